This design comes from an exercise in tuning for small area on the open sky130 flow, not from production work.
The RTL was checked by simulation tests, not by an equivalence proof against the original design.
Runs are listed by start time; runs that overlapped did not see each other's results, and the first one shown may already differ from the original design.
Not every run is shown, and edits may drop behaviour that the tests do not exercise.
No activity file was given, so power comes from the tool's default toggle rates.

$ cat run.sh
#!/bin/bash
# synth_recipe.tcl (not shown) runs the flow's synth.tcl, then flattens the netlist and writes it again
# the make line also repeats each setting of config.mk as NAME=value (left out here)
make -C /OpenROAD-flow-scripts/flow DESIGN_CONFIG=/design/flow/config.mk WORK_HOME=/design/flow/orfs CLKGATE_MAP_FILE= SYNTH_SCRIPT=/design/flow/synth_recipe.tcl finish
$ cat config.mk
export PLATFORM = sky130hd
export DESIGN_NAME = udp_rx_top
export DESIGN_NICKNAME = udp_rx_top
export VERILOG_FILES = /design/flow/design.v
export SDC_FILE = /design/flow/constraint.sdc
export NUM_CORES = 4
export LEC_CHECK = 0
export CAP_MARGIN = 20
export CORE_MARGIN = 2
export CORE_UTILIZATION = 45
export SLEW_MARGIN = 20
export SYNTH_MEMORY_MAX_BITS = 8192
$ cat constraint.sdc
create_clock -name core_clock -period 9.0 [get_ports {clk_125m}]
set_input_delay 1.8000 -clock core_clock [delete_from_list [all_inputs] [get_ports {clk_125m}]]
set_output_delay 1.8000 -clock core_clock [all_outputs]
set_load 0.01 [all_outputs]
$ cat design.v
package udp_rx_pkg;
	localparam logic [47:0] FPGA_MAC  = 48'h00D0_0800_0002;
	localparam logic [31:0] FPGA_IP   = 32'hC0A8_006E;    
	localparam logic [15:0] FPGA_PORT = 16'd8080;
	localparam logic [15:0] ETH_TYPE_IP    = 16'h0800;
	localparam logic [15:0] ETH_TYPE_ARP   = 16'h0806;
	localparam logic [7:0]  IP_VER_IHL     = 8'h45;       
	localparam logic [7:0]  PROTO_UDP      = 8'h11;
	localparam logic [15:0] ARP_OP_REQUEST = 16'h0001;
	localparam int ETH_LEN  = 14;
	localparam int IP_LEN   = 20;
	localparam int UDP_LEN  = 8;
	localparam int FLAG_LEN = 4;
	localparam int ARP_LEN  = 28;
	localparam logic [31:0] FLAG_AD    = 32'hAD86_86DA;
	localparam logic [31:0] FLAG_MOTOR = 32'hE1EC_0C0D;
	localparam logic [31:0] FLAG_DDC   = 32'hDDC0_0264;
	localparam logic [31:0] FLAG_DDR   = 32'hDD30_DD30;
	localparam logic [31:0] BASE_AD    = 32'h4000_0000;
	localparam logic [31:0] BASE_MOTOR = 32'h0000_0000;
	localparam logic [31:0] BASE_DDC   = 32'h8000_0000;
	localparam logic [31:0] BASE_DDR   = 32'hC000_0000;
	localparam logic [31:0] SUM_OFFSET = 32'h0000_0010;
	localparam int DATA_W     = 16;
	localparam int BEAT_BYTES = DATA_W / 8;
	localparam int ADDR_W     = 32;
	localparam int ID_W       = 4;
	localparam int LEN_W      = 8;                        
	localparam int MAX_PAYLOAD     = 512;
	localparam int WDOG_W          = 9;                   
	localparam int FIFO_DEPTH      = 4;
	localparam int BEAT_FIFO_DEPTH = MAX_PAYLOAD / BEAT_BYTES;
	typedef struct packed {
		logic [ADDR_W-1:0] addr;
		logic [ID_W-1:0]   id;
		logic [LEN_W-1:0]  len;                           
	} wr_desc_t;
	typedef logic [DATA_W-1:0] beat_t;
	function automatic logic flag_known(input logic [31:0] flag);
		flag_known = (flag == FLAG_AD) || (flag == FLAG_MOTOR) ||
			(flag == FLAG_DDC) || (flag == FLAG_DDR);
	endfunction
	function automatic logic [ADDR_W-1:0] flag_base(input logic [31:0] flag);
		case (flag)
			FLAG_AD:    flag_base = BASE_AD;
			FLAG_MOTOR: flag_base = BASE_MOTOR;
			FLAG_DDC:   flag_base = BASE_DDC;
			FLAG_DDR:   flag_base = BASE_DDR;
			default:    flag_base = '0;
		endcase
	endfunction
	function automatic logic [ID_W-1:0] flag_id(input logic [31:0] flag);
		case (flag)
			FLAG_AD:    flag_id = ID_W'(1);
			FLAG_MOTOR: flag_id = ID_W'(2);
			FLAG_DDC:   flag_id = ID_W'(3);
			FLAG_DDR:   flag_id = ID_W'(4);
			default:    flag_id = '0;
		endcase
	endfunction
endpackage
`timescale 1ns/1ps
module stage_fifo #(
	parameter int  WIDTH     = 8,
	parameter int  DEPTH     = 4
) (
	input  logic     clk_125m,
	input  logic     sys_rst,
	input  logic     i_push,
	input  logic [WIDTH-1:0] i_data,
	input  logic     i_pop,
	output logic [WIDTH-1:0] o_data,
	output logic     o_full,
	output logic     o_empty
);
	localparam int PTR_W = (DEPTH > 1) ? $clog2(DEPTH) : 1;
	logic [WIDTH-1:0] mem [DEPTH];
	logic [PTR_W-1:0] wr_ptr, rd_ptr;
	logic [PTR_W:0]   count;
	function automatic logic [PTR_W-1:0] ptr_inc(input logic [PTR_W-1:0] ptr);
		ptr_inc = (ptr == PTR_W'(DEPTH - 1)) ? '0 : ptr + 1'b1;
	endfunction
	always_ff @(posedge clk_125m) begin
		if (i_push)
			mem[wr_ptr] <= i_data;
	end
	always_ff @(posedge clk_125m) begin
		if (sys_rst) begin
			wr_ptr <= '0;
			rd_ptr <= '0;
			count  <= '0;
		end else begin
			if (i_push)
				wr_ptr <= ptr_inc(wr_ptr);
			if (i_pop)
				rd_ptr <= ptr_inc(rd_ptr);
			case ({i_push, i_pop})
				2'b10:   count <= count + 1'b1;
				2'b01:   count <= count - 1'b1;
				default: count <= count;
			endcase
		end
	end
	assign o_data  = mem[rd_ptr];                         
	assign o_full  = (count == (PTR_W + 1)'(DEPTH));
	assign o_empty = (count == '0);
endmodule
`timescale 1ns/1ps
module eth_frame_parser (
	input  logic                 clk_125m,
	input  logic                 sys_rst,
	input  logic [7:0]           i_rx_data,
	input  logic                 i_rx_valid,
	input  logic                 i_rx_last,
	input  logic                 i_desc_full,
	input  logic                 i_beat_full,
	output logic                 o_rx_ready,
	output logic                 o_desc_push,
	output udp_rx_pkg::wr_desc_t o_desc,
	output logic                 o_beat_push,
	output udp_rx_pkg::beat_t    o_beat,
	output logic [47:0]          o_pc_mac,
	output logic [31:0]          o_pc_ip,
	output logic                 o_trig_arp
);
	localparam int UDP_BASE  = udp_rx_pkg::ETH_LEN + udp_rx_pkg::IP_LEN;
	localparam int FLAG_BASE = UDP_BASE + udp_rx_pkg::UDP_LEN;
	localparam int HDR_LAST  = FLAG_BASE + udp_rx_pkg::FLAG_LEN - 1;
	localparam int ARP_LAST  = udp_rx_pkg::ETH_LEN + udp_rx_pkg::ARP_LEN - 1;
	localparam int BEAT_SH   = $clog2(udp_rx_pkg::BEAT_BYTES);
	localparam int PH_W      = (BEAT_SH > 0) ? BEAT_SH : 1;
	typedef enum logic [2:0] {
		ST_IDLE, ST_ETH, ST_ARP, ST_HDR, ST_DESC, ST_PAYLOAD, ST_DISCARD
	} prs_state_t;
	prs_state_t        state;
	logic [6:0]        byte_cnt;                           
	logic [PH_W-1:0]   phase;                              
	logic [udp_rx_pkg::LEN_W:0]    beats_left;
	logic [udp_rx_pkg::DATA_W-9:0] beat_sr;
	logic              rx_fire;
	logic [47:0] da_mac, sa_mac, arp_sha;
	logic [31:0] src_ip, dst_ip, flag, arp_spa;
	logic [23:0] arp_tpa_hi;
	logic [15:0] dst_port, udp_len, arp_op;
	logic [7:0]  type_hi, ip_ver, ip_proto;
	logic        arp_ok;
	logic [15:0] pay_len, n_beats, beats_m1;
	logic        hdr_ok, arp_match, arp_accept, phase_last;
	assign rx_fire    = i_rx_valid && o_rx_ready;
	assign phase_last = (phase == PH_W'(udp_rx_pkg::BEAT_BYTES - 1));
	assign arp_match  = (arp_op == udp_rx_pkg::ARP_OP_REQUEST) && ({arp_tpa_hi, i_rx_data} == udp_rx_pkg::FPGA_IP);
	assign arp_accept = (state == ST_ARP) && rx_fire && i_rx_last &&
		((byte_cnt == ARP_LAST) ? arp_match : (arp_ok && byte_cnt > ARP_LAST));
	assign pay_len  = udp_len - 16'(udp_rx_pkg::UDP_LEN + udp_rx_pkg::FLAG_LEN);
	assign n_beats  = pay_len >> BEAT_SH;
	assign beats_m1 = n_beats - 16'd1;
	assign hdr_ok = (da_mac == udp_rx_pkg::FPGA_MAC) && (sa_mac == o_pc_mac) &&
		(ip_ver == udp_rx_pkg::IP_VER_IHL) && (ip_proto == udp_rx_pkg::PROTO_UDP) &&
		(src_ip == o_pc_ip) && (dst_ip == udp_rx_pkg::FPGA_IP) &&
		(dst_port == udp_rx_pkg::FPGA_PORT) && udp_rx_pkg::flag_known(flag) &&
		(udp_len > 16'(udp_rx_pkg::UDP_LEN + udp_rx_pkg::FLAG_LEN)) &&
		((pay_len % udp_rx_pkg::BEAT_BYTES) == 0) && (pay_len <= udp_rx_pkg::MAX_PAYLOAD);
	always_comb begin
		case (state)
			ST_ETH, ST_ARP, ST_HDR, ST_DISCARD: o_rx_ready = 1'b1;
			ST_PAYLOAD:                         o_rx_ready = !i_beat_full;
			default:                            o_rx_ready = 1'b0;
		endcase
	end
	assign o_desc_push = (state == ST_DESC) && hdr_ok && !i_desc_full;
	assign o_beat_push = (state == ST_PAYLOAD) && rx_fire && phase_last;
	assign o_beat      = {beat_sr, i_rx_data};             
	always_comb begin
		o_desc.addr = udp_rx_pkg::flag_base(flag) | udp_rx_pkg::SUM_OFFSET;
		o_desc.id   = udp_rx_pkg::flag_id(flag);
		o_desc.len  = beats_m1[udp_rx_pkg::LEN_W-1:0];
	end
	always_ff @(posedge clk_125m) begin
		if (rx_fire) begin
			case (state)
				ST_ETH: begin
					if (byte_cnt < 6)
						da_mac <= {da_mac[39:0], i_rx_data};
					else if (byte_cnt < 12)
						sa_mac <= {sa_mac[39:0], i_rx_data};
					else if (byte_cnt == 12)
						type_hi <= i_rx_data;
				end
				ST_HDR: begin
					if (byte_cnt == udp_rx_pkg::ETH_LEN)
						ip_ver <= i_rx_data;
					if (byte_cnt == udp_rx_pkg::ETH_LEN + 9)
						ip_proto <= i_rx_data;
					if (byte_cnt >= udp_rx_pkg::ETH_LEN + 12 && byte_cnt < udp_rx_pkg::ETH_LEN + 16)
						src_ip <= {src_ip[23:0], i_rx_data};
					if (byte_cnt >= udp_rx_pkg::ETH_LEN + 16 && byte_cnt < UDP_BASE)
						dst_ip <= {dst_ip[23:0], i_rx_data};
					if (byte_cnt == UDP_BASE + 2 || byte_cnt == UDP_BASE + 3)
						dst_port <= {dst_port[7:0], i_rx_data};
					if (byte_cnt == UDP_BASE + 4 || byte_cnt == UDP_BASE + 5)
						udp_len <= {udp_len[7:0], i_rx_data};
					if (byte_cnt >= FLAG_BASE)
						flag <= {flag[23:0], i_rx_data};
				end
				ST_ARP: begin
					if (byte_cnt == udp_rx_pkg::ETH_LEN + 6 || byte_cnt == udp_rx_pkg::ETH_LEN + 7)
						arp_op <= {arp_op[7:0], i_rx_data};
					if (byte_cnt >= udp_rx_pkg::ETH_LEN + 8 && byte_cnt < udp_rx_pkg::ETH_LEN + 14)
						arp_sha <= {arp_sha[39:0], i_rx_data};    
					if (byte_cnt >= udp_rx_pkg::ETH_LEN + 14 && byte_cnt < udp_rx_pkg::ETH_LEN + 18)
						arp_spa <= {arp_spa[23:0], i_rx_data};    
					if (byte_cnt >= udp_rx_pkg::ETH_LEN + 24 && byte_cnt < ARP_LAST)
						arp_tpa_hi <= {arp_tpa_hi[15:0], i_rx_data};
					if (byte_cnt == ARP_LAST)
						arp_ok <= arp_match;
				end
				ST_PAYLOAD: beat_sr <= (udp_rx_pkg::DATA_W - 8)'({beat_sr, i_rx_data});
				default: ;
			endcase
		end
	end
	always_ff @(posedge clk_125m) begin
		if (sys_rst) begin
			state      <= ST_IDLE;
			byte_cnt   <= '0;
			phase      <= '0;
			beats_left <= '0;
			o_pc_mac   <= '0;
			o_pc_ip    <= '0;
			o_trig_arp <= 1'b0;
		end else begin
			o_trig_arp <= arp_accept;
			if (arp_accept) begin
				o_pc_mac <= arp_sha;
				o_pc_ip  <= arp_spa;
			end
			if (rx_fire && byte_cnt != '1)
				byte_cnt <= byte_cnt + 1'b1;
			case (state)
				ST_IDLE: begin
					byte_cnt <= '0;
					state    <= ST_ETH;
				end
				ST_ETH: if (rx_fire) begin
					if (i_rx_last)
						state <= ST_IDLE;                         
					else if (byte_cnt == udp_rx_pkg::ETH_LEN - 1) begin
						if ({type_hi, i_rx_data} == udp_rx_pkg::ETH_TYPE_ARP)
							state <= ST_ARP;
						else if ({type_hi, i_rx_data} == udp_rx_pkg::ETH_TYPE_IP)
							state <= ST_HDR;
						else
							state <= ST_DISCARD;
					end
				end
				ST_HDR: if (rx_fire) begin
					if (i_rx_last)
						state <= ST_IDLE;
					else if (byte_cnt == HDR_LAST)
						state <= ST_DESC;
				end
				ST_DESC: begin
					phase      <= '0;
					beats_left <= n_beats[udp_rx_pkg::LEN_W:0];
					if (!hdr_ok)
						state <= ST_DISCARD;
					else if (!i_desc_full)
						state <= ST_PAYLOAD;                      
				end
				ST_PAYLOAD: if (rx_fire) begin
					phase <= phase_last ? '0 : phase + 1'b1;
					if (phase_last)
						beats_left <= beats_left - 1'b1;
					if (i_rx_last)
						state <= ST_IDLE;
					else if (phase_last && beats_left == 1)
						state <= ST_DISCARD;                      
				end
				ST_ARP, ST_DISCARD: if (rx_fire && i_rx_last) state <= ST_IDLE;
				default: state <= ST_IDLE;
			endcase
		end
	end
endmodule
`timescale 1ns/1ps
module axi_burst_writer (
	input  logic                         clk_125m,
	input  logic                         sys_rst,
	input  udp_rx_pkg::wr_desc_t         i_desc,
	input  logic                         i_desc_empty,
	input  udp_rx_pkg::beat_t            i_beat,
	input  logic                         i_beat_empty,
	input  logic                         i_awready,
	input  logic                         i_wready,
	input  logic                         i_bvalid,
	input  logic [1:0]                   i_bresp,
	output logic                         o_desc_pop,
	output logic                         o_beat_pop,
	output logic [udp_rx_pkg::ID_W-1:0]   o_awid,
	output logic [udp_rx_pkg::ADDR_W-1:0] o_awaddr,
	output logic [udp_rx_pkg::LEN_W-1:0]  o_awlen,
	output logic                         o_awvalid,
	output logic [udp_rx_pkg::DATA_W-1:0] o_wdata,
	output logic                         o_wlast,
	output logic                         o_wvalid,
	output logic                         o_bready,
	output logic                         o_wr_timeout
);
	typedef enum logic [2:0] {W_IDLE, W_ADDR, W_DATA, W_RESP, W_TIMEOUT} wr_state_t;
	wr_state_t         state, state_nx;
	logic [udp_rx_pkg::WDOG_W-1:0] wdog;
	logic [udp_rx_pkg::LEN_W:0]    beats_rem;                         
	logic              wdog_fire;
	logic              w_fire;
	assign wdog_fire = wdog[udp_rx_pkg::WDOG_W-1];
	assign w_fire    = o_wvalid && i_wready;
	always_comb begin
		state_nx = state;
		case (state)
			W_IDLE: if (!i_desc_empty) state_nx = W_ADDR;
			W_ADDR: begin
				if (wdog_fire)
					state_nx = W_TIMEOUT;
				else if (i_awready)
					state_nx = W_DATA;
			end
			W_DATA: begin
				if (wdog_fire)
					state_nx = W_TIMEOUT;
				else if (w_fire && o_wlast)
					state_nx = W_RESP;
			end
			W_RESP: begin
				if (wdog_fire)
					state_nx = W_TIMEOUT;
				else if (i_bvalid)
					state_nx = W_IDLE;
			end
			W_TIMEOUT: begin
				if (beats_rem == '0 || (o_beat_pop && beats_rem == 1))
					state_nx = W_IDLE;
			end
			default: state_nx = W_IDLE;
		endcase
	end
	always_ff @(posedge clk_125m) begin
		if (sys_rst) begin
			state        <= W_IDLE;
			wdog         <= '0;
			beats_rem    <= '0;
			o_wr_timeout <= 1'b0;
		end else begin
			state        <= state_nx;
			o_wr_timeout <= (state_nx == W_TIMEOUT) && (state != W_TIMEOUT);
			if (state_nx != state || state == W_IDLE || state == W_TIMEOUT || w_fire)
				wdog <= '0;
			else
				wdog <= wdog + 1'b1;
			if (o_desc_pop)
				beats_rem <= {1'b0, i_desc.len} + 1'b1;
			else if (o_beat_pop)
				beats_rem <= beats_rem - 1'b1;
		end
	end
	always_ff @(posedge clk_125m) begin
		if (o_desc_pop) begin
			o_awaddr <= i_desc.addr;
			o_awid   <= i_desc.id;
			o_awlen  <= i_desc.len;
		end
	end
	assign o_desc_pop = (state == W_IDLE) && !i_desc_empty;
	assign o_awvalid  = (state == W_ADDR);
	assign o_wvalid   = (state == W_DATA) && !i_beat_empty;
	assign o_wdata    = i_beat;
	assign o_wlast    = (state == W_DATA) && (beats_rem == 1);
	assign o_bready   = (state == W_RESP);
	assign o_beat_pop = w_fire ||
		((state == W_TIMEOUT) && !i_beat_empty && beats_rem != '0);
endmodule
`timescale 1ns/1ps
module udp_rx_top (
	input  logic                         clk_125m,
	input  logic                         sys_rst,
	input  logic [7:0]                   i_rx_data,
	input  logic                         i_rx_valid,
	input  logic                         i_rx_last,
	output logic                         o_rx_ready,
	output logic [udp_rx_pkg::ID_W-1:0]   o_awid,
	output logic [udp_rx_pkg::ADDR_W-1:0] o_awaddr,
	output logic [udp_rx_pkg::LEN_W-1:0]  o_awlen,
	output logic                         o_awvalid,
	input  logic                         i_awready,
	output logic [udp_rx_pkg::DATA_W-1:0] o_wdata,
	output logic                         o_wlast,
	output logic                         o_wvalid,
	input  logic                         i_wready,
	input  logic                         i_bvalid,
	input  logic [1:0]                   i_bresp,
	output logic                         o_bready,
	output logic [47:0]                  o_pc_mac,
	output logic [31:0]                  o_pc_ip,
	output logic                         o_trig_arp,
	output logic                         o_wr_timeout
);
	udp_rx_pkg::wr_desc_t desc_in, desc_out;
	udp_rx_pkg::beat_t    beat_in, beat_out;
	logic     desc_push, desc_pop, desc_full, desc_empty;
	logic     beat_push, beat_pop, beat_full, beat_empty;
	eth_frame_parser i_eth_frame_parser (
		.clk_125m    (clk_125m),
		.sys_rst     (sys_rst),
		.i_rx_data   (i_rx_data),
		.i_rx_valid  (i_rx_valid),
		.i_rx_last   (i_rx_last),
		.i_desc_full (desc_full),
		.i_beat_full (beat_full),
		.o_rx_ready  (o_rx_ready),
		.o_desc_push (desc_push),
		.o_desc      (desc_in),
		.o_beat_push (beat_push),
		.o_beat      (beat_in),
		.o_pc_mac    (o_pc_mac),
		.o_pc_ip     (o_pc_ip),
		.o_trig_arp  (o_trig_arp)
	);
	stage_fifo #(.WIDTH(udp_rx_pkg::ADDR_W + udp_rx_pkg::ID_W + udp_rx_pkg::LEN_W), .DEPTH(udp_rx_pkg::FIFO_DEPTH)) i_desc_fifo (
		.clk_125m (clk_125m),
		.sys_rst  (sys_rst),
		.i_push   (desc_push),
		.i_data   (desc_in),
		.i_pop    (desc_pop),
		.o_data   (desc_out),
		.o_full   (desc_full),
		.o_empty  (desc_empty)
	);
	stage_fifo #(.WIDTH(udp_rx_pkg::DATA_W), .DEPTH(udp_rx_pkg::BEAT_FIFO_DEPTH)) i_beat_fifo (
		.clk_125m (clk_125m),
		.sys_rst  (sys_rst),
		.i_push   (beat_push),
		.i_data   (beat_in),
		.i_pop    (beat_pop),
		.o_data   (beat_out),
		.o_full   (beat_full),
		.o_empty  (beat_empty)
	);
	axi_burst_writer i_axi_burst_writer (
		.clk_125m     (clk_125m),
		.sys_rst      (sys_rst),
		.i_desc       (desc_out),
		.i_desc_empty (desc_empty),
		.i_beat       (beat_out),
		.i_beat_empty (beat_empty),
		.i_awready    (i_awready),
		.i_wready     (i_wready),
		.i_bvalid     (i_bvalid),
		.i_bresp      (i_bresp),
		.o_desc_pop   (desc_pop),
		.o_beat_pop   (beat_pop),
		.o_awid       (o_awid),
		.o_awaddr     (o_awaddr),
		.o_awlen      (o_awlen),
		.o_awvalid    (o_awvalid),
		.o_wdata      (o_wdata),
		.o_wlast      (o_wlast),
		.o_wvalid     (o_wvalid),
		.o_bready     (o_bready),
		.o_wr_timeout (o_wr_timeout)
	);
endmodule
==> flow_metrics.env, run 1 <==
export IMPL_cp_buffers_inverters=3
export IMPL_synth_commonest_cells="edfxtp_1, mux4_2, nor2_1"
export IMPL_crit_fanout=25
export IMPL_grt_max_degree=170
export IMPL_ant_nets=0
export IMPL_globalplace_congestion=0.840
export IMPL_clk_transition_reported_paths_ps=60
export IMPL_finalWirelength_um=438000
export IMPL_grt_first_pass_wirelength_um=628000
export IMPL_clock_skew_ps=118
export IMPL_place_worst_setup_slack_ps=2160
export IMPL_grt_pass1_vias=87000
export IMPL_htreeDepth=5
export IMPL_yosysWarnings=4
export IMPL_drv_cap=0
export IMPL_yosys_area_top_type_share_pct=75.5
export IMPL_dieArea_sq_um=406000
export IMPL_setup_ws_ps=1260
export IMPL_drtPass1Iterations=6
export IMPL_post_drt_wl_per_cell_um=30.3
export IMPL_async_flop_share_pct=0
export IMPL_cp_start_kind="register"
export IMPL_drt_initial_drc_count=9344
export IMPL_finalCritPeriodShare_pct=86.0
export IMPL_crit_path_cell_trace="buf_12, buf_4, mux4_2, mux2i_1, a22oi_1, nand4_1, a211o_1, a31oi_1, clkdlybuf4s50_1"
export IMPL_cts_buffer_depth=4
export IMPL_final_hold_viol_count=0
export IMPL_cts_sinks=4703
export IMPL_place_area_sq_um=190000
export IMPL_cts_root_buf="clkbuf_16"
export IMPL_final_nets=8856
export IMPL_clkLatencyLatePin_ps=1020
export IMPL_cp_required_ps=7200
export IMPL_antenna_found_initial=13
export IMPL_crit_family="compound AO/OA/AOI/OAI gates"
export IMPL_hold_buffers=0
export IMPL_arrival_ps=5940
export IMPL_status="complete, no violations"
export IMPL_critPathKind="reg2out"
export IMPL_fmax_mhz=129
export IMPL_vdd_drop_max_mv=0.164
export IMPL_pin_count=164
export IMPL_fin_util_pct=51.4
export IMPL_layout_min_cycle_time_ps=7740
export IMPL_viasPerCell=5.93
export IMPL_power_density_nw_per_um2=214
export IMPL_port_buffers=130
export IMPL_fp_dieW_um=637
export IMPL_worst_pin_slew_ps=1350
export IMPL_overflow=0
export IMPL_cts_resized=0
export IMPL_avgSynthCellArea_sq_um=22.0
export IMPL_yosysSeqAreaShare_pct=77.3
export IMPL_worstSetupEndpointType="output pin"
export IMPL_yosysTopAreaCell="edfxtp_1"
export IMPL_slew_headroom_pct=9.81
export IMPL_synthCells=8203
export IMPL_cts_made_buffers=466
export IMPL_synth_cell_type_count=79
export IMPL_ys_seq_elements=4703
export IMPL_slowest_delay_ps=970
export IMPL_drive_gt1_share_pct=25.1
export IMPL_slowest_stage="dfxtp_4"
export IMPL_start_util_pct=45.2
export IMPL_fp_dieH_um=637
export IMPL_finalSetupViolations=0
export IMPL_synth_most_common_cell="edfxtp_1"
export IMPL_cts_setup_buffers=0
export IMPL_syn_area_sq_um=180000
export IMPL_slew_viol_final=0
export IMPL_total_leakage_power_nw=61.1
export IMPL_drc_errors=0
export IMPL_ys_top_cells_by_area="edfxtp_1, mux4_2, mux2i_1"
export IMPL_coreArea_sq_um=399000
export IMPL_hold_class="reg2reg"
export IMPL_cts_tree="done"
export IMPL_tns_ps=0
export IMPL_syn2layout_area_growth_pct=13.8
export IMPL_num_vias=85700
export IMPL_fin_area_sq_um=205000
export IMPL_synth_main_ff_cell="edfxtp_1"
export IMPL_dpl_hpwl_um=256000
export IMPL_grt_use_total_pct=21.3
export IMPL_rsz0062_at_grt="no"
export IMPL_fp_row_count=232
export IMPL_synth_edff_count=4538
## worst register-to-register path: cells and delay by family, from the launching register on
kind | cells | cell delay, ps
mux | 2 | 640
compound gates | 6 | 1670
simple gates | 2 | 730
flops | 1 | 310
buf+inv | 2 | 610
fa+ha+maj | 3 | 1040
## state kept, by name (all words and copies together), names as in the netlist, 16 cells and up, named ones only
name	flops
i_beat_fifo.mem	4096
i_eth_frame_parser.arp_spa	32
i_eth_frame_parser.sa_mac	48
i_eth_frame_parser.o_pc_mac	48
i_eth_frame_parser.arp_sha	48
i_eth_frame_parser.dst_port	16
i_eth_frame_parser.da_mac	48
i_eth_frame_parser.udp_len	16
i_eth_frame_parser.arp_tpa_hi	24
i_eth_frame_parser.arp_op	16
i_eth_frame_parser.src_ip	32
i_desc_fifo.mem	52
i_eth_frame_parser.flag	32
i_eth_frame_parser.o_pc_ip	32
i_eth_frame_parser.dst_ip	32
## cell families after synthesis
| group | synth area share [%] |
|---|---|
| buf+inv | 1.24 |
| xor+xnor | 0.631 |
| other cells | 0.00416 |
| simple gates | 2.59 |
| flops | 77.3 |
| mux | 16.4 |
| fa+ha+maj | 0.251 |
| compound gates | 1.53 |
## routing by layer
layer / global-route usage [%] / part of all wire [%] / up-vias
li1: - / - / 35700
met1: 30.4 / 42 / 46300
met2: 34.4 / 48 / 3216
met3: 3.79 / 7.7 / 591
met4: 5.49 / 2.5 / 2
met5: 0 / 0.0030 / -
## layout make-up
type	count	area, sq um
Clock buffer	590	12400
Tap cell	5265	6590
Sequential cell	4703	140000
Multi-Input combinational cell	3052	39100
Fill cell	31000	194000
Antenna cell	4	10.0
Timing Repair Buffer	545	5010
Clock inverter	271	2560
Inverter	36	135
## through the flow
stage / hold WS (ps) / total power [mW] / instances
after floorplan: 418 / 24.9 / 8232
after global placement: 422 / 25.3 / 13600
after detailed placement: 430 / 25.3 / 13600
after CTS: 420 / 44.3 / 14500
after global routing: 436 / 45.1 / 14500
final: 434 / 43.9 / 14500
## power by group
| group | total (mW) | leakage, nW | internal (mW) | switching [mW] |
|---|---|---|---|---|
| combinational | 0.770 | 11.8 | 0.221 | 0.550 |
| sequential | 24.1 | 42.1 | 24.0 | 0.116 |
| clock | 19.0 | 7.26 | 10.9 | 8.14 |
## cell usage in the layout (no fill, tap or decap), drive strengths merged, types with 23 or more instances in the layout
cell type / n
ha: 33
inv: 46
nand3: 46
o21ai: 37
clkinv: 204
a31oi: 23
bufinv: 42
dfxtp: 165
mux2i: 372
a211oi: 26
nand4: 104
xnor2: 82
nor3: 39
xor2: 48
nor4: 54
a21oi: 52
nand2: 89
clkbuf: 590
mux4: 1149
nor2: 454
a22oi: 179
clkdlybuf4s50: 121
buf: 424
nand2b: 26
edfxtp: 4538
conb: 31
## path summary, 6_finish.rpt
| path | start | endpoint | slack, ps | depth (start not counted) |
|---|---|---|---|---|
| min reg2reg | i_eth_frame_parser.arp_tpa_hi[11]$_DFFE_PP_ | i_eth_frame_parser.arp_tpa_hi[19]$_DFFE_PP_ | 430 | 0 |
| max | register | o_wdata[9] | 1260 | 9 |
| min | i_eth_frame_parser.arp_tpa_hi[11]$_DFFE_PP_ | i_eth_frame_parser.arp_tpa_hi[19]$_DFFE_PP_ | 430 | 0 |
| max reg2reg | i_axi_burst_writer.beats_rem[0]$_SDFFE_PP0P_ | i_beat_fifo.count[8]$_SDFFE_PP0P_ | 3910 | 15 |
==> run 2, diff against run 1 <==
==> design.v (replaced) <==
package udp_rx_pkg;
	localparam logic [47:0] FPGA_MAC  = 48'h00D0_0800_0002;
	localparam logic [31:0] FPGA_IP   = 32'hC0A8_006E;    
	localparam logic [15:0] FPGA_PORT = 16'd8080;
	localparam logic [31:0] FLAG_MOTOR = 32'hE1EC_0C0D;
	localparam logic [31:0] FLAG_AD    = 32'hAD86_86DA;
	localparam logic [31:0] FLAG_DDC   = 32'hDDC0_0264;
	localparam logic [31:0] FLAG_DDR   = 32'hDD30_DD30;
	localparam int DATA_W = 16;
	localparam int ADDR_W = 32;
	localparam int ID_W   = 4;
	localparam int LEN_W  = 8;
	localparam int WDOG_W = 9;                            
	localparam int DESC_W = 2 + LEN_W;
	function automatic logic [ID_W-1:0] idx_id(input logic [1:0] idx);
		case (idx)
			2'd0:    idx_id = 4'd2;
			2'd1:    idx_id = 4'd1;
			2'd2:    idx_id = 4'd3;
			default: idx_id = 4'd4;
		endcase
	endfunction
endpackage
`timescale 1ns/1ps
module stage_fifo #(
	parameter int  WIDTH     = 8,
	parameter int  DEPTH     = 4
) (
	input  logic     clk_125m,
	input  logic     sys_rst,
	input  logic     i_push,
	input  logic [WIDTH-1:0] i_data,
	input  logic     i_pop,
	output logic [WIDTH-1:0] o_data,
	output logic     o_full,
	output logic     o_empty
);
	localparam int PTR_W = $clog2(DEPTH);
	logic [WIDTH-1:0] mem [DEPTH];
	logic [PTR_W:0]   wr_ptr, rd_ptr;
	always_ff @(posedge clk_125m) begin
		if (i_push)
			mem[wr_ptr[PTR_W-1:0]] <= i_data;
	end
	always_ff @(posedge clk_125m) begin
		if (sys_rst) begin
			wr_ptr <= '0;
			rd_ptr <= '0;
		end else begin
			if (i_push)
				wr_ptr <= wr_ptr + 1'b1;
			if (i_pop)
				rd_ptr <= rd_ptr + 1'b1;
		end
	end
	assign o_data  = mem[rd_ptr[PTR_W-1:0]];              
	assign o_full  = (wr_ptr == {~rd_ptr[PTR_W], rd_ptr[PTR_W-1:0]});
	assign o_empty = (wr_ptr == rd_ptr);
endmodule
module rd_sel3 (
	input  logic [2:0] i_sel,
	input  logic [2:0] i_d,
	output logic       o_yn
);
	assign o_yn = ~((i_sel[0] & i_d[0]) | (i_sel[1] & i_d[1]) | (i_sel[2] & i_d[2]));
endmodule
module rd_sel2 (
	input  logic [1:0] i_sel,
	input  logic [1:0] i_d,
	output logic       o_yn
);
	assign o_yn = ~((i_sel[0] & i_d[0]) | (i_sel[1] & i_d[1]));
endmodule
module beat_fifo #(
	parameter int  WIDTH     = 16,
	parameter int  DEPTH     = 256
) (
	input  logic     clk_125m,
	input  logic     sys_rst,
	input  logic     i_push,
	input  logic [WIDTH-1:0] i_data,
	input  logic     i_pop,
	output logic [WIDTH-1:0] o_data,
	output logic     o_full,
	output logic     o_empty
);
	localparam int PTR_W = $clog2(DEPTH);
	localparam int N3    = (DEPTH - 2 * (DEPTH % 3 == 1 ? 2 : (DEPTH % 3 == 2 ? 1 : 0))) / 3;
	localparam int N2    = (DEPTH - 3 * N3) / 2;
	localparam int NG    = N3 + N2;
	logic [WIDTH-1:0] mem [DEPTH];
	logic [PTR_W:0]   wr_ptr, rd_ptr;
	logic [DEPTH-1:0] rd_sel;
	logic [WIDTH-1:0] grp_n [NG];
	always_ff @(posedge clk_125m) begin
		if (i_push)
			mem[wr_ptr[PTR_W-1:0]] <= i_data;
	end
	always_ff @(posedge clk_125m) begin
		if (sys_rst) begin
			wr_ptr <= '0;
			rd_ptr <= '0;
		end else begin
			if (i_push)
				wr_ptr <= wr_ptr + 1'b1;
			if (i_pop)
				rd_ptr <= rd_ptr + 1'b1;
		end
	end
	always_comb begin
		rd_sel = '0;
		rd_sel[rd_ptr[PTR_W-1:0]] = 1'b1;
	end
	for (genvar b = 0; b < WIDTH; b++) begin : g_bit
		for (genvar g = 0; g < N3; g++) begin : g_sel3
			rd_sel3 i_sel (
				.i_sel (rd_sel[3*g +: 3]),
				.i_d   ({mem[3*g+2][b], mem[3*g+1][b], mem[3*g][b]}),
				.o_yn  (grp_n[g][b])
			);
		end
		for (genvar g = 0; g < N2; g++) begin : g_sel2
			rd_sel2 i_sel (
				.i_sel (rd_sel[3*N3+2*g +: 2]),
				.i_d   ({mem[3*N3+2*g+1][b], mem[3*N3+2*g][b]}),
				.o_yn  (grp_n[N3+g][b])
			);
		end
	end
	always_comb begin
		o_data = '0;
		for (int g = 0; g < NG; g++)
			o_data = o_data | ~grp_n[g];
	end
	assign o_full  = (wr_ptr == {~rd_ptr[PTR_W], rd_ptr[PTR_W-1:0]});
	assign o_empty = (wr_ptr == rd_ptr);
endmodule
`timescale 1ns/1ps
module eth_frame_parser (
	input  logic                 clk_125m,
	input  logic                 sys_rst,
	input  logic [7:0]           i_rx_data,
	input  logic                 i_rx_valid,
	input  logic                 i_rx_last,
	input  logic                 i_desc_full,
	input  logic                 i_beat_full,
	output logic                 o_rx_ready,
	output logic                 o_desc_push,
	output logic [udp_rx_pkg::DESC_W-1:0] o_desc,
	output logic                 o_beat_push,
	output logic [15:0]          o_beat,
	output logic [47:0]          o_pc_mac,
	output logic [31:0]          o_pc_ip,
	output logic                 o_trig_arp
);
	typedef enum logic [2:0] {
		ST_IDLE, ST_ETH, ST_ARP, ST_HDR, ST_DESC, ST_PAYLOAD, ST_DISCARD
	} prs_state_t;
	prs_state_t  state;
	logic [5:0]  byte_cnt;                                 
	logic        phase;                                    
	logic [7:0]  beat_sr;
	logic [7:0]  len;                                      
	logic [3:0]  cand;                                     
	logic        ok;                                       
	logic        type_08;
	logic [47:0] arp_sha;
	logic [31:0] arp_spa;
	logic        rx_fire;
	logic [7:0]  mac_byte, pcmac_byte, ip_byte, pcip_byte;
	logic [9:0]  udp_len;
	logic [8:0]  n_beats_m1;
	logic        hdr_ok, arp_accept;
	assign rx_fire = i_rx_valid && o_rx_ready;
	always_comb begin
		case (byte_cnt[2:0])
			3'd0:    mac_byte = udp_rx_pkg::FPGA_MAC[47:40];
			3'd1:    mac_byte = udp_rx_pkg::FPGA_MAC[39:32];
			3'd2:    mac_byte = udp_rx_pkg::FPGA_MAC[31:24];
			3'd3:    mac_byte = udp_rx_pkg::FPGA_MAC[23:16];
			3'd4:    mac_byte = udp_rx_pkg::FPGA_MAC[15:8];
			default: mac_byte = udp_rx_pkg::FPGA_MAC[7:0];
		endcase
		case (byte_cnt)
			6'd6:    pcmac_byte = o_pc_mac[47:40];
			6'd7:    pcmac_byte = o_pc_mac[39:32];
			6'd8:    pcmac_byte = o_pc_mac[31:24];
			6'd9:    pcmac_byte = o_pc_mac[23:16];
			6'd10:   pcmac_byte = o_pc_mac[15:8];
			default: pcmac_byte = o_pc_mac[7:0];
		endcase
		case (byte_cnt[1:0])
			2'd2:    ip_byte = udp_rx_pkg::FPGA_IP[31:24];
			2'd3:    ip_byte = udp_rx_pkg::FPGA_IP[23:16];
			2'd0:    ip_byte = udp_rx_pkg::FPGA_IP[15:8];
			default: ip_byte = udp_rx_pkg::FPGA_IP[7:0];
		endcase
		case (byte_cnt[1:0])
			2'd2:    pcip_byte = o_pc_ip[31:24];
			2'd3:    pcip_byte = o_pc_ip[23:16];
			2'd0:    pcip_byte = o_pc_ip[15:8];
			default: pcip_byte = o_pc_ip[7:0];
		endcase
	end
	assign udp_len    = {len[1:0], i_rx_data};
	assign n_beats_m1 = udp_len[9:1] - 9'd7;
	assign arp_accept = (state == ST_ARP) && rx_fire && i_rx_last &&
		((byte_cnt == 6'd41) ? (ok && i_rx_data == 8'h6E) : (ok && byte_cnt > 6'd41));
	assign hdr_ok = ok && (cand != 4'd0);
	always_comb begin
		case (state)
			ST_ETH, ST_ARP, ST_HDR, ST_DISCARD: o_rx_ready = 1'b1;
			ST_PAYLOAD:                         o_rx_ready = !i_beat_full;
			default:                            o_rx_ready = 1'b0;
		endcase
	end
	assign o_desc_push = (state == ST_DESC) && hdr_ok && !i_desc_full;
	assign o_desc      = {cand[2] | cand[3], cand[1] | cand[3], len};
	assign o_beat_push = (state == ST_PAYLOAD) && rx_fire && phase;
	assign o_beat      = {beat_sr, i_rx_data};             
	always_ff @(posedge clk_125m) begin
		if (state == ST_IDLE)
			ok <= 1'b1;
		else if (rx_fire) begin
			case (state)
				ST_ETH: begin
					if (byte_cnt < 6'd6)
						ok <= ok && (i_rx_data == mac_byte);
					else if (byte_cnt < 6'd12)
						ok <= ok && (i_rx_data == pcmac_byte);
					else if (byte_cnt == 6'd12)
						type_08 <= (i_rx_data == 8'h08);
					else if (i_rx_data == 8'h06)
						ok <= 1'b1;                               
				end
				ST_HDR: begin
					case (byte_cnt)
						6'd14: ok <= ok && (i_rx_data == 8'h45);
						6'd23: ok <= ok && (i_rx_data == 8'h11);
						6'd26, 6'd27, 6'd28, 6'd29: ok <= ok && (i_rx_data == pcip_byte);
						6'd30, 6'd31, 6'd32, 6'd33: ok <= ok && (i_rx_data == ip_byte);
						6'd36: ok <= ok && (i_rx_data == udp_rx_pkg::FPGA_PORT[15:8]);
						6'd37: ok <= ok && (i_rx_data == udp_rx_pkg::FPGA_PORT[7:0]);
						6'd38: begin
							ok  <= ok && (i_rx_data < 8'd3);
							len <= i_rx_data;
						end
						6'd39: begin
							ok  <= ok && !udp_len[0] && (udp_len > 10'd12) && (udp_len <= 10'd524);
							len <= n_beats_m1[7:0];
						end
						6'd42: begin
							cand[0] <= (i_rx_data == udp_rx_pkg::FLAG_MOTOR[31:24]);
							cand[1] <= (i_rx_data == udp_rx_pkg::FLAG_AD[31:24]);
							cand[2] <= (i_rx_data == udp_rx_pkg::FLAG_DDC[31:24]);
							cand[3] <= (i_rx_data == udp_rx_pkg::FLAG_DDR[31:24]);
						end
						6'd43: begin
							cand[0] <= cand[0] && (i_rx_data == udp_rx_pkg::FLAG_MOTOR[23:16]);
							cand[1] <= cand[1] && (i_rx_data == udp_rx_pkg::FLAG_AD[23:16]);
							cand[2] <= cand[2] && (i_rx_data == udp_rx_pkg::FLAG_DDC[23:16]);
							cand[3] <= cand[3] && (i_rx_data == udp_rx_pkg::FLAG_DDR[23:16]);
						end
						6'd44: begin
							cand[0] <= cand[0] && (i_rx_data == udp_rx_pkg::FLAG_MOTOR[15:8]);
							cand[1] <= cand[1] && (i_rx_data == udp_rx_pkg::FLAG_AD[15:8]);
							cand[2] <= cand[2] && (i_rx_data == udp_rx_pkg::FLAG_DDC[15:8]);
							cand[3] <= cand[3] && (i_rx_data == udp_rx_pkg::FLAG_DDR[15:8]);
						end
						6'd45: begin
							cand[0] <= cand[0] && (i_rx_data == udp_rx_pkg::FLAG_MOTOR[7:0]);
							cand[1] <= cand[1] && (i_rx_data == udp_rx_pkg::FLAG_AD[7:0]);
							cand[2] <= cand[2] && (i_rx_data == udp_rx_pkg::FLAG_DDC[7:0]);
							cand[3] <= cand[3] && (i_rx_data == udp_rx_pkg::FLAG_DDR[7:0]);
						end
						default: ;
					endcase
				end
				ST_ARP: begin
					case (byte_cnt)
						6'd20: ok <= ok && (i_rx_data == 8'h00);
						6'd21: ok <= ok && (i_rx_data == 8'h01);
						6'd38: ok <= ok && (i_rx_data == udp_rx_pkg::FPGA_IP[31:24]);
						6'd39: ok <= ok && (i_rx_data == udp_rx_pkg::FPGA_IP[23:16]);
						6'd40: ok <= ok && (i_rx_data == udp_rx_pkg::FPGA_IP[15:8]);
						6'd41: ok <= ok && (i_rx_data == udp_rx_pkg::FPGA_IP[7:0]);
						default: ;
					endcase
					if (byte_cnt >= 6'd22 && byte_cnt < 6'd28)
						arp_sha <= {arp_sha[39:0], i_rx_data};    
					if (byte_cnt >= 6'd28 && byte_cnt < 6'd32)
						arp_spa <= {arp_spa[23:0], i_rx_data};    
				end
				ST_PAYLOAD: begin
					beat_sr <= i_rx_data;
					if (phase)
						len <= len - 1'b1;
				end
				default: ;
			endcase
		end
	end
	always_ff @(posedge clk_125m) begin
		if (sys_rst) begin
			state      <= ST_IDLE;
			byte_cnt   <= '0;
			phase      <= '0;
			o_pc_mac   <= '0;
			o_pc_ip    <= '0;
			o_trig_arp <= 1'b0;
		end else begin
			o_trig_arp <= arp_accept;
			if (arp_accept) begin
				o_pc_mac <= arp_sha;
				o_pc_ip  <= arp_spa;
			end
			if (rx_fire && byte_cnt != '1)
				byte_cnt <= byte_cnt + 1'b1;
			case (state)
				ST_IDLE: begin
					byte_cnt <= '0;
					state    <= ST_ETH;
				end
				ST_ETH: if (rx_fire) begin
					if (i_rx_last)
						state <= ST_IDLE;                         
					else if (byte_cnt == 6'd13) begin
						if (type_08 && i_rx_data == 8'h06)
							state <= ST_ARP;
						else if (type_08 && i_rx_data == 8'h00)
							state <= ST_HDR;
						else
							state <= ST_DISCARD;
					end
				end
				ST_HDR: if (rx_fire) begin
					if (i_rx_last)
						state <= ST_IDLE;
					else if (byte_cnt == 6'd45)
						state <= ST_DESC;
				end
				ST_DESC: begin
					phase <= 1'b0;
					if (!hdr_ok)
						state <= ST_DISCARD;
					else if (!i_desc_full)
						state <= ST_PAYLOAD;                      
				end
				ST_PAYLOAD: if (rx_fire) begin
					phase <= !phase;
					if (i_rx_last)
						state <= ST_IDLE;
					else if (phase && len == 8'd0)
						state <= ST_DISCARD;                      
				end
				ST_ARP, ST_DISCARD: if (rx_fire && i_rx_last) state <= ST_IDLE;
				default: state <= ST_IDLE;
			endcase
		end
	end
endmodule
`timescale 1ns/1ps
module axi_burst_writer (
	input  logic                         clk_125m,
	input  logic                         sys_rst,
	input  logic [udp_rx_pkg::DESC_W-1:0] i_desc,
	input  logic                         i_desc_empty,
	input  logic [udp_rx_pkg::DATA_W-1:0] i_beat,
	input  logic                         i_beat_empty,
	input  logic                         i_awready,
	input  logic                         i_wready,
	input  logic                         i_bvalid,
	input  logic [1:0]                   i_bresp,
	output logic                         o_desc_pop,
	output logic                         o_beat_pop,
	output logic [udp_rx_pkg::ID_W-1:0]   o_awid,
	output logic [udp_rx_pkg::ADDR_W-1:0] o_awaddr,
	output logic [udp_rx_pkg::LEN_W-1:0]  o_awlen,
	output logic                         o_awvalid,
	output logic [udp_rx_pkg::DATA_W-1:0] o_wdata,
	output logic                         o_wlast,
	output logic                         o_wvalid,
	output logic                         o_bready,
	output logic                         o_wr_timeout
);
	typedef enum logic [2:0] {W_IDLE, W_ADDR, W_DATA, W_RESP, W_TIMEOUT} wr_state_t;
	wr_state_t         state, state_nx;
	logic [udp_rx_pkg::WDOG_W-1:0] wdog;
	logic [1:0]        idx;
	logic [7:0]        rem;
	logic              rem_zero;
	logic              wdog_fire;
	logic              w_fire;
	assign wdog_fire = wdog[udp_rx_pkg::WDOG_W-1];
	assign w_fire    = o_wvalid && i_wready;
	always_comb begin
		state_nx = state;
		case (state)
			W_IDLE: if (!i_desc_empty) state_nx = W_ADDR;
			W_ADDR: begin
				if (wdog_fire)
					state_nx = W_TIMEOUT;
				else if (i_awready)
					state_nx = W_DATA;
			end
			W_DATA: begin
				if (wdog_fire)
					state_nx = W_TIMEOUT;
				else if (w_fire && o_wlast)
					state_nx = W_RESP;
			end
			W_RESP: begin
				if (wdog_fire)
					state_nx = W_TIMEOUT;
				else if (i_bvalid)
					state_nx = W_IDLE;
			end
			W_TIMEOUT: begin
				if (rem_zero || (o_beat_pop && rem == 8'd0))
					state_nx = W_IDLE;
			end
			default: state_nx = W_IDLE;
		endcase
	end
	always_ff @(posedge clk_125m) begin
		if (sys_rst) begin
			state        <= W_IDLE;
			wdog         <= '0;
			o_wr_timeout <= 1'b0;
		end else begin
			state        <= state_nx;
			o_wr_timeout <= (state_nx == W_TIMEOUT) && (state != W_TIMEOUT);
			if (state_nx != state || state == W_IDLE || state == W_TIMEOUT || w_fire)
				wdog <= '0;
			else
				wdog <= wdog + 1'b1;
		end
	end
	always_ff @(posedge clk_125m) begin
		if (o_desc_pop) begin
			idx      <= i_desc[9:8];
			rem      <= i_desc[7:0];
			rem_zero <= 1'b0;
		end else if (o_beat_pop) begin
			if (rem == 8'd0)
				rem_zero <= 1'b1;
			else
				rem <= rem - 1'b1;
		end
	end
	assign o_awid     = udp_rx_pkg::idx_id(idx);
	assign o_awaddr   = {idx, 25'd0, 1'b1, 4'd0};
	assign o_awlen    = rem;
	assign o_desc_pop = (state == W_IDLE) && !i_desc_empty;
	assign o_awvalid  = (state == W_ADDR);
	assign o_wvalid   = (state == W_DATA) && !i_beat_empty;
	assign o_wdata    = i_beat;
	assign o_wlast    = (state == W_DATA) && !rem_zero && (rem == 8'd0);
	assign o_bready   = (state == W_RESP);
	assign o_beat_pop = w_fire ||
		((state == W_TIMEOUT) && !i_beat_empty && !rem_zero);
endmodule
`timescale 1ns/1ps
module udp_rx_top (
	input  logic                         clk_125m,
	input  logic                         sys_rst,
	input  logic [7:0]                   i_rx_data,
	input  logic                         i_rx_valid,
	input  logic                         i_rx_last,
	output logic                         o_rx_ready,
	output logic [udp_rx_pkg::ID_W-1:0]   o_awid,
	output logic [udp_rx_pkg::ADDR_W-1:0] o_awaddr,
	output logic [udp_rx_pkg::LEN_W-1:0]  o_awlen,
	output logic                         o_awvalid,
	input  logic                         i_awready,
	output logic [udp_rx_pkg::DATA_W-1:0] o_wdata,
	output logic                         o_wlast,
	output logic                         o_wvalid,
	input  logic                         i_wready,
	input  logic                         i_bvalid,
	input  logic [1:0]                   i_bresp,
	output logic                         o_bready,
	output logic [47:0]                  o_pc_mac,
	output logic [31:0]                  o_pc_ip,
	output logic                         o_trig_arp,
	output logic                         o_wr_timeout
);
	logic [udp_rx_pkg::DESC_W-1:0] desc_in, desc_out;
	logic [udp_rx_pkg::DATA_W-1:0] beat_in, beat_out;
	logic     desc_push, desc_pop, desc_full, desc_empty;
	logic     beat_push, beat_pop, beat_full, beat_empty;
	eth_frame_parser i_eth_frame_parser (
		.clk_125m    (clk_125m),
		.sys_rst     (sys_rst),
		.i_rx_data   (i_rx_data),
		.i_rx_valid  (i_rx_valid),
		.i_rx_last   (i_rx_last),
		.i_desc_full (desc_full),
		.i_beat_full (beat_full),
		.o_rx_ready  (o_rx_ready),
		.o_desc_push (desc_push),
		.o_desc      (desc_in),
		.o_beat_push (beat_push),
		.o_beat      (beat_in),
		.o_pc_mac    (o_pc_mac),
		.o_pc_ip     (o_pc_ip),
		.o_trig_arp  (o_trig_arp)
	);
	stage_fifo #(.WIDTH(udp_rx_pkg::DESC_W), .DEPTH(4)) i_desc_fifo (
		.clk_125m (clk_125m),
		.sys_rst  (sys_rst),
		.i_push   (desc_push),
		.i_data   (desc_in),
		.i_pop    (desc_pop),
		.o_data   (desc_out),
		.o_full   (desc_full),
		.o_empty  (desc_empty)
	);
	beat_fifo #(.WIDTH(udp_rx_pkg::DATA_W), .DEPTH(256)) i_beat_fifo (
		.clk_125m (clk_125m),
		.sys_rst  (sys_rst),
		.i_push   (beat_push),
		.i_data   (beat_in),
		.i_pop    (beat_pop),
		.o_data   (beat_out),
		.o_full   (beat_full),
		.o_empty  (beat_empty)
	);
	axi_burst_writer i_axi_burst_writer (
		.clk_125m     (clk_125m),
		.sys_rst      (sys_rst),
		.i_desc       (desc_out),
		.i_desc_empty (desc_empty),
		.i_beat       (beat_out),
		.i_beat_empty (beat_empty),
		.i_awready    (i_awready),
		.i_wready     (i_wready),
		.i_bvalid     (i_bvalid),
		.i_bresp      (i_bresp),
		.o_desc_pop   (desc_pop),
		.o_beat_pop   (beat_pop),
		.o_awid       (o_awid),
		.o_awaddr     (o_awaddr),
		.o_awlen      (o_awlen),
		.o_awvalid    (o_awvalid),
		.o_wdata      (o_wdata),
		.o_wlast      (o_wlast),
		.o_wvalid     (o_wvalid),
		.o_bready     (o_bready),
		.o_wr_timeout (o_wr_timeout)
	);
endmodule
--- a/config.mk
+++ b/config.mk
@@ -11,2 +11,3 @@
 export SLEW_MARGIN = 20
+export SYNTH_HIERARCHICAL = 1
 export SYNTH_MEMORY_MAX_BITS = 8192
==> run 2 against run 1 <==
- now fails the layout checks on negative setup slack
- wire length is 4.0% higher
- utilization increased by 1.3 points
- critical path depth is 6 higher
- clock skew decreased by 73 ps
- critical endpoint is now o_wdata[3]
- largest power group unchanged
- highest routed layer unchanged
==> flow_metrics.env, run 2 <==
export IMPL_syn_area_sq_um=157000
export IMPL_finalWirelength_um=456000
export IMPL_start_util_pct=45.1
export IMPL_layout_common_cells="edfxtp_1, a222oi_1, buf_4, clkbuf_16, nand4_1"
export IMPL_viasPerCell=6.52
export IMPL_grt_use_total_pct=24.9
export IMPL_largest_register_ffs=4096
export IMPL_finalCritPeriodShare_pct=100
export IMPL_ys_top_cells_by_area="edfxtp_1, a222oi_1, dfxtp_1"
export IMPL_fmax_mhz=111
export IMPL_crit_path_cell_trace="inv_1, ha_2, xnor2_1, o31ai_1, buf_4, nand4_1, a21oi_1, buf_4, a222oi_1, nand4_1, nor4_1, nand4_1, buf_4, or4_1, clkdlybuf4s50_1"
export IMPL_synth_cell_type_count=93
export IMPL_hold_buffers=0
export IMPL_synth_edff_count=4247
export IMPL_synth_most_common_cell="edfxtp_1"
export IMPL_drc_errors=0
export IMPL_crit_fanout=16
export IMPL_synthCells=8072
export IMPL_dieArea_sq_um=354000
export IMPL_worst_pin_slew_ps=1200
export IMPL_ys_seq_elements=4379
export IMPL_yosysTopAreaCell="edfxtp_1"
export IMPL_grt_pass1_vias=87500
export IMPL_port_buffers=130
export IMPL_dpl_hpwl_um=286000
export IMPL_total_leakage_power_nw=56.4
export IMPL_synth_commonest_cells="edfxtp_1, a222oi_1, nor2_1"
export IMPL_drtPass1Iterations=12
export IMPL_hold_class="reg2reg"
export IMPL_pin_count=164
export IMPL_vdd_drop_max_mv=0.175
export IMPL_cts_tree="done"
export IMPL_post_drt_wl_per_cell_um=32.5
export IMPL_avgSynthCellArea_sq_um=19.5
export IMPL_antenna_found_initial=32
export IMPL_finalSetupViolations=2
export IMPL_grt_max_degree=187
export IMPL_place_worst_setup_slack_ps=743
export IMPL_grt_first_pass_wirelength_um=636000
export IMPL_cts_buffer_depth=4
export IMPL_clock_skew_ps=44.9
export IMPL_slowest_stage="nor4_1"
export IMPL_num_vias=91400
export IMPL_drt_initial_drc_count=17600
export IMPL_status="failed layout checks"
export IMPL_async_flop_share_pct=0
export IMPL_syn2layout_area_growth_pct=16.8
export IMPL_cp_start_kind="register"
export IMPL_yosysWarnings=11
export IMPL_final_hold_viol_count=0
export IMPL_power_density_nw_per_um2=219
export IMPL_cts_sinks=4379
export IMPL_slew_viol_final=0
export IMPL_slew_headroom_pct=20.2
export IMPL_cts_made_buffers=426
export IMPL_cp_required_ps=7200
export IMPL_fp_dieH_um=595
export IMPL_so_violations="negative setup slack"
export IMPL_fp_row_count=217
export IMPL_multiInputGateArea_sq_um=27500
export IMPL_clk_transition_reported_paths_ps=60
export IMPL_coreArea_sq_um=349000
export IMPL_slowest_delay_ps=970
export IMPL_globalplace_congestion=0.909
export IMPL_worstSetupEndpointType="output pin"
export IMPL_htreeDepth=5
export IMPL_yosys_area_top_type_share_pct=81.1
export IMPL_n_fill_cell=27100
export IMPL_final_nets=9095
export IMPL_final_common_cell="edfxtp_1"
export IMPL_critPathKind="reg2out"
export IMPL_seq_area_sq_um=130000
export IMPL_synth_main_ff_cell="edfxtp_1"
export IMPL_setup_ws_ps=-35.9
export IMPL_cts_root_buf="clkbuf_16"
export IMPL_ant_nets=0
export IMPL_drv_cap=0
export IMPL_overflow=0
export IMPL_power_mw=40.2
export IMPL_clkLatencyLatePin_ps=980
export IMPL_arrival_ps=7240
export IMPL_yosysSeqAreaShare_pct=82.8
export IMPL_layout_min_cycle_time_ps=9040
export IMPL_drive_gt1_share_pct=17.3
export IMPL_fp_dieW_um=595
[run 2: changes by cell type after synthesis, moves of 61 or more]
cell	delta
a22oi_1	-172
edfxtp_1	-291
nor2_1	-78
buf_2	-88
nor3_1	+75
mux4_2	-1139
nand4_1	+268
mux2i_1	-362
a222oi_1	+1363
a21oi_1	+88
buf_1	-61
nand2_1	+196
a211oi_1	+84
[run 2: repair_timing]
item                                    4_1_cts  5_1_grt
gates resized for setup                      14        7
cloned                                        1        1
pin swaps                                     3        4
setup buffers                                 7        0
endpoints found under the setup margin       16        9
[run 2: cell families after synthesis]
kind of cell | after synthesis | share of synthesized area (%)
DFF | 4379 | 82.8
AOI/OAI and AO/OA | 1821 | 10.7
muxes | 20 | 0.207
buffers and inverters | 314 | 0.961
and+or+nand+nor | 1440 | 4.72
adders and majority gates | 30 | 0.239
other | 2 | 0.00477
xor gates and xnor gates | 66 | 0.368
[run 2: Yosys stat by module (local to each module, per instance), a selection]
module / cells / area (sq um) / flip-flops and latches
eth_frame_parser: 938 / 8940 / 193
axi_burst_writer: 187 / 1730 / 24
rd_sel2: 1 / 12.5 / 0
rd_sel3: 1 / 10.0 / 0
[run 2: area by class of cell]
class	count	share of cell area [%]
inverter	39	0.0797
clock buffer	543	6.09
multi-input combinational	3410	15.0
clock inverter	236	1.28
tap	4599	3.13
sequential	4379	70.9
antenna	29	0.0395
timing repair buffer	792	3.55
[run 2: per-stage QoR]
stage	hold WS (ps)	instances	area, sq um	util (%)	setup TNS (ps)
final	445	14000	184000	52.7	-51.3
after global routing	453	14000	184000	52.7	-5.38
after CTS	447	14000	183000	52.6	0
after detailed placement	433	13200	170000	48.7	0
after global placement	429	13200	170000	48.6	0
after floorplan	426	8101	157000	-	0
[run 2: power by group]
| part | total [mW] | internal, mW | switching [mW] |
|---|---|---|---|
| combinational | 0.550 | 0.140 | 0.410 |
| clock | 17.3 | 9.79 | 7.53 |
| sequential | 22.3 | 22.2 | 0.0490 |
[run 2: per-layer routing]
layer  vias up  routed length (um)  track usage [%]  share of wire (%)
met5         -                  46                0              0.010
met1     47000              171000             33.3                 38
li1      38300                   -                -                  -
met2      5339              213000             38.9                 47
met3       807               51200             5.91                 11
met4         8               20300             10.8                4.5
[run 2: final timing paths]
path / startpoint / endpoint / slack [ps] / cells after the start
max: i_beat_fifo.rd_ptr[1]$_SDFFE_PP0P_ / o_wdata[3] / -40 / 15
min reg2reg: i_eth_frame_parser.arp_spa[8]$_DFFE_PP_ / i_eth_frame_parser.arp_spa[16]$_DFFE_PP_ / 450 / 0
max reg2reg: i_beat_fifo.rd_ptr[7]$_SDFFE_PP0P_ / i_beat_fifo.mem[152][14]$_DFFE_PP_ / 2960 / 13
min: i_eth_frame_parser.arp_spa[8]$_DFFE_PP_ / i_eth_frame_parser.arp_spa[16]$_DFFE_PP_ / 450 / 0
[run 2: critical path: cells and delay by family (launching register included)]
kind,cells,cell delay [ps]
AND/OR/NAND/NOR,5,2740
adder cells (fa/ha/maj),1,320
buffers and inverters,5,1370
XOR/XNOR,1,310
flip-flops,1,660
AO/OA/AOI/OAI,3,830
==> run 3, diff against run 2 <==
--- a/design.v
+++ b/design.v
@@ -92,4 +92,6 @@
 	logic [PTR_W:0]   wr_ptr, rd_ptr;
+	logic [PTR_W-1:0] rd_next;                            
 	logic [DEPTH-1:0] rd_sel;
 	logic [WIDTH-1:0] grp_n [NG];
+	logic [WIDTH-1:0] next_word, head;
 	always_ff @(posedge clk_125m) begin
@@ -109,5 +111,6 @@
 	end
+	assign rd_next = rd_ptr[PTR_W-1:0] + 1'b1;
 	always_comb begin
 		rd_sel = '0;
-		rd_sel[rd_ptr[PTR_W-1:0]] = 1'b1;
+		rd_sel[rd_next] = 1'b1;
 	end
@@ -130,6 +133,13 @@
 	always_comb begin
-		o_data = '0;
+		next_word = '0;
 		for (int g = 0; g < NG; g++)
-			o_data = o_data | ~grp_n[g];
+			next_word = next_word | ~grp_n[g];
 	end
+	always_ff @(posedge clk_125m) begin
+		if (i_pop)
+			head <= (i_push && wr_ptr[PTR_W-1:0] == rd_next) ? i_data : next_word;
+		else if (o_empty)
+			head <= i_data;
+	end
+	assign o_data  = head;
 	assign o_full  = (wr_ptr == {~rd_ptr[PTR_W], rd_ptr[PTR_W-1:0]});
@@ -367,3 +377,2 @@
 	input  logic                         i_desc_empty,
-	input  logic [udp_rx_pkg::DATA_W-1:0] i_beat,
 	input  logic                         i_beat_empty,
@@ -375,7 +384,5 @@
 	output logic                         o_beat_pop,
-	output logic [udp_rx_pkg::ID_W-1:0]   o_awid,
-	output logic [udp_rx_pkg::ADDR_W-1:0] o_awaddr,
+	output logic [1:0]                   o_awidx,                  
 	output logic [udp_rx_pkg::LEN_W-1:0]  o_awlen,
 	output logic                         o_awvalid,
-	output logic [udp_rx_pkg::DATA_W-1:0] o_wdata,
 	output logic                         o_wlast,
@@ -450,4 +457,3 @@
 	end
-	assign o_awid     = udp_rx_pkg::idx_id(idx);
-	assign o_awaddr   = {idx, 25'd0, 1'b1, 4'd0};
+	assign o_awidx    = idx;
 	assign o_awlen    = rem;
@@ -456,3 +462,2 @@
 	assign o_wvalid   = (state == W_DATA) && !i_beat_empty;
-	assign o_wdata    = i_beat;
 	assign o_wlast    = (state == W_DATA) && !rem_zero && (rem == 8'd0);
@@ -491,2 +496,6 @@
 	logic     beat_push, beat_pop, beat_full, beat_empty;
+	logic [1:0] awidx;
+	assign o_awid   = udp_rx_pkg::idx_id(awidx);
+	assign o_awaddr = {awidx, 25'd0, 1'b1, 4'd0};
+	assign o_wdata  = beat_out;
 	eth_frame_parser i_eth_frame_parser (
@@ -533,3 +542,2 @@
 		.i_desc_empty (desc_empty),
-		.i_beat       (beat_out),
 		.i_beat_empty (beat_empty),
@@ -541,7 +549,5 @@
 		.o_beat_pop   (beat_pop),
-		.o_awid       (o_awid),
-		.o_awaddr     (o_awaddr),
+		.o_awidx      (awidx),
 		.o_awlen      (o_awlen),
 		.o_awvalid    (o_awvalid),
-		.o_wdata      (o_wdata),
 		.o_wlast      (o_wlast),
--- a/config.mk
+++ b/config.mk
@@ -10,2 +10,4 @@
 export CORE_UTILIZATION = 45
+export CTS_CLUSTER_DIAMETER = 100
+export CTS_CLUSTER_SIZE = 30
 export SLEW_MARGIN = 20
==> run 3 against run 2 <==
- now clean on timing, DRC and antenna
- largest cell class unchanged
- clock skew up 28 ps
- clock-buffer cell count fell by 339
- non-clock buffer count is 60 lower
==> flow_metrics.env, run 3 <==
export IMPL_finalCritPeriodShare_pct=85.9
export IMPL_drt_initial_drc_count=17700
export IMPL_num_vias=88900
export IMPL_syn_area_sq_um=158000
export IMPL_crit_fanout=39
export IMPL_grt_util_met3_pct=4.78
export IMPL_ys_seq_elements=4395
export IMPL_cts_sinks=4395
export IMPL_drtPass1Iterations=10
export IMPL_slowest_stage="nor4_2"
export IMPL_grt_first_pass_wirelength_um=623000
export IMPL_clock_skew_ps=73.4
export IMPL_start_util_pct=45.2
export IMPL_pin_count=164
export IMPL_antenna_found_initial=35
export IMPL_clkPwrFrac_pct=29.2
export IMPL_slew_headroom_pct=13.1
export IMPL_dpl_hpwl_um=283000
export IMPL_avgSynthCellArea_sq_um=19.5
export IMPL_synthCells=8062
export IMPL_finalSetupViolations=0
export IMPL_globalplace_congestion=0.917
export IMPL_slew_viol_final=0
export IMPL_ys_top_cells_by_area="edfxtp_1, a222oi_1, dfxtp_1"
export IMPL_synth_most_common_cell="edfxtp_1"
export IMPL_rsz0062_at_grt="no"
export IMPL_arrival_ps=8450
export IMPL_final_common_cell="edfxtp_1"
export IMPL_cts_root_buf="clkbuf_16"
export IMPL_power_density_nw_per_um2=187
export IMPL_grtUsageMet2_pct=38.0
export IMPL_crit_family="simple AND/OR/NAND/NOR gates"
export IMPL_yosysWarnings=12
export IMPL_grt_pass1_vias=84600
export IMPL_cp_required_ps=9720
export IMPL_ant_nets=0
export IMPL_combPwrFrac_pct=2.1
export IMPL_fp_dieH_um=596
export IMPL_yosysTopAreaCell="edfxtp_1"
export IMPL_p_sw_mw=6.46
export IMPL_worstSetupEndpointType="register"
export IMPL_final_nets=8810
export IMPL_crit_path_cell_trace="ha_1, nand2_1, a21oi_1, nand3_1, xnor2_1, or2_4, buf_4, nor4_2, buf_4, a222oi_1, nand4_1, nor4_2, nand4_1, or4_1, mux2_2"
export IMPL_synth_cell_type_count=99
export IMPL_drc_errors=0
export IMPL_critPathKind="reg2reg"
export IMPL_status="complete, no violations"
export IMPL_viasPerCell=6.62
export IMPL_synth_edff_count=4263
export IMPL_power_internal_mw=26.2
export IMPL_drv_cap=0
export IMPL_htreeDepth=4
export IMPL_cts_setup_buffers=0
export IMPL_fp_dieW_um=596
export IMPL_cts_resized=0
export IMPL_fmax_mhz=129
export IMPL_largest_register_ffs=4096
export IMPL_clkLatencyLatePin_ps=970
export IMPL_cts_buffer_depth=4
export IMPL_cp_start_kind="register"
export IMPL_clk_transition_reported_paths_ps=120
export IMPL_fin_util_pct=49.9
export IMPL_async_flop_share_pct=0
export IMPL_grt_max_degree=185
export IMPL_coreArea_sq_um=349000
export IMPL_final_hold_viol_count=0
export IMPL_hold_class="reg2reg"
export IMPL_worst_pin_slew_ps=1290
export IMPL_slowest_delay_ps=1110
export IMPL_cts_tree="done"
export IMPL_layout_min_cycle_time_ps=7730
export IMPL_drive_gt1_share_pct=13.1
export IMPL_fp_row_count=217
export IMPL_yosysSeqAreaShare_pct=82.9
export IMPL_synth_commonest_cells="edfxtp_1, a222oi_1, nor2_1"
export IMPL_dieArea_sq_um=355000
export IMPL_tns_ps=0
export IMPL_yosys_area_top_type_share_pct=81.2
export IMPL_layout_common_cells="edfxtp_1, a222oi_1, buf_4, nand4_1, nor2_1"
export IMPL_synth_main_ff_cell="edfxtp_1"
export IMPL_vdd_drop_max_mv=0.148
export IMPL_overflow=0
export IMPL_swShare_pct=19.8
export IMPL_dp_cells=13200
export IMPL_use_met1_pct=33.8
export IMPL_grt_use_total_pct=24.4
export IMPL_cts_made_buffers=171
export IMPL_fin_cells=13400
export IMPL_finalWirelength_um=447000
export IMPL_post_drt_wl_per_cell_um=33.3
export IMPL_grt_busiest_layer="met2"
export IMPL_hold_buffers=0
export IMPL_holdWs_ps=456
export IMPL_total_leakage_power_nw=52.2
export IMPL_cp_buffers_inverters=2
export IMPL_syn2layout_area_growth_pct=10.6
export IMPL_port_buffers=130
export IMPL_pwr_share_seq_pct=68.7
## run 3: changes by cell type in the layout (fill, tap and decap cells not counted), sizes merged, moves of 13 or more
cell	delta
clkbuf	-339
clkinv	-169
a211oi	-100
nor3	+70
buf	-60
nor2	+37
a21oi	-36
bufinv	-34
nand3	+28
diode	-24
mux2	+17
edfxtp	+16
o21ai	-14
clkinvlp	-13
## run 3: layer usage
layer / up-vias / part of all wire, %
met5: - / 0.015
met4: 10 / 4.6
met3: 719 / 11
met2: 5124 / 46
li1: 37100 / -
met1: 45900 / 38
## run 3: logic make-up after synthesis
kind of cell / share of synthesized area (%)
other cells: 0.00477
flops: 82.9
fa+ha+maj: 0.230
buf+inv: 0.860
xor+xnor: 0.454
simple gates: 5.13
mux: 0.358
compound gates: 10.0
## run 3: per-module statistics from Yosys (local to each module, per instance), a selection
module | copies in the design | flops+latches | area (sq um) | cells
eth_frame_parser | 1 | 193 | 9000 | 931
axi_burst_writer | 1 | 24 | 1290 | 128
udp_rx_top | 1 | 0 | 295 | 39
rd_sel2 | 32 | 0 | 12.5 | 1
rd_sel3 | 1344 | 0 | 10.0 | 1
## run 3: stage by stage
| step | cell area (sq um) | total power [mW] | worst slack [ps] |
|---|---|---|---|
| 4_1_cts | 174000 | 32.8 | 1440 |
| 2_1_floorplan | 158000 | 23.3 | 4030 |
| 5_1_grt | 174000 | 33.5 | 1130 |
| 6_report | 174000 | 32.6 | 1270 |
| 3_5_place_dp | 169000 | 23.6 | 1470 |
| 3_3_place_gp | 169000 | 23.6 | 1520 |
## run 3: worst paths after layout
path	startpoint	endpoint	slack, ps	cells past startpoint
max	i_beat_fifo.rd_ptr[0]$_SDFFE_PP0P_	i_beat_fifo.head[0]$_DFFE_PP_	1270	15
min	i_eth_frame_parser.arp_spa[0]$_DFFE_PP_	i_eth_frame_parser.arp_spa[8]$_DFFE_PP_	460	0
max reg2reg	i_beat_fifo.rd_ptr[0]$_SDFFE_PP0P_	i_beat_fifo.head[0]$_DFFE_PP_	1270	15
min reg2reg	i_eth_frame_parser.arp_spa[0]$_DFFE_PP_	i_eth_frame_parser.arp_spa[8]$_DFFE_PP_	460	0
## run 3: area by class of cell
class                           count  area (sq um)
Clock inverter                     15           165
Antenna cell                        5          12.5
Inverter                           38           143
Tap cell                         4599          5750
Clock buffer                      204          4530
Fill cell                       27900        175000
Timing Repair Buffer              732          5960
Sequential cell                  4395        131000
Multi-Input combinational cell   3426         27000
## run 3: power groups by stage
stage,clock network (mW),registers (mW),logic [mW]
3_5_place_dp,0,22.9,0.700
6_report,9.53,22.4,0.699
2_1_floorplan,0,22.9,0.428
3_3_place_gp,0,22.9,0.675
4_1_cts,9.67,22.4,0.702
5_1_grt,10.3,22.4,0.758
==> run 4, diff against run 3 <==
--- a/config.mk
+++ b/config.mk
@@ -9,5 +9,6 @@
 export CORE_MARGIN = 2
-export CORE_UTILIZATION = 45
+export CORE_UTILIZATION = 60
 export CTS_CLUSTER_DIAMETER = 100
 export CTS_CLUSTER_SIZE = 30
+export PLACE_DENSITY = 0.72
 export SLEW_MARGIN = 20
==> run 4 against run 3 <==
- still clean
- sequential power barely moved
- worst setup slack got worse by 640 ps
- die area fell by 25%
- clock skew is 3.4 ps lower
- synthesized area unchanged
- non-clock buffer count decreased by 43
- largest cell class unchanged
==> flow_metrics.env, run 4 <==
export IMPL_final_common_cell="edfxtp_1"
export IMPL_antenna_found_initial=26
export IMPL_grt_first_pass_wirelength_um=613000
export IMPL_drv_cap=0
export IMPL_n_fill_cell=16900
export IMPL_min_from="i_eth_frame_parser.arp_sha[15]$_DFFE_PP_"
export IMPL_pin_count=164
export IMPL_multiInputGateArea_sq_um=27200
export IMPL_cp_start_kind="register"
export IMPL_viasPerCell=7.40
export IMPL_synth_commonest_cells="edfxtp_1, a222oi_1, nor2_1"
export IMPL_grt_max_degree=202
export IMPL_syn_area_sq_um=158000
export IMPL_avgSynthCellArea_sq_um=19.5
export IMPL_dpl_hpwl_um=269000
export IMPL_ys_top_cells_by_area="edfxtp_1, a222oi_1, dfxtp_1"
export IMPL_ant_nets=0
export IMPL_synth_most_common_cell="edfxtp_1"
export IMPL_htreeDepth=4
export IMPL_clkLatencyLatePin_ps=940
export IMPL_timing_rr_start="i_beat_fifo.rd_ptr[0]$_SDFFE_PP0P_"
export IMPL_dieArea_sq_um=267000
export IMPL_synth_cell_type_count=99
export IMPL_synth_main_ff_cell="edfxtp_1"
export IMPL_globalplace_congestion=0.943
export IMPL_total_leakage_power_nw=52.1
export IMPL_slew_headroom_pct=8.64
export IMPL_fmax_mhz=119
export IMPL_cts_resized=0
export IMPL_coreArea_sq_um=262000
export IMPL_yosysWarnings=12
export IMPL_start_util_pct=60.2
export IMPL_yosys_area_top_type_share_pct=81.2
export IMPL_yosysTopAreaCell="edfxtp_1"
export IMPL_synth_edff_count=4263
export IMPL_cts_root_buf="clkbuf_16"
export IMPL_yosysSeqAreaShare_pct=82.9
export IMPL_cts_buffer_depth=3
export IMPL_status="complete, no violations"
export IMPL_synthCells=8062
export IMPL_vdd_drop_max_mv=0.197
export IMPL_post_drt_wl_per_cell_um=35.5
export IMPL_ys_seq_elements=4395
export IMPL_worst_pin_slew_ps=1360
export IMPL_arrival_ps=9070
export IMPL_final_hold_viol_count=0
export IMPL_hold_class="reg2reg"
export IMPL_crit_path_start="i_beat_fifo.rd_ptr[0]$_SDFFE_PP0P_"
export IMPL_hold_buffers=0
export IMPL_fp_row_count=188
export IMPL_power_density_nw_per_um2=188
export IMPL_finalSetupViolations=0
export IMPL_fin_area_sq_um=173000
export IMPL_rsz0062_at_grt="no"
export IMPL_final_nets=8762
export IMPL_slowest_stage="nor4_1"
export IMPL_slew_viol_final=0
export IMPL_fp_dieH_um=516
export IMPL_async_flop_share_pct=0
export IMPL_seq_area_sq_um=131000
export IMPL_clk_transition_reported_paths_ps=120
export IMPL_cts_tree="done"
export IMPL_overflow=0
export IMPL_tns_ps=0
export IMPL_grt_pass1_vias=85200
export IMPL_syn2layout_area_growth_pct=9.67
export IMPL_grt_use_total_pct=32.2
export IMPL_place_area_sq_um=168000
export IMPL_layout_common_cells="edfxtp_1, a222oi_1, buf_4, nor2_1, nand4_1"
export IMPL_layout_min_cycle_time_ps=8370
export IMPL_slowest_delay_ps=1150
export IMPL_port_buffers=130
export IMPL_place_worst_setup_slack_ps=1290
export IMPL_setup_ws_ps=631
export IMPL_worstSetupEndpointType="register"
export IMPL_cts_made_buffers=166
export IMPL_cp_required_ps=9700
export IMPL_drt_initial_drc_count=21600
export IMPL_critPathKind="reg2reg"
export IMPL_finalCritPeriodShare_pct=93.0
export IMPL_largest_register_ffs=4096
export IMPL_drtPass1Iterations=11
export IMPL_cts_setup_buffers=0
export IMPL_power_mw=32.5
export IMPL_finalWirelength_um=436000
export IMPL_cts_sinks=4395
export IMPL_crit_fanout=26
export IMPL_fp_dieW_um=516
export IMPL_clock_skew_ps=70.0
export IMPL_drc_errors=0
export IMPL_crit_path_cell_trace="inv_1, ha_1, nor2b_1, nand2_1, nor2_1, xnor2_2, buf_4, or3_1, nor2_1, buf_4, a222oi_1, nand4_1, nor4_1, nand4_1, or4_1, mux2_4"
export IMPL_drive_gt1_share_pct=12.6
export IMPL_num_vias=91000
-- run 4: cell counts after synthesis --
Identical to the previous run, type by type.
-- run 4: power by group --
part	internal [mW]	switching (mW)	total, mW
clock	3.53	5.85	9.37
combinational	0.215	0.478	0.693
sequential	22.3	0.0832	22.4
total	26.1	6.41	32.5
-- run 4: worst paths after layout --
kind / to / cells past startpoint / slack, ps
min reg2reg: i_eth_frame_parser.arp_sha[23]$_DFFE_PP_ / 0 / 450
max: i_beat_fifo.head[11]$_DFFE_PP_ / 16 / 630
min: i_eth_frame_parser.arp_sha[23]$_DFFE_PP_ / 0 / 450
max reg2reg: i_beat_fifo.head[11]$_DFFE_PP_ / 16 / 630
-- run 4: final cells by class --
| cell class | instances | share of cell area (%) |
|---|---|---|
| Clock inverter | 23 | 0.238 |
| Tap cell | 3515 | 2.55 |
| Timing Repair Buffer | 689 | 3.28 |
| Sequential cell | 4395 | 75.6 |
| Multi-Input combinational cell | 3426 | 15.7 |
| Inverter | 38 | 0.0825 |
| Clock buffer | 205 | 2.51 |
| Antenna cell | 8 | 0.0116 |
-- run 4: worst max-delay path: cells and delay by family, from the launching register on --
kind            cells  cell delay, ps
simple gates        9            5140
buf+inv             3            1060
flops               1             640
fa+ha+maj           1             400
compound gates      1             350
xor+xnor            1             280
mux                 1             270
-- run 4: logic make-up (layout without fill, tap and decap cells) --
group,after synthesis,in the layout,synth area share [%]
xor gates and xnor gates,80,80,0.454
buffers and inverters,270,955,0.860
muxes,38,38,0.358
DFF,4395,4395,82.9
and+or+nand+nor,1585,1585,5.13
adders and majority gates,29,29,0.230
AOI/OAI and AO/OA,1663,1663,10.0
other,2,39,0.00477
-- run 4: metal layers --
layer | track usage (%) | part of all wire, %
met3 | 7.94 | 14
met5 | 0.487 | 0.059
met2 | 49.0 | 46
met1 | 43.7 | 34
met4 | 16.6 | 5.8
-- run 4: Yosys stat by module, one instance, submodules excluded, excerpt --
module	cells inside	flops+latches	times used
eth_frame_parser	931	193	1
axi_burst_writer	128	24	1
udp_rx_top	39	0	1
rd_sel2	1	0	32
rd_sel3	1	0	1344
-- run 4: through the flow --
step	hold WS (ps)	utilization, %	cells
global placement	429	64.0	12100
detailed placement	432	64.0	12100
finish	450	66.0	12300
CTS	448	65.9	12300
floorplan	426	-	8091
global route	463	66.0	12300
==> run 5, diff against run 4 <==
--- a/design.v
+++ b/design.v
@@ -171,9 +171,8 @@
 	logic        phase;                                    
-	logic [7:0]  beat_sr;
 	logic [7:0]  len;                                      
-	logic [3:0]  cand;                                     
 	logic        ok;                                       
 	logic        type_08;
-	logic [47:0] arp_sha;
-	logic [31:0] arp_spa;
+	logic [79:0] sr;
+	logic [31:0] flag;
+	logic [3:0]  cand;                                     
 	logic        rx_fire;
@@ -218,3 +217,8 @@
 		((byte_cnt == 6'd41) ? (ok && i_rx_data == 8'h6E) : (ok && byte_cnt > 6'd41));
-	assign hdr_ok = ok && (cand != 4'd0);
+	assign flag    = sr[31:0];
+	assign cand[0] = (flag == udp_rx_pkg::FLAG_MOTOR);
+	assign cand[1] = (flag == udp_rx_pkg::FLAG_AD);
+	assign cand[2] = (flag == udp_rx_pkg::FLAG_DDC);
+	assign cand[3] = (flag == udp_rx_pkg::FLAG_DDR);
+	assign hdr_ok  = ok && (cand != 4'd0);
 	always_comb begin
@@ -229,3 +233,3 @@
 	assign o_beat_push = (state == ST_PAYLOAD) && rx_fire && phase;
-	assign o_beat      = {beat_sr, i_rx_data};             
+	assign o_beat      = {sr[7:0], i_rx_data};             
 	always_ff @(posedge clk_125m) begin
@@ -261,26 +265,2 @@
 						end
-						6'd42: begin
-							cand[0] <= (i_rx_data == udp_rx_pkg::FLAG_MOTOR[31:24]);
-							cand[1] <= (i_rx_data == udp_rx_pkg::FLAG_AD[31:24]);
-							cand[2] <= (i_rx_data == udp_rx_pkg::FLAG_DDC[31:24]);
-							cand[3] <= (i_rx_data == udp_rx_pkg::FLAG_DDR[31:24]);
-						end
-						6'd43: begin
-							cand[0] <= cand[0] && (i_rx_data == udp_rx_pkg::FLAG_MOTOR[23:16]);
-							cand[1] <= cand[1] && (i_rx_data == udp_rx_pkg::FLAG_AD[23:16]);
-							cand[2] <= cand[2] && (i_rx_data == udp_rx_pkg::FLAG_DDC[23:16]);
-							cand[3] <= cand[3] && (i_rx_data == udp_rx_pkg::FLAG_DDR[23:16]);
-						end
-						6'd44: begin
-							cand[0] <= cand[0] && (i_rx_data == udp_rx_pkg::FLAG_MOTOR[15:8]);
-							cand[1] <= cand[1] && (i_rx_data == udp_rx_pkg::FLAG_AD[15:8]);
-							cand[2] <= cand[2] && (i_rx_data == udp_rx_pkg::FLAG_DDC[15:8]);
-							cand[3] <= cand[3] && (i_rx_data == udp_rx_pkg::FLAG_DDR[15:8]);
-						end
-						6'd45: begin
-							cand[0] <= cand[0] && (i_rx_data == udp_rx_pkg::FLAG_MOTOR[7:0]);
-							cand[1] <= cand[1] && (i_rx_data == udp_rx_pkg::FLAG_AD[7:0]);
-							cand[2] <= cand[2] && (i_rx_data == udp_rx_pkg::FLAG_DDC[7:0]);
-							cand[3] <= cand[3] && (i_rx_data == udp_rx_pkg::FLAG_DDR[7:0]);
-						end
 						default: ;
@@ -298,9 +278,4 @@
 					endcase
-					if (byte_cnt >= 6'd22 && byte_cnt < 6'd28)
-						arp_sha <= {arp_sha[39:0], i_rx_data};    
-					if (byte_cnt >= 6'd28 && byte_cnt < 6'd32)
-						arp_spa <= {arp_spa[23:0], i_rx_data};    
 				end
 				ST_PAYLOAD: begin
-					beat_sr <= i_rx_data;
 					if (phase)
@@ -313,2 +288,6 @@
 	always_ff @(posedge clk_125m) begin
+		if (rx_fire && !(state == ST_ARP && byte_cnt >= 6'd32))
+			sr <= {sr[71:0], i_rx_data};
+	end
+	always_ff @(posedge clk_125m) begin
 		if (sys_rst) begin
@@ -323,4 +302,4 @@
 			if (arp_accept) begin
-				o_pc_mac <= arp_sha;
-				o_pc_ip  <= arp_spa;
+				o_pc_mac <= sr[79:32];
+				o_pc_ip  <= sr[31:0];
 			end
--- a/config.mk
+++ b/config.mk
@@ -10,4 +10,4 @@
 export CORE_UTILIZATION = 60
-export CTS_CLUSTER_DIAMETER = 100
-export CTS_CLUSTER_SIZE = 30
+export CTS_CLUSTER_DIAMETER = 80
+export CTS_CLUSTER_SIZE = 28
 export PLACE_DENSITY = 0.72
==> run 5 against run 4 <==
- critical path depth decreased by 2
- final cell count about the same
- power up 2.2%
- synthesized cell count shrank 0.22%
- wire length shrank 0.42%
- critical endpoint is now i_beat_fifo.head[4]$_DFFE_PP_
- die area decreased by 0.29%
- clock power increased by 4.3%
- clock skew down 9.2 ps
- maximum frequency is 7.1% higher
==> flow_metrics.env, run 5 <==
export IMPL_finalCritPeriodShare_pct=86.8
export IMPL_cts_setup_buffers=0
export IMPL_cts_resized=0
export IMPL_power_density_nw_per_um2=192
export IMPL_crit_path_start="i_beat_fifo.rd_ptr[0]$_SDFFE_PP0P_"
export IMPL_cp_start_kind="register"
export IMPL_worst_pin_slew_ps=1260
export IMPL_place_area_sq_um=167000
export IMPL_slew_viol_final=0
export IMPL_multiInputGateArea_sq_um=26900
export IMPL_ys_seq_elements=4383
export IMPL_cts_sinks=4383
export IMPL_dpl_hpwl_um=272000
export IMPL_fmax_mhz=128
export IMPL_clkPwrFrac_pct=29.4
export IMPL_clock_skew_ps=60.8
export IMPL_antenna_found_initial=24
export IMPL_hold_class="reg2reg"
export IMPL_clk_transition_reported_paths_ps=100
export IMPL_drt_initial_drc_count=21400
export IMPL_use_met1_pct=44.1
export IMPL_reg2reg_slack_ps=1190
export IMPL_cts_tree="done"
export IMPL_fp_dieH_um=516
export IMPL_cp_required_ps=9670
export IMPL_layout_common_cells="edfxtp_1, a222oi_1, buf_4, nor2_1, nand4_1"
export IMPL_tns_ps=0
export IMPL_clkLatencyLatePin_ps=920
export IMPL_post_drt_wl_per_cell_um=35.3
export IMPL_fp_dieW_um=516
export IMPL_seq_area_sq_um=130000
export IMPL_finalSetupViolations=0
export IMPL_r2r_cells=14
export IMPL_ys_top_cells_by_area="edfxtp_1, a222oi_1, dfxtp_1"
export IMPL_arrival_ps=8490
export IMPL_yosysTopAreaCell="edfxtp_1"
export IMPL_synth_commonest_cells="edfxtp_1, a222oi_1, nor2_1"
export IMPL_grtUsageMet2_pct=49.0
export IMPL_power_internal_mw=26.5
export IMPL_drc_errors=0
export IMPL_vdd_drop_max_mv=0.239
export IMPL_port_buffers=130
export IMPL_cts_buffer_depth=3
export IMPL_total_leakage_power_nw=52.2
export IMPL_fin_cells=12300
export IMPL_syn2layout_area_growth_pct=9.87
export IMPL_overflow=0
export IMPL_combPwrFrac_pct=2.3
export IMPL_crit_fanout=40
export IMPL_grt_max_degree=190
export IMPL_viasPerCell=7.39
export IMPL_grt_busiest_layer="met2"
export IMPL_p_sw_mw=6.65
export IMPL_final_nets=8760
export IMPL_final_hold_viol_count=0
export IMPL_rsz0062_at_grt="no"
export IMPL_avgSynthCellArea_sq_um=19.5
export IMPL_n_fill_cell=16700
export IMPL_worstSetupEndpointType="register"
export IMPL_cts_made_buffers=180
export IMPL_largest_register_ffs=4096
export IMPL_fp_row_count=187
export IMPL_synth_edff_count=4251
export IMPL_pin_count=164
export IMPL_final_common_cell="edfxtp_1"
export IMPL_yosysSeqAreaShare_pct=82.9
export IMPL_finalWirelength_um=434000
export IMPL_hold_buffers=0
export IMPL_drtPass1Iterations=10
export IMPL_num_vias=90900
export IMPL_synth_main_ff_cell="edfxtp_1"
export IMPL_dieArea_sq_um=266000
export IMPL_fin_area_sq_um=173000
export IMPL_critPathKind="reg2reg"
export IMPL_async_flop_share_pct=0
export IMPL_status="complete, no violations"
export IMPL_syn_area_sq_um=157000
export IMPL_reg2reg_to="i_beat_fifo.head[4]$_DFFE_PP_"
export IMPL_synth_cell_type_count=104
export IMPL_grt_util_met3_pct=8.26
export IMPL_grt_pass1_vias=84900
export IMPL_coreArea_sq_um=260000
export IMPL_dp_cells=12000
export IMPL_start_util_pct=60.4
export IMPL_yosys_area_top_type_share_pct=81.3
export IMPL_htreeDepth=4
export IMPL_grt_first_pass_wirelength_um=611000
export IMPL_synth_most_common_cell="edfxtp_1"
export IMPL_power_mw=33.2
export IMPL_drv_cap=0
export IMPL_timing_rr_start="i_beat_fifo.rd_ptr[0]$_SDFFE_PP0P_"
export IMPL_fin_util_pct=66.4
export IMPL_hold_depth=0
export IMPL_pwr_share_seq_pct=68.2
export IMPL_ant_nets=0
export IMPL_yosysWarnings=12
export IMPL_place_worst_setup_slack_ps=1490
export IMPL_drive_gt1_share_pct=12.7
export IMPL_setup_ws_ps=1190
export IMPL_layout_min_cycle_time_ps=7810
export IMPL_synthCells=8044
export IMPL_cts_root_buf="clkbuf_16"
export IMPL_grt_use_total_pct=32.3
export IMPL_holdWs_ps=454
export IMPL_crit_path_end="i_beat_fifo.head[4]$_DFFE_PP_"
export IMPL_slew_headroom_pct=15.8
export IMPL_globalplace_congestion=0.965
export IMPL_swShare_pct=20.0
[run 5: cell types whose count changed after synthesis, moves of 9 or more]
| cell | previous run | this run |
|---|---|---|
| o21ai_0 | 27 | 36 |
| buf_4 | 42 | 52 |
| a21oi_1 | 113 | 123 |
| edfxtp_1 | 4263 | 4251 |
| nand2_1 | 290 | 280 |
[run 5: critical path: stages (launching register included)]
cell	delay, ps
dfxtp_1	640
ha_1	600
xnor2_1	120
a31oi_1	270
nor2_1	180
xnor2_2	570
buf_4	920
nor3_2	140
buf_4	250
a222oi_1	430
nand4_1	300
nor4_1	1100
nand4_1	890
or4_1	800
mux2_2	280
[run 5: worst min path at each step]
stage                                         from                                   to  slack (ps)
2_1_floorplan  i_eth_frame_parser.sr[32]$_DFFE_PP_  i_eth_frame_parser.sr[40]$_DFFE_PP_         430
3_3_place_gp   i_eth_frame_parser.sr[70]$_DFFE_PP_  i_eth_frame_parser.sr[78]$_DFFE_PP_         430
3_5_place_dp   i_eth_frame_parser.sr[61]$_DFFE_PP_  i_eth_frame_parser.sr[69]$_DFFE_PP_         430
4_1_cts        i_eth_frame_parser.sr[69]$_DFFE_PP_  i_eth_frame_parser.sr[77]$_DFFE_PP_         460
5_1_grt        i_eth_frame_parser.sr[69]$_DFFE_PP_  i_eth_frame_parser.sr[77]$_DFFE_PP_         460
6_report       i_eth_frame_parser.sr[69]$_DFFE_PP_  i_eth_frame_parser.sr[77]$_DFFE_PP_         450
[run 5: logic make-up after synthesis]
logic type / Yosys count / synth area share (%)
adder cells (fa/ha/maj): 29 / 0.231
flip-flops: 4383 / 82.9
buffers and inverters: 271 / 0.869
other: 2 / 0.00478
multiplexers: 33 / 0.327
XOR/XNOR: 81 / 0.461
AO/OA/AOI/OAI: 1663 / 10.0
AND/OR/NAND/NOR: 1582 / 5.15
[run 5: power groups by stage]
stage	Combinational [mW]	Sequential (mW)	Clock, mW
floorplan	0.394	23.1	0
global placement	0.721	23.1	0
detailed placement	0.761	23.1	0
CTS	0.762	22.6	9.79
global route	0.817	22.7	10.4
finish	0.773	22.6	9.77
[run 5: area by class of cell]
type	count	area share (%)
sequential	4383	75.5
multi-input combinational	3419	15.6
antenna	16	0.0232
timing repair buffer	690	3.27
clock inverter	36	0.283
inverter	40	0.0870
clock buffer	221	2.72
tap	3496	2.53
[run 5: Yosys stat by module (local to each module, per instance), a selection]
module	flops+latches	cell area, sq um	cells
rd_sel3	0	10.0	1
udp_rx_top	0	295	39
rd_sel2	0	12.5	1
axi_burst_writer	24	1290	128
eth_frame_parser	181	8550	913
[run 5: routing by layer]
metal | wire (um) | part of all wire (%)
met1 | 150000 | 35
met2 | 200000 | 46
met3 | 60600 | 14
met4 | 23500 | 5.4
met5 | 132 | 0.030
==> run 6, diff against run 5 <==
==> flow/run.sh (new file) <==
#!/bin/bash
# Own flow: the standard layout (standard.sh, standard synthesis unchanged),
# with the port buffers made with the smallest buffer cell and the clock tree
# built without dummy loads. make's full output goes to flow_make.log here.
set -euo pipefail
cd "$(dirname "$0")/.."
export BUFFER_PORTS_ARGS="-buffer_cell sky130_fd_sc_hd__buf_1"
export CTS_ARGS="-sink_clustering_enable -repair_clock_nets -sink_clustering_size 28 -sink_clustering_max_diameter 80 -dont_use_dummy_load"
bash standard.sh finish > flow_make.log 2>&1
==> standard.sh (new file) <==
#!/bin/bash
# synth_recipe.tcl (not shown) runs the flow's synth.tcl, then flattens the netlist and writes it again
# the make line also repeats each setting of config.mk as NAME=value (left out here)
make -C /OpenROAD-flow-scripts/flow DESIGN_CONFIG=/design/flow/config.mk WORK_HOME=/design/flow/orfs CLKGATE_MAP_FILE= SYNTH_SCRIPT=/design/flow/synth_recipe.tcl "${@:-finish}"
removed: run.sh
==> run 6 against run 5 <==
- still clean
- first-iteration DRC count increased by 0.49%
- wire length decreased by 0.38%
- maximum frequency increased by 0.90%
- via count decreased by 0.14%
- synthesized cell count unchanged
- die area unchanged
- combinational power decreased by 1%
- register-to-register slack improved by 70 ps
- critical endpoint is now i_beat_fifo.head[13]$_DFFE_PP_
- largest cell class unchanged
- largest power group unchanged
==> flow_metrics.env, run 6 <==
export IMPL_place_area_sq_um=166000
export IMPL_port_buffers=130
export IMPL_clkLatencyLatePin_ps=900
export IMPL_synthSimpleGateAreaFrac_pct=5.15
export IMPL_worst_pin_slew_ps=1260
export IMPL_finalWirelength_um=433000
export IMPL_ys_seq_elements=4383
export IMPL_cts_buffer_depth=3
export IMPL_dieArea_sq_um=266000
export IMPL_clk_transition_reported_paths_ps=110
export IMPL_slowest_delay_ps=990
export IMPL_vdd_drop_max_mv=0.220
export IMPL_power_mw=32.7
export IMPL_synth_main_ff_cell="edfxtp_1"
export IMPL_fp_dieH_um=516
export IMPL_cts_root_buf="clkbuf_16"
export IMPL_arrival_ps=8370
export IMPL_cp_start_kind="register"
export IMPL_start_util_pct=60.4
export IMPL_largest_register_ffs=4096
export IMPL_layout_min_cycle_time_ps=7740
export IMPL_cts_setup_buffers=0
export IMPL_synth_edff_count=4251
export IMPL_pin_count=164
export IMPL_crit_fanout=39
export IMPL_drive_gt1_share_pct=12.4
export IMPL_antenna_found_initial=26
export IMPL_overflow=0
export IMPL_grt_first_pass_wirelength_um=607000
export IMPL_syn2layout_area_growth_pct=8.95
export IMPL_drtPass1Iterations=14
export IMPL_fp_row_count=187
export IMPL_fin_area_sq_um=171000
export IMPL_globalplace_congestion=0.955
export IMPL_final_common_cell="edfxtp_1"
export IMPL_cts_tree="done"
export IMPL_synth_xor_area_share_pct=0.461
export IMPL_synth_comb_area_leader="compound AO/OA/AOI/OAI gates"
export IMPL_layout_common_cells="edfxtp_1, a222oi_1, buf_4, nor2_1, nand4_1"
export IMPL_synth_commonest_cells="edfxtp_1, a222oi_1, nor2_1"
export IMPL_cts_sinks=4383
export IMPL_ys_top_cells_by_area="edfxtp_1, a222oi_1, dfxtp_1"
export IMPL_hold_buffers=0
export IMPL_status="complete, no violations"
export IMPL_fp_dieW_um=516
export IMPL_worstSetupEndpointType="register"
export IMPL_synth_cell_type_count=104
export IMPL_viasPerCell=7.43
export IMPL_slew_headroom_pct=15.6
export IMPL_cp_required_ps=9620
export IMPL_cts_made_buffers=181
export IMPL_slowest_stage="nor4_1"
export IMPL_clock_skew_ps=106
export IMPL_grt_max_degree=211
export IMPL_tns_ps=0
export IMPL_num_vias=90700
export IMPL_drt_initial_drc_count=21500
export IMPL_final_hold_viol_count=0
export IMPL_drv_cap=0
export IMPL_synth_compound_area_share_pct=10.0
export IMPL_finalCritPeriodShare_pct=86.0
export IMPL_grt_pass1_vias=84500
export IMPL_dpl_hpwl_um=271000
export IMPL_total_leakage_power_nw=51.6
export IMPL_drc_errors=0
export IMPL_synth_mux_area_share_pct=0.327
export IMPL_synthCells=8044
export IMPL_async_flop_share_pct=0
export IMPL_rsz0062_at_grt="no"
export IMPL_hold_class="reg2reg"
export IMPL_grt_use_total_pct=32.0
export IMPL_yosysSeqAreaShare_pct=82.9
export IMPL_synth_most_common_cell="edfxtp_1"
export IMPL_avgSynthCellArea_sq_um=19.5
export IMPL_synthAdderAreaFrac_pct=0.231
export IMPL_yosysWarnings=12
export IMPL_final_nets=8748
export IMPL_critPathKind="reg2reg"
export IMPL_crit_path_cell_trace="ha_1, xnor2_1, a31oi_1, a211oi_2, xnor2_1, nand2b_4, buf_4, nor3_2, buf_4, a222oi_1, nand4_1, nor4_1, nand4_1, or4_1, mux2_4"
export IMPL_fmax_mhz=129
export IMPL_coreArea_sq_um=260000
export IMPL_yosys_area_top_type_share_pct=81.3
export IMPL_cts_resized=0
export IMPL_slew_viol_final=0
export IMPL_finalSetupViolations=0
export IMPL_syn_area_sq_um=157000
export IMPL_htreeDepth=4
export IMPL_post_drt_wl_per_cell_um=35.5
export IMPL_yosysTopAreaCell="edfxtp_1"
export IMPL_power_density_nw_per_um2=191
export IMPL_ant_nets=0
run 6: cell counts after synthesis:
Identical to the previous run, type by type.
run 6: kinds of logic after synthesis:
family / count (synthesis)
buf+inv: 271
flops: 4383
fa+ha+maj: 29
compound gates: 1663
other cells: 2
simple gates: 1582
mux: 33
xor+xnor: 81
run 6: layer usage:
metal | global-route usage (%) | up-vias | share of wire, %
li1 | - | 36900 | -
met1 | 44.7 | 45500 | 35
met2 | 48.0 | 7374 | 45
met3 | 8.12 | 937 | 14
met4 | 14.5 | 20 | 5.4
met5 | 0 | - | 0.065
run 6: power by group:
group          switching, mW  internal (mW)
Combinational          0.658          0.107
Clock                   5.64           3.61
Sequential            0.0764           22.6
run 6: layout make-up:
cell class	instances	area, sq um
fill	16800	88800
timing repair buffer	677	4770
inverter	40	150
multi-input combinational	3419	27000
clock buffer	181	4530
tap	3496	4370
sequential	4383	130000
antenna	10	25.0
run 6: per-stage QoR:
step | hold WS [ps] | setup slack (ps) | utilization [%] | instances
floorplan | 426 | 2560 | - | 8073
global placement | 428 | 1430 | 63.9 | 12000
detailed placement | 437 | 1330 | 64.0 | 12000
CTS | 455 | 1400 | 65.7 | 12200
global route | 460 | 1090 | 65.8 | 12200
finish | 455 | 1260 | 65.8 | 12200
run 6: path summary, 6_finish.rpt:
kind,start,to,slack [ps],cells after the start
setup / recovery,i_beat_fifo.rd_ptr[1]$_SDFFE_PP0P_,i_beat_fifo.head[13]$_DFFE_PP_,1260,15
hold / removal,i_eth_frame_parser.sr[57]$_DFFE_PP_,i_eth_frame_parser.sr[65]$_DFFE_PP_,460,0
hold reg to reg,i_eth_frame_parser.sr[57]$_DFFE_PP_,i_eth_frame_parser.sr[65]$_DFFE_PP_,460,0
setup reg to reg,i_beat_fifo.rd_ptr[1]$_SDFFE_PP0P_,i_beat_fifo.head[13]$_DFFE_PP_,1260,15
run 6: Yosys stat by module, one instance, submodules excluded, a selection:
module | flops+latches | cells | cell area (sq um)
eth_frame_parser | 181 | 913 | 8550
axi_burst_writer | 24 | 128 | 1290
udp_rx_top | 0 | 39 | 295
rd_sel2 | 0 | 1 | 12.5
rd_sel3 | 0 | 1 | 10.0
run 6: critical path, delay by kind of cell (launching register included):
family | cells | cell delay, ps
simple gates | 6 | 3910
fa+ha+maj | 1 | 600
compound gates | 3 | 830
buf+inv | 2 | 650
mux | 1 | 290
flops | 1 | 590
xor+xnor | 2 | 640
==> run 7, diff against run 6 <==
--- a/design.v
+++ b/design.v
@@ -73,2 +73,9 @@
 endmodule
+module dec_and (
+	input  logic i_a,
+	input  logic i_b,
+	output logic o_y
+);
+	assign o_y = i_a & i_b;
+endmodule
 module beat_fifo #(
@@ -96,5 +103,21 @@
 	logic [WIDTH-1:0] next_word, head;
-	always_ff @(posedge clk_125m) begin
-		if (i_push)
-			mem[wr_ptr[PTR_W-1:0]] <= i_data;
+	logic [15:0] wr_lo, wr_hi, rd_lo, rd_hi;
+	logic [DEPTH-1:0] wr_en;
+	always_comb begin
+		wr_lo = '0;
+		wr_hi = '0;
+		rd_lo = '0;
+		rd_hi = '0;
+		wr_lo[wr_ptr[3:0]] = 1'b1;
+		wr_hi[wr_ptr[7:4]] = i_push;
+		rd_lo[rd_next[3:0]] = 1'b1;
+		rd_hi[rd_next[7:4]] = 1'b1;
+	end
+	for (genvar i = 0; i < DEPTH; i++) begin : g_word
+		dec_and i_wr_dec (.i_a(wr_hi[i/16]), .i_b(wr_lo[i%16]), .o_y(wr_en[i]));
+		dec_and i_rd_dec (.i_a(rd_hi[i/16]), .i_b(rd_lo[i%16]), .o_y(rd_sel[i]));
+		always_ff @(posedge clk_125m) begin
+			if (wr_en[i])
+				mem[i] <= i_data;
+		end
 	end
@@ -112,6 +135,2 @@
 	assign rd_next = rd_ptr[PTR_W-1:0] + 1'b1;
-	always_comb begin
-		rd_sel = '0;
-		rd_sel[rd_next] = 1'b1;
-	end
 	for (genvar b = 0; b < WIDTH; b++) begin : g_bit
==> run.sh (new file) <==
#!/bin/bash
# synth_recipe.tcl (not shown) runs the flow's synth.tcl, then flattens the netlist and writes it again
# the make line also repeats each setting of config.mk as NAME=value (left out here)
make -C /OpenROAD-flow-scripts/flow DESIGN_CONFIG=/design/flow/config.mk WORK_HOME=/design/flow/orfs CLKGATE_MAP_FILE= SYNTH_SCRIPT=/design/flow/synth_recipe.tcl finish
removed: flow/run.sh
removed: standard.sh
==> run 7 against run 6 <==
- die area rose by 0.39%
- clock power rose by 4.8%
- non-clock buffer count fell by 391
- worst setup slack improved by 620 ps
- global-route usage fell by 1.1 points
- clock-buffer cell count rose by 36
- clock skew fell by 45 ps
- critical path depth rose by 1
- still clean on timing, DRC and antenna
- final cell count fell by 1.7%
- critical endpoint is now i_beat_fifo.head[8]$_DFFE_PP_
- worst hold slack improved by 5.8 ps
- via count fell by 1.9%
==> flow_metrics.env, run 7 <==
export IMPL_grtUsageMet2_pct=47.9
export IMPL_post_drt_wl_per_cell_um=35.1
export IMPL_syn_area_sq_um=158000
export IMPL_cts_root_buf="clkbuf_16"
export IMPL_timing_rr_start="i_beat_fifo.rd_ptr[1]$_SDFFE_PP0P_"
export IMPL_synth_cell_type_count=95
export IMPL_grt_max_degree=192
export IMPL_crit_path_cell_trace="ha_1, nand3_2, xor2_2, ha_1, and3_1, or3b_1, nor2_1, buf_4, and2_1, a222oi_1, nand4_1, nor4_2, nand4_1, nor4_1, nand3_1, o21a_1"
export IMPL_r2r_cells=16
export IMPL_path_depth=16
export IMPL_slew_headroom_pct=6.13
export IMPL_tns_ps=0
export IMPL_fin_util_pct=64.8
export IMPL_grt_first_pass_wirelength_um=587000
export IMPL_dpl_hpwl_um=254000
export IMPL_arrival_ps=7800
export IMPL_grt_use_total_pct=30.9
export IMPL_antenna_found_initial=50
export IMPL_pwr_share_seq_pct=67.8
export IMPL_cts_tree="done"
export IMPL_synth_most_common_cell="edfxtp_1"
export IMPL_combPwrFrac_pct=3.6
export IMPL_fp_dieW_um=517
export IMPL_vdd_drop_max_mv=0.294
export IMPL_reg2reg_to="i_beat_fifo.head[8]$_DFFE_PP_"
export IMPL_ant_nets=0
export IMPL_synth_main_ff_cell="edfxtp_1"
export IMPL_crit_fanout=16
export IMPL_cts_buffer_depth=3
export IMPL_clkLatencyLatePin_ps=920
export IMPL_grt_pass1_vias=82500
export IMPL_largest_register_ffs=4096
export IMPL_cp_required_ps=9670
export IMPL_cts_resized=0
export IMPL_status="complete, no violations"
export IMPL_cts_setup_buffers=0
export IMPL_reg2reg_slack_ps=1880
export IMPL_grt_util_met3_pct=6.33
export IMPL_rsz0062_at_grt="no"
export IMPL_layout_min_cycle_time_ps=7120
export IMPL_layout_common_cells="edfxtp_1, a222oi_1, and2_1, nand4_1, nand2_1"
export IMPL_fmax_mhz=140
export IMPL_htreeDepth=4
export IMPL_finalSetupViolations=0
export IMPL_avgSynthCellArea_sq_um=19.8
export IMPL_crit_family="simple AND/OR/NAND/NOR gates"
export IMPL_clock_skew_ps=61.3
export IMPL_slowest_stage="nor4_2"
export IMPL_coreArea_sq_um=262000
export IMPL_swShare_pct=20.6
export IMPL_power_internal_mw=26.9
export IMPL_pin_count=164
export IMPL_yosysWarnings=14
export IMPL_synthCells=7963
export IMPL_worst_pin_slew_ps=1410
export IMPL_yosysTopAreaCell="edfxtp_1"
export IMPL_port_buffers=130
export IMPL_synth_commonest_cells="edfxtp_1, a222oi_1, and2_1"
export IMPL_overflow=0
export IMPL_async_flop_share_pct=0
export IMPL_crit_path_start="i_beat_fifo.rd_ptr[1]$_SDFFE_PP0P_"
export IMPL_drtPass1Iterations=13
export IMPL_slowest_delay_ps=1050
export IMPL_final_common_cell="edfxtp_1"
export IMPL_p_sw_mw=7.01
export IMPL_crit_path_end="i_beat_fifo.head[8]$_DFFE_PP_"
export IMPL_ys_top_cells_by_area="edfxtp_1, a222oi_1, and2_1"
export IMPL_drt_initial_drc_count=20200
export IMPL_final_hold_viol_count=0
export IMPL_start_util_pct=60.2
export IMPL_ys_seq_elements=4383
export IMPL_cp_start_kind="register"
export IMPL_hold_class="reg2reg"
export IMPL_worstSetupEndpointType="register"
export IMPL_yosysSeqAreaShare_pct=82.6
export IMPL_clk_transition_reported_paths_ps=110
export IMPL_hold_buffers=0
export IMPL_drive_gt1_share_pct=6.14
export IMPL_drc_errors=0
export IMPL_cp_buffers_inverters=1
export IMPL_use_met1_pct=43.1
export IMPL_cts_sinks=4383
export IMPL_clkPwrFrac_pct=28.5
export IMPL_min_from="i_eth_frame_parser.sr[47]$_DFFE_PP_"
export IMPL_fp_row_count=188
export IMPL_power_mw=33.9
export IMPL_slew_viol_final=0
export IMPL_synth_edff_count=4251
export IMPL_hold_depth=0
export IMPL_globalplace_congestion=0.934
export IMPL_dieArea_sq_um=267000
export IMPL_finalCritPeriodShare_pct=79.2
export IMPL_finalWirelength_um=421000
export IMPL_viasPerCell=7.42
export IMPL_total_leakage_power_nw=50.8
export IMPL_yosys_area_top_type_share_pct=80.9
export IMPL_final_nets=8362
export IMPL_syn2layout_area_growth_pct=7.64
export IMPL_fp_dieH_um=517
export IMPL_grt_busiest_layer="met2"
export IMPL_cts_made_buffers=179
export IMPL_n_fill_cell=17200
export IMPL_num_vias=89000
export IMPL_power_density_nw_per_um2=200
export IMPL_drv_cap=0
export IMPL_critPathKind="reg2reg"
[run 7: per-layer routing]
| layer | wire (um) | vias up |
|---|---|---|
| met5 | 103 | - |
| met4 | 18100 | 16 |
| met3 | 55300 | 771 |
| met2 | 199000 | 6861 |
| met1 | 149000 | 45200 |
| li1 | - | 36200 |
[run 7: area by class of cell]
type / instances / area (sq um) / area share [%]
clock inverters: 36 / 464 / 0.273
clock buffers: 217 / 4690 / 2.76
inverters: 35 / 131 / 0.0774
multi-input cells: 3427 / 26900 / 15.8
well taps: 3515 / 4400 / 2.59
repair buffers: 286 / 2680 / 1.58
diodes: 98 / 245 / 0.144
flip-flops and latches: 4383 / 130000 / 76.8
[run 7: through the flow]
stage               setup WS, ps  hold WS (ps)  cell area [sq um]  instances
global route                1870           475             170000      11900
global placement            2120           432             164000      11600
detailed placement          2000           435             164000      11600
floorplan                   2630           426             158000       7992
CTS                         2000           459             169000      11900
finish                      1880           461             170000      12000
[run 7: per-module statistics from Yosys (local to each module, per instance), a selection]
module	flops+latches	copies in the design	cell area, sq um	cells inside
udp_rx_top	0	1	295	39
eth_frame_parser	181	1	8580	917
axi_burst_writer	24	1	1290	128
dec_and	0	512	6.26	1
rd_sel3	0	1344	10.0	1
rd_sel2	0	32	12.5	1
[run 7: power groups by stage]
stage | Clock (mW) | Combinational (mW) | Sequential, mW
after floorplan | 0 | 0.602 | 23.4
after global placement | 0 | 1.14 | 23.5
after detailed placement | 0 | 1.20 | 23.5
after CTS | 9.72 | 1.20 | 23.0
after global routing | 10.4 | 1.29 | 23.0
final | 9.69 | 1.23 | 23.0
[run 7: worst min path at each step]
stage	slack, ps	end
6_report	460	i_eth_frame_parser.sr[55]$_DFFE_PP_
5_1_grt	480	i_eth_frame_parser.sr[55]$_DFFE_PP_
4_1_cts	460	i_eth_frame_parser.sr[64]$_DFFE_PP_
3_5_place_dp	440	i_eth_frame_parser.sr[76]$_DFFE_PP_
3_3_place_gp	430	i_eth_frame_parser.sr[72]$_DFFE_PP_
2_1_floorplan	430	i_eth_frame_parser.sr[40]$_DFFE_PP_
[run 7: cell families after synthesis]
family | count (synthesis) | synth area share [%]
AND/OR/NAND/NOR | 1582 | 5.77
other | 2 | 0.00476
multiplexers | 22 | 0.221
flip-flops | 4383 | 82.6
XOR/XNOR | 85 | 0.482
AO/OA/AOI/OAI | 1674 | 10.1
adder cells (fa/ha/maj) | 33 | 0.262
buffers and inverters | 182 | 0.591
==> run 8, diff against run 7 <==
==> flow/run.sh (new file) <==
#!/bin/bash
# Own flow: the standard layout (standard.sh, standard synthesis unchanged),
# with the port buffers made with the smallest buffer cell and the clock tree
# built without dummy loads. make's full output goes to flow_make.log here.
set -euo pipefail
cd "$(dirname "$0")/.."
export BUFFER_PORTS_ARGS="-buffer_cell sky130_fd_sc_hd__buf_1"
export CTS_ARGS="-sink_clustering_enable -repair_clock_nets -sink_clustering_size 28 -sink_clustering_max_diameter 80 -dont_use_dummy_load"
bash standard.sh finish > flow_make.log 2>&1
==> standard.sh (new file) <==
#!/bin/bash
# synth_recipe.tcl (not shown) runs the flow's synth.tcl, then flattens the netlist and writes it again
# the make line also repeats each setting of config.mk as NAME=value (left out here)
make -C /OpenROAD-flow-scripts/flow DESIGN_CONFIG=/design/flow/config.mk WORK_HOME=/design/flow/orfs CLKGATE_MAP_FILE= SYNTH_SCRIPT=/design/flow/synth_recipe.tcl "${@:-finish}"
removed: run.sh
==> run 8 against run 7 <==
- clock skew increased by 50 ps
- sequential power about the same
- sequential share of layout area rose by 0.67 points
- non-clock buffer count up 4
- sequential cell count did not move
- worst hold slack lost 24 ps
- register-to-register slack better by 20 ps
- still clean on timing, DRC and antenna
- combinational power fell by 3%
==> flow_metrics.env, run 8 <==
export IMPL_status="complete, no violations"
export IMPL_place_worst_setup_slack_ps=1900
export IMPL_synth_commonest_cells="edfxtp_1, a222oi_1, and2_1"
export IMPL_slew_viol_final=0
export IMPL_cts_sinks=4383
export IMPL_synth_main_ff_cell="edfxtp_1"
export IMPL_cts_setup_buffers=0
export IMPL_cp_start_kind="register"
export IMPL_hold_class="reg2reg"
export IMPL_syn2layout_area_growth_pct=6.70
export IMPL_drive_gt1_share_pct=5.85
export IMPL_fin_area_sq_um=168000
export IMPL_num_vias=88200
export IMPL_cp_required_ps=9670
export IMPL_viasPerCell=7.40
export IMPL_clkLatencyLatePin_ps=900
export IMPL_slew_headroom_pct=9.30
export IMPL_timing_rr_start="i_beat_fifo.rd_ptr[1]$_SDFFE_PP0P_"
export IMPL_n_fill_cell=17500
export IMPL_drt_initial_drc_count=20000
export IMPL_antenna_found_initial=46
export IMPL_drv_cap=0
export IMPL_coreArea_sq_um=262000
export IMPL_final_hold_viol_count=0
export IMPL_dieArea_sq_um=267000
export IMPL_synth_most_common_cell="edfxtp_1"
export IMPL_yosysWarnings=14
export IMPL_cts_buffer_depth=3
export IMPL_rsz0062_at_grt="no"
export IMPL_holdWs_ps=437
export IMPL_yosys_area_top_type_share_pct=80.9
export IMPL_cts_root_buf="clkbuf_16"
export IMPL_ys_top_cells_by_area="edfxtp_1, a222oi_1, and2_1"
export IMPL_finalSetupViolations=0
export IMPL_pin_count=164
export IMPL_total_leakage_power_nw=50.3
export IMPL_reg2reg_to="i_beat_fifo.head[15]$_DFFE_PP_"
export IMPL_final_nets=8370
export IMPL_reg2reg_slack_ps=1890
export IMPL_power_mw=33.5
export IMPL_grt_max_degree=192
export IMPL_hold_depth=0
export IMPL_ant_nets=0
export IMPL_dp_cells=11600
export IMPL_fin_cells=11900
export IMPL_clock_skew_ps=111
export IMPL_drtPass1Iterations=12
export IMPL_post_drt_wl_per_cell_um=34.8
export IMPL_grt_pass1_vias=82400
export IMPL_async_flop_share_pct=0
export IMPL_power_density_nw_per_um2=199
export IMPL_hold_buffers=0
export IMPL_synth_edff_count=4251
export IMPL_synth_cell_type_count=95
export IMPL_place_area_sq_um=163000
export IMPL_cts_tree="done"
export IMPL_yosysTopAreaCell="edfxtp_1"
export IMPL_fp_dieH_um=517
export IMPL_dpl_hpwl_um=255000
export IMPL_port_buffers=130
export IMPL_avgSynthCellArea_sq_um=19.8
export IMPL_cts_made_buffers=183
export IMPL_largest_register_ffs=4096
export IMPL_r2r_cells=16
export IMPL_min_to="i_eth_frame_parser.sr[74]$_DFFE_PP_"
export IMPL_finalWirelength_um=415000
export IMPL_critPathKind="reg2reg"
export IMPL_synthCells=7963
export IMPL_grt_use_total_pct=30.6
export IMPL_arrival_ps=7770
export IMPL_layout_min_cycle_time_ps=7110
export IMPL_drc_errors=0
export IMPL_tns_ps=0
export IMPL_min_from="i_eth_frame_parser.sr[66]$_DFFE_PP_"
export IMPL_htreeDepth=4
export IMPL_ys_seq_elements=4383
export IMPL_overflow=0
export IMPL_globalplace_congestion=0.916
export IMPL_layout_common_cells="edfxtp_1, a222oi_1, and2_1, nand4_1, nand2_1"
export IMPL_setup_ws_ps=1890
export IMPL_cts_resized=0
export IMPL_finalCritPeriodShare_pct=79.0
export IMPL_final_common_cell="edfxtp_1"
export IMPL_clk_transition_reported_paths_ps=110
export IMPL_syn_area_sq_um=158000
export IMPL_worstSetupEndpointType="register"
export IMPL_fp_row_count=188
export IMPL_fin_util_pct=64.3
export IMPL_fmax_mhz=141
export IMPL_worst_pin_slew_ps=1360
export IMPL_crit_fanout=16
export IMPL_start_util_pct=60.2
export IMPL_grt_first_pass_wirelength_um=586000
export IMPL_vdd_drop_max_mv=0.244
export IMPL_fp_dieW_um=517
export IMPL_yosysSeqAreaShare_pct=82.6
[run 8: cell types whose count changed in the layout (fill, tap and decap cells not counted), sizes merged]
cell / delta
clkdlybuf4s50: -121
clkbuf: -25
buf: +116
inv: -14
clkinv: -19
clkinvlp: -1
diode: -13
bufinv: -2
[run 8: report_power, final]
part / switching [mW] / total, mW / internal [mW]
sequential: 0.109 / 23.0 / 22.9
combinational: 1.03 / 1.19 / 0.164
clock: 5.65 / 9.29 / 3.64
total: 6.78 / 33.5 / 26.7
[run 8: worst max-delay path by stage]
stage	depth (start not counted)	slack, ps	to	from
6_report	16	1890	i_beat_fifo.head[15]$_DFFE_PP_	i_beat_fifo.rd_ptr[1]$_SDFFE_PP0P_
5_1_grt	15	1880	i_beat_fifo.head[6]$_DFFE_PP_	i_beat_fifo.rd_ptr[1]$_SDFFE_PP0P_
4_1_cts	16	1890	i_beat_fifo.head[15]$_DFFE_PP_	i_beat_fifo.rd_ptr[0]$_SDFFE_PP0P_
3_5_place_dp	16	1900	i_beat_fifo.head[15]$_DFFE_PP_	i_beat_fifo.rd_ptr[0]$_SDFFE_PP0P_
3_3_place_gp	16	1930	i_beat_fifo.head[15]$_DFFE_PP_	i_beat_fifo.rd_ptr[0]$_SDFFE_PP0P_
2_1_floorplan	2	2630	i_eth_frame_parser.sr[0]$_DFFE_PP_	i_rx_valid
[run 8: routing by layer]
layer	up-vias	global-route usage [%]	routed length, um
li1	36100	-	-
met1	44700	42.8	147000
met2	6582	47.3	196000
met3	800	6.60	54000
met4	20	12.3	17000
met5	-	0	145
[run 8: kinds of logic (layout without fill, tap and decap cells)]
family / Yosys count / in the layout / synth area share [%]
XOR/XNOR: 85 / 85 / 0.482
adder cells (fa/ha/maj): 33 / 33 / 0.262
AO/OA/AOI/OAI: 1674 / 1674 / 10.1
AND/OR/NAND/NOR: 1582 / 1582 / 5.77
other: 2 / 116 / 0.00476
buffers and inverters: 182 / 508 / 0.591
multiplexers: 22 / 22 / 0.221
flip-flops: 4383 / 4383 / 82.6
[run 8: worst max-delay path, cell delays in order (launching register included)]
cell      delay (ps)
dfxtp_1          610
ha_1             540
nand3_2          200
xor2_2           380
ha_1             290
and3_1           300
or3b_1           210
nor2_1            80
buf_4            190
and2_1           420
a222oi_1         640
nand4_1          300
nor4_1           980
nand4_1          700
nor4_1           760
nand3_1          170
o21a_1           140
[run 8: cell type report]
type / count / area (sq um) / area share, %
antenna: 85 / 213 / 0.126
multi-input combinational: 3427 / 26800 / 16.0
timing repair buffer: 290 / 1830 / 1.09
sequential: 4383 / 130000 / 77.4
inverter: 35 / 131 / 0.0781
tap: 3515 / 4400 / 2.61
clock buffer: 183 / 4580 / 2.72
[run 8: Yosys stat by module (local to each module, per instance), excerpt]
module | area, sq um | cells | times used | flops+latches
udp_rx_top | 295 | 39 | 1 | 0
eth_frame_parser | 8580 | 917 | 1 | 181
rd_sel2 | 12.5 | 1 | 32 | 0
axi_burst_writer | 1290 | 128 | 1 | 24
dec_and | 6.26 | 1 | 512 | 0
rd_sel3 | 10.0 | 1 | 1344 | 0

## static timing again, ports no longer ideal
The flow's constraints put no driver on any port. The routed layouts listed below were extracted and timed again, unchanged, in two steps.
Step 1 assumes that a clkbuf_16 drives the clock port and a buf_2 every other input.
Step 2, shift: input delay + t, output delay - t, t = (earliest + latest rising clock arrival at the registers) / 2. This alone moves slack from input paths to output paths.
a / b / c = ideal / step 1 / step 2; a / b = the first two.
| run | t, ns | setup slack, ns | latest minus earliest clock arrival (ns) | worst slew at a driven data input, ns |
|---|---|---|---|---|
| run 1 | 1.072 | 1.256 / 1.146 / 2.218 | 0.118 / 0.118 | 0.10 |
| run 2 | 1.069 | -0.036 / -0.144 / 0.924 | 0.054 / 0.053 | 0.06 |
| run 3 | 1.022 | 1.271 / 1.271 / 1.271 | 0.082 / 0.081 | 0.06 |
| run 4 | 1.002 | 0.631 / 0.631 / 0.631 | 0.072 / 0.072 | 0.06 |
| run 5 | 0.985 | 1.189 / 1.189 / 1.189 | 0.067 / 0.067 | 0.09 |
| run 6 | 0.948 | 1.258 / 1.258 / 1.258 | 0.107 / 0.106 | 0.11 |
| run 7 | 1.002 | 1.876 / 1.876 / 1.876 | 0.068 / 0.068 | 0.12 |
| run 8 | 0.958 | 1.894 / 1.894 / 1.894 | 0.130 / 0.129 | 0.08 |
